Background: an optimization exercise with open tools, aiming at small area, a short achievable clock period and few clock cycles. Do not read the settings as production practice. Where RTL was checked, it was by simulation tests only, not by an equivalence proof against the original. Order is by start time. A run may have started before the one above it ended, and the first run may already hold edits. Not every run is shown, and edits may drop behaviour that the tests do not exercise. For run 2, only the layout was checked, not whether the RTL still works.

### run.sh
#!/bin/bash
# synth_recipe.tcl (not shown) runs the flow's synth.tcl, then flattens the netlist and writes it again
# the make line also repeats each setting of config.mk as NAME=value (left out here)
make -C /OpenROAD-flow-scripts/flow DESIGN_CONFIG=/design/flow/config.mk WORK_HOME=/design/flow/orfs CLKGATE_MAP_FILE= SYNTH_SCRIPT=/design/flow/synth_recipe.tcl finish
### config.mk
export PLATFORM = sky130hd
export DESIGN_NAME = lifo_stack_engine_top
export DESIGN_NICKNAME = lifo_stack_engine_top
export VERILOG_FILES = /design/flow/design.v
export SDC_FILE = /design/flow/constraint.sdc
export NUM_CORES = 4
export LEC_CHECK = 0
export CAP_MARGIN = 20
export CORE_MARGIN = 2
export CORE_UTILIZATION = 40
export PLACE_DENSITY = 0.6
export SLEW_MARGIN = 20
### constraint.sdc
create_clock -name core_clock -period 6.0 [get_ports {i_clk}]
set_input_delay 1.2000 -clock core_clock [delete_from_list [all_inputs] [get_ports {i_clk}]]
set_output_delay 1.2000 -clock core_clock [all_outputs]
set_load 0.01 [all_outputs]
### design.v
package lse_pkg;
    localparam int DATA_W       = 32;
    localparam int CNT_W        = 7;
    localparam int CMD_W        = 3;
    localparam int STAT_W       = 2;
    localparam int RESULT_LIMIT = 64;
    localparam logic [CMD_W-1:0] CMD_PUSH   = 3'd0;
    localparam logic [CMD_W-1:0] CMD_POP    = 3'd1;
    localparam logic [CMD_W-1:0] CMD_LIST   = 3'd2;
    localparam logic [CMD_W-1:0] CMD_TOP3   = 3'd3;
    localparam logic [CMD_W-1:0] CMD_POPN   = 3'd4;
    localparam logic [CMD_W-1:0] CMD_BOT3   = 3'd5;
    localparam logic [STAT_W-1:0] ST_OK    = 2'd0;
    localparam logic [STAT_W-1:0] ST_FULL  = 2'd1;
    localparam logic [STAT_W-1:0] ST_EMPTY = 2'd2;
    localparam logic [STAT_W-1:0] ST_SHORT = 2'd3;
    typedef struct packed {
        logic [CMD_W-1:0]         op;
        logic signed [DATA_W-1:0] value;
        logic [CNT_W-1:0]         count;
    } t_cmd;
endpackage
module lse_ram #(
    parameter int W = 32,
    parameter int D = 64
) (
    input  logic                 i_clk,
    input  logic                 i_we,
    input  logic [$clog2(D)-1:0] i_waddr,
    input  logic [W-1:0]         i_wdata,
    input  logic                 i_re,
    input  logic [$clog2(D)-1:0] i_raddr,
    output logic [W-1:0]         o_rdata
);
    logic [W-1:0] r_mem [D];
    logic [W-1:0] r_rdata;
    always_ff @(posedge i_clk) begin
        if (i_we) begin
            r_mem[i_waddr] <= i_wdata;
        end
        if (i_re) begin
            r_rdata <= r_mem[i_raddr];
        end
    end
    assign o_rdata = r_rdata;
endmodule
import lse_pkg::*;
module lse_front (
    input  logic                     i_clk,
    input  logic                     i_rst_n,
    input  logic                     i_valid,
    output logic                     o_ready,
    input  logic [CMD_W-1:0]         i_command,
    input  logic signed [DATA_W-1:0] i_push_value,
    input  logic [CNT_W-1:0]         i_pop_count,
    output logic                     o_q_valid,
    input  logic                     i_q_ready,
    output lse_pkg::t_cmd                     o_q
);
    logic [CMD_W+DATA_W+CNT_W-1:0] r_q [2];
    logic       r_wp, r_rp;
    logic [1:0] r_cnt;
    logic [1:0] n_cnt;
    logic       cmd_ok, push, pop;
    lse_pkg::t_cmd       item;
    assign cmd_ok = (i_command <= CMD_BOT3);
    assign o_ready = (r_cnt != 2'd2);
    assign o_q_valid = (r_cnt != 2'd0);
    assign o_q = r_q[r_rp];
    assign push = i_valid && o_ready && cmd_ok;
    assign pop = o_q_valid && i_q_ready;
    always_comb begin
        item.op = i_command;
        item.value = i_push_value;
        item.count = (i_pop_count > CNT_W'(RESULT_LIMIT)) ? CNT_W'(RESULT_LIMIT) : i_pop_count;
        n_cnt = r_cnt + {1'b0, push} - {1'b0, pop};
    end
    always_ff @(posedge i_clk) begin
        if (!i_rst_n) begin
            r_wp <= 1'b0;
            r_rp <= 1'b0;
            r_cnt <= 2'd0;
        end else begin
            if (push) begin
                r_wp <= ~r_wp;
            end
            if (pop) begin
                r_rp <= ~r_rp;
            end
            r_cnt <= n_cnt;
        end
    end
    always_ff @(posedge i_clk) begin
        if (push) begin
            r_q[r_wp] <= item;
        end
    end
endmodule
import lse_pkg::*;
module lse_back #(
    parameter int DEPTH = 64
) (
    input  logic                         i_clk,
    input  logic                         i_rst_n,
    input  logic                         i_q_valid,
    output logic                         o_q_ready,
    input  lse_pkg::t_cmd                         i_q,
    output logic                         o_we,
    output logic [$clog2(DEPTH)-1:0]     o_waddr,
    output logic [DATA_W-1:0]            o_wdata,
    output logic                         o_re,
    output logic [$clog2(DEPTH)-1:0]     o_raddr,
    input  logic [DATA_W-1:0]            i_rdata,
    output logic                         o_res_valid,
    input  logic                         i_res_ready,
    output logic [STAT_W-1:0]            o_status,
    output logic signed [DATA_W-1:0]     o_data,
    output logic                         o_last
);
    localparam int AW = $clog2(DEPTH);
    localparam int FW = $clog2(DEPTH + 1);
    localparam logic [1:0] S_IDLE = 2'd0;
    localparam logic [1:0] S_EXEC = 2'd1;
    localparam logic [1:0] S_READ = 2'd2;
    logic [1:0]        r_state, n_state;
    logic [CMD_W-1:0]  r_op, n_op;
    logic [DATA_W-1:0] r_value, n_value;
    logic [CNT_W-1:0]  r_rem, n_rem;
    logic [AW-1:0]     r_ptr, n_ptr;
    logic [FW-1:0]     r_fill, n_fill;
    logic              r_rd_last, n_rd_last;
    logic              r_res_valid, n_res_valid;
    logic [STAT_W-1:0] r_status, n_status;
    logic [DATA_W-1:0] r_data, n_data;
    logic              r_last, n_last;
    logic              can_load, ld, ld_last;
    logic [STAT_W-1:0] ld_status;
    logic [DATA_W-1:0] ld_data;
    logic              full, lt3;
    assign can_load = !r_res_valid || i_res_ready;
    assign full = (r_fill == FW'(DEPTH));
    assign lt3 = (r_fill < FW'(3));
    always_comb begin
        n_state = r_state;
        n_op = r_op;
        n_value = r_value;
        n_rem = r_rem;
        n_ptr = r_ptr;
        n_fill = r_fill;
        n_rd_last = r_rd_last;
        o_q_ready = 1'b0;
        o_we = 1'b0;
        o_waddr = AW'(r_fill);
        o_wdata = r_value;
        o_re = 1'b0;
        o_raddr = '0;
        ld = 1'b0;
        ld_status = ST_OK;
        ld_data = '0;
        ld_last = 1'b1;
        unique case (r_state)
            S_IDLE: begin
                o_q_ready = 1'b1;
                if (i_q_valid) begin
                    n_op = i_q.op;
                    n_value = i_q.value;
                    n_state = S_EXEC;
                    if (i_q.op == CMD_LIST) begin
                        n_rem = (32'(r_fill) >= 32'(RESULT_LIMIT)) ? CNT_W'(RESULT_LIMIT)
                                                                   : CNT_W'(r_fill);
                        n_ptr = AW'(r_fill - FW'(1));
                    end else begin
                        n_rem = i_q.count;
                    end
                end
            end
            S_EXEC: begin
                unique case (r_op)
                    CMD_PUSH: begin
                        if (can_load) begin
                            ld = 1'b1;
                            n_state = S_IDLE;
                            if (full) begin
                                ld_status = ST_FULL;
                            end else begin
                                o_we = 1'b1;
                                n_fill = r_fill + FW'(1);
                            end
                        end
                    end
                    CMD_POP: begin
                        if (r_fill == '0) begin
                            if (can_load) begin
                                ld = 1'b1;
                                ld_status = ST_EMPTY;
                                n_state = S_IDLE;
                            end
                        end else begin
                            o_re = 1'b1;
                            o_raddr = AW'(r_fill - FW'(1));
                            n_fill = r_fill - FW'(1);
                            n_rd_last = 1'b1;
                            n_state = S_READ;
                        end
                    end
                    CMD_LIST: begin
                        if (r_rem == '0) begin
                            if (can_load) begin
                                ld = 1'b1;
                                ld_status = ST_EMPTY;
                                n_state = S_IDLE;
                            end
                        end else begin
                            o_re = 1'b1;
                            o_raddr = r_ptr;
                            n_ptr = r_ptr - AW'(1);
                            n_rem = r_rem - CNT_W'(1);
                            n_rd_last = (r_rem == CNT_W'(1));
                            n_state = S_READ;
                        end
                    end
                    CMD_TOP3, CMD_BOT3: begin
                        if (lt3) begin
                            if (can_load) begin
                                ld = 1'b1;
                                ld_status = ST_SHORT;
                                n_state = S_IDLE;
                            end
                        end else begin
                            o_re = 1'b1;
                            o_raddr = (r_op == CMD_TOP3) ? AW'(r_fill - FW'(3)) : AW'(2);
                            n_rd_last = 1'b1;
                            n_state = S_READ;
                        end
                    end
                    CMD_POPN: begin
                        if (r_rem == '0) begin
                            n_state = S_IDLE;
                        end else if (r_fill == '0) begin
                            if (can_load) begin
                                ld = 1'b1;
                                ld_status = ST_EMPTY;
                                ld_last = (r_rem == CNT_W'(1));
                                n_rem = r_rem - CNT_W'(1);
                                if (r_rem == CNT_W'(1)) begin
                                    n_state = S_IDLE;
                                end
                            end
                        end else begin
                            o_re = 1'b1;
                            o_raddr = AW'(r_fill - FW'(1));
                            n_fill = r_fill - FW'(1);
                            n_rem = r_rem - CNT_W'(1);
                            n_rd_last = (r_rem == CNT_W'(1));
                            n_state = S_READ;
                        end
                    end
                    default: begin
                        n_state = S_IDLE;
                    end
                endcase
            end
            S_READ: begin
                if (can_load) begin
                    ld = 1'b1;
                    ld_data = i_rdata;
                    ld_last = r_rd_last;
                    n_state = r_rd_last ? S_IDLE : S_EXEC;
                end
            end
            default: begin
                n_state = S_IDLE;
            end
        endcase
        n_res_valid = r_res_valid && !i_res_ready;
        n_status = r_status;
        n_data = r_data;
        n_last = r_last;
        if (ld) begin
            n_res_valid = 1'b1;
            n_status = ld_status;
            n_data = ld_data;
            n_last = ld_last;
        end
    end
    always_ff @(posedge i_clk) begin
        if (!i_rst_n) begin
            r_state <= S_IDLE;
            r_fill <= '0;
            r_res_valid <= 1'b0;
            r_rem <= '0;
        end else begin
            r_state <= n_state;
            r_fill <= n_fill;
            r_res_valid <= n_res_valid;
            r_rem <= n_rem;
        end
    end
    always_ff @(posedge i_clk) begin
        r_op <= n_op;
        r_value <= n_value;
        r_ptr <= n_ptr;
        r_rd_last <= n_rd_last;
        r_status <= n_status;
        r_data <= n_data;
        r_last <= n_last;
    end
    assign o_res_valid = r_res_valid;
    assign o_status = r_status;
    assign o_data = r_data;
    assign o_last = r_last;
endmodule
import lse_pkg::*;
module lifo_stack_engine_top #(
    parameter int DEPTH = 64
) (
    input  logic                     i_clk,
    input  logic                     i_rst_n,
    input  logic                     i_cmd_valid,
    output logic                     o_cmd_ready,
    input  logic [CMD_W-1:0]         i_command,
    input  logic signed [DATA_W-1:0] i_push_value,
    input  logic [CNT_W-1:0]         i_pop_count,
    output logic                     o_res_valid,
    input  logic                     i_res_ready,
    output logic [STAT_W-1:0]        o_status,
    output logic signed [DATA_W-1:0] o_data,
    output logic                     o_last
);
    localparam int AW = $clog2(DEPTH);
    logic              q_valid, q_ready;
    lse_pkg::t_cmd              q_item;
    logic              we, re;
    logic [AW-1:0]     waddr, raddr;
    logic [DATA_W-1:0] wdata, rdata;
    lse_front u_front (
        .i_clk        (i_clk),
        .i_rst_n      (i_rst_n),
        .i_valid      (i_cmd_valid),
        .o_ready      (o_cmd_ready),
        .i_command    (i_command),
        .i_push_value (i_push_value),
        .i_pop_count  (i_pop_count),
        .o_q_valid    (q_valid),
        .i_q_ready    (q_ready),
        .o_q          (q_item)
    );
    lse_back #(.DEPTH(DEPTH)) u_back (
        .i_clk       (i_clk),
        .i_rst_n     (i_rst_n),
        .i_q_valid   (q_valid),
        .o_q_ready   (q_ready),
        .i_q         (q_item),
        .o_we        (we),
        .o_waddr     (waddr),
        .o_wdata     (wdata),
        .o_re        (re),
        .o_raddr     (raddr),
        .i_rdata     (rdata),
        .o_res_valid (o_res_valid),
        .i_res_ready (i_res_ready),
        .o_status    (o_status),
        .o_data      (o_data),
        .o_last      (o_last)
    );
    lse_ram #(.W(DATA_W), .D(DEPTH)) u_ram (
        .i_clk   (i_clk),
        .i_we    (we),
        .i_waddr (waddr),
        .i_wdata (wdata),
        .i_re    (re),
        .i_raddr (raddr),
        .o_rdata (rdata)
    );
endmodule
==> results.sh, run 1 <==
export IMPL_slowest_stage="nor3_4"
export IMPL_final_max_slew_viol_count=0
export IMPL_rsz0062_at_grt="false"
export IMPL_insertion_delay_ns=0.86
export IMPL_worstReg2RegEnd="u_ram.r_rdata[27]"
export IMPL_post_cts_resized=0
export IMPL_vias=55407
export IMPL_hold_viol=0
export IMPL_fmax_ghz=0.181
export IMPL_synth_edf_count=2241
export IMPL_die_area_um2=226000
export IMPL_ioPinCount=83
export IMPL_ys_warnings_count=3
export IMPL_chipHeight_um=476
export IMPL_ys_ff_latch=2263
export IMPL_criticalPathCategory="reg2reg"
export IMPL_tightestPinTransition_ns=1.23
export IMPL_core_area_um2=222000
export IMPL_final_area_um2=102000
export IMPL_grt_pass1_vias=52677
export IMPL_crit_end="u_ram.r_rdata[27]"
export IMPL_cap_violations=0
export IMPL_drt_total_wl_mm=273
export IMPL_gp_congestion=0.895
export IMPL_area_growth_synth_to_final_pct=14.3
export IMPL_end_kind="register"
export IMPL_syn_num_nets=6047
export IMPL_grt_pass1_wl_mm=387
export IMPL_synth_cell_types=88
export IMPL_max_slew_margin_pct=17.7
export IMPL_die_x_um=476
export IMPL_routedWlPerCell_um=29.2
export IMPL_path_common_cell="a32oi_1"
export IMPL_synth_xor_area_share_pct=0.167
export IMPL_path_clk_slew_ns=0.06
export IMPL_cts_made_buffers=222
export IMPL_startpoint_type="register"
export IMPL_synthCells=5990
export IMPL_reg2reg_depth=11
export IMPL_synthArstFlopShare_pct=0
export IMPL_antenna_found_initial=28
export IMPL_grt_usage_pct=23.7
export IMPL_r2r_setup_slack_ns=0.46
export IMPL_synthFlopType="edfxtp_1"
export IMPL_io_buffers=82
export IMPL_yosysSeqAreaShare_pct=76.1
export IMPL_place_area_um2=94900
export IMPL_post_route_period_util_pct=92.3
export IMPL_min_from="u_back.r_state[0]"
export IMPL_post_route_drc_count=0
export IMPL_worst_slack_ns=0.461
export IMPL_cts_tree="done"
export IMPL_worst_ep_arrival_time_ns=6.10
export IMPL_fin_tns_setup_ns=0
export IMPL_start_util_pct=40.2
export IMPL_synth_comb_area_leader="simple AND/OR/NAND/NOR gates"
export IMPL_period_minus_slack_ns=5.54
export IMPL_syn_area_um2=89000
export IMPL_dp_slack_ns=0.568
export IMPL_fin_worst_skew_ns=0.0444
export IMPL_status="timing/DRC/antenna clean"
export IMPL_htreeDepth=4
export IMPL_synth_simple_gate_area_share_pct=9.91
export IMPL_yosys_area_share_adder_pct=0.155
export IMPL_viasPerCell=5.94
export IMPL_crit_start="u_back.r_rem[1]"
export IMPL_ant_nets=0
export IMPL_grt_max_degree=139
export IMPL_path_cells="inv_1 -> ha_1 -> nor3b_1 -> a21oi_2 -> a32oi_1 -> nand2_2 -> nor3_4 -> buf_4 -> a32oi_1 -> a32oi_1 -> o2bb2ai_1"
export IMPL_syn_avg_cell_area_um2=14.9
export IMPL_r2r_start="u_back.r_rem[1]"
export IMPL_worstPathRequired_ns=6.56
export IMPL_rows=173
export IMPL_cts_root_buf="clkbuf_16"
export IMPL_fillCellCount=19232
export IMPL_synth_mux_area_share_pct=3.13
export IMPL_ctsLongestPathBuffers=3
export IMPL_drive_gt1_share_pct=12.3
export IMPL_cts_sinks=2263
export IMPL_dp_hpwl_mm=157
export IMPL_hold_buffers=0
export IMPL_postCtsSetupBuffers=0
export IMPL_overflow=0
export IMPL_cp_max_fo=24
export IMPL_setup_viol=0
export IMPL_layout_nets=6221
export IMPL_holdCritPathClass="reg2reg"
export IMPL_synth_compound_area_share_pct=8.26
export IMPL_drt_pass1_iterations=9
export IMPL_detail_route_iter0_violations=8933
export IMPL_critPathMaxStageDelay_ns=0.93
cell usage after synthesis, types with 26 or more instances:
library cell     n  area [µm²]
o221ai_1        29         254
a31oi_1         58         363
buf_1           29         109
a21oi_1        158         791
a221o_1         31         310
nor3_1         173         866
mux2i_1        170        1700
mux4_2          26         586
o21ai_0        206        1030
edfxtp_1      2241       67300
a32oi_1        140        1230
buf_4           30         225
a32o_1          34         340
o22ai_1         60         375
clkbuf_1       207         777
a311oi_1        37         324
buf_2          132         661
nand3_1        226        1130
nor2_1         300        1130
or3_1          150         938
o211ai_1        44         330
o32ai_1         39         342
and3_1          49         307
nand2_1       1003        3760
mux2_2          37         417
worst min-delay path by stage:
stage               slack (ns)  depth (start not counted)                  to
finish                    0.53                          2   u_back.r_state[0]
detailed placement        0.53                          2   u_back.r_state[0]
global placement          0.51                          2   u_back.r_state[0]
global route              0.56                          1   u_back.r_value[9]
CTS                       0.54                          1  u_back.r_value[12]
floorplan                 0.49                          2   u_back.r_state[0]
sequential cells by signal (all words and copies together) (netlist names), named ones only:
register	count
u_back.r_ptr	6
u_back.r_state	2
u_back.r_status	2
u_back.r_data	32
u_back.r_rem	7
u_back.r_rd_last	1
u_front.r_q	84
u_back.r_op	3
u_ram.r_rdata	32
u_front.r_wp	1
u_back.r_value	32
u_back.r_res_valid	1
u_front.r_cnt	2
u_back.r_last	1
u_ram.r_mem	2048
u_front.r_rp	1
u_back.r_fill	7
layer usage:
metal	wire, µm	GRT usage, %	vias up
met4	10500	8.76	6
li1	-	-	23535
met3	28000	4.34	465
met2	123000	36.4	3138
met1	111000	33.7	28263
met5	37	0	-
logic make-up (layout without fill, tap and decap cells):
kind of cell               count (synthesis)  in the layout
AOI/OAI and AO/OA                       1027           1027
and+or+nand+nor                         1999           1999
DFF                                     2263           2263
xor gates and xnor gates                  17             17
adders and majority gates                 11             11
other                                      0              5
buffers and inverters                    437            794
muxes                                    236            236
layout by cell type (no fill, tap or decap), types with 52 or more instances in the layout:
cell type        instances
a21oi_1                154
a31oi_1                 58
a32oi_1                140
buf_4                  252
clkbuf_1                56
clkbuf_16              227
clkdlybuf4s50_1         82
clkinv_1                52
edfxtp_1              2241
mux2i_1                170
nand2_1                998
nand3_1                226
nor2_1                 230
nor2_4                  69
nor3_1                 172
o21ai_0                204
o22ai_1                 60
or3_1                  149
cell type report:
cell class / count / area (µm²) / area share, %
clock inverter: 124 / 1020 / 1.00
multi-input combinational: 3290 / 20000 / 19.6
sequential: 2263 / 67700 / 66.5
tap: 2975 / 3720 / 3.66
antenna: 5 / 12.5 / 0.0123
clock buffer: 283 / 5890 / 5.79
timing repair buffer: 365 / 3320 / 3.27
inverter: 22 / 82.6 / 0.0811
critical path: cells and delay by family, from the launching register on:
family                   cells  cell delay, ns
AO/OA/AOI/OAI                5            1.84
adder cells (fa/ha/maj)      1            0.23
buffers and inverters        2            0.62
flip-flops                   1            0.29
AND/OR/NAND/NOR              3            2.23
metrics by stage:
step | hold slack, ns | utilization [%] | cells
floorplan | 0.485 | - | 5990
global placement | 0.512 | 42.7 | 8910
detailed placement | 0.527 | 42.8 | 8915
CTS | 0.536 | 45.9 | 9322
global route | 0.563 | 45.9 | 9324
finish | 0.533 | 45.9 | 9327
Testbench counts, summed over its fixed seeds: cycles 35,765.
Power of run 1 is not shown: the default activity estimate is doubtful for this run.
==> inputs of run 2 (changes only) <==
==> design.v (replaced) <==
package lse_pkg;
    localparam int DATA_W       = 32;
    localparam int CNT_W        = 7;
    localparam int CMD_W        = 3;
    localparam int STAT_W       = 2;
    localparam int RESULT_LIMIT = 64;
    localparam logic [CMD_W-1:0] CMD_PUSH   = 3'd0;
    localparam logic [CMD_W-1:0] CMD_POP    = 3'd1;
    localparam logic [CMD_W-1:0] CMD_LIST   = 3'd2;
    localparam logic [CMD_W-1:0] CMD_TOP3   = 3'd3;
    localparam logic [CMD_W-1:0] CMD_POPN   = 3'd4;
    localparam logic [CMD_W-1:0] CMD_BOT3   = 3'd5;
    localparam logic [STAT_W-1:0] ST_OK    = 2'd0;
    localparam logic [STAT_W-1:0] ST_FULL  = 2'd1;
    localparam logic [STAT_W-1:0] ST_EMPTY = 2'd2;
    localparam logic [STAT_W-1:0] ST_SHORT = 2'd3;
    typedef struct packed {
        logic [CMD_W-1:0]         op;
        logic signed [DATA_W-1:0] value;
        logic [CNT_W-1:0]         count;
    } t_cmd;
endpackage
module lse_ram #(
    parameter int W = 32,
    parameter int D = 64
) (
    input  logic                 i_clk,
    input  logic                 i_we,
    input  logic [$clog2(D)-1:0] i_waddr,
    input  logic [W-1:0]         i_wdata,
    input  logic [$clog2(D)-1:0] i_raddr,
    output logic [W-1:0]         o_rdata
);
    logic [W-1:0] r_mem [D];
    always_ff @(posedge i_clk) begin
        if (i_we) begin
            r_mem[i_waddr] <= i_wdata;
        end
    end
    always_comb begin
        o_rdata = '0;
        for (int e = 0; e < D; e++) begin
            o_rdata = o_rdata | (r_mem[e] & {W{i_raddr == ($clog2(D))'(e)}});
        end
    end
endmodule
import lse_pkg::*;
module lse_back #(
    parameter int DEPTH = 64
) (
    input  logic                         i_clk,
    input  logic                         i_rst_n,
    input  logic                         i_cmd_valid,
    output logic                         o_cmd_ready,
    input  logic [CMD_W-1:0]             i_command,
    input  logic [DATA_W-1:0]            i_push_value,
    input  logic [CNT_W-1:0]             i_pop_count,
    output logic                         o_we,
    output logic [$clog2(DEPTH)-1:0]     o_waddr,
    output logic [DATA_W-1:0]            o_wdata,
    output logic [$clog2(DEPTH)-1:0]     o_raddr,
    input  logic [DATA_W-1:0]            i_rdata,
    output logic                         o_res_valid,
    input  logic                         i_res_ready,
    output logic [STAT_W-1:0]            o_status,
    output logic signed [DATA_W-1:0]     o_data,
    output logic                         o_last
);
    localparam int AW = $clog2(DEPTH);
    localparam int FW = $clog2(DEPTH + 1);
    logic              r_rdy, n_rdy;
    logic              r_cv, n_cv;
    logic [CMD_W-1:0]  r_cop;
    logic [AW-1:0]     r_crem;       
    logic [DATA_W-1:0] r_cval;
    logic [AW-1:0]     r_ra, n_ra;
    logic [FW-1:0]     r_fill, n_fill;
    logic              r_busy, n_busy;
    logic              r_blist, n_blist;
    logic [AW-1:0]     r_rem, n_rem;
    logic              r_ov, n_ov;
    logic [STAT_W-1:0] r_ost;
    logic              r_olast;
    logic [DATA_W-1:0] r_odata;
    logic              r_sv, n_sv;
    logic [STAT_W-1:0] r_sst;
    logic              r_slast;
    logic [DATA_W-1:0] r_sdata;
    logic              acc, cmd_keep, can, empty, full, lt3;
    logic              pv, puse, plast, step_ra, drain;
    logic [STAT_W-1:0] pst;
    logic [DATA_W-1:0] pdata;
    logic [1:0]        fdelta;       
    logic [AW-1:0]     crem_in, n_crem;
    logic [CMD_W-1:0]  n_cop;
    logic              cmulti;
    assign acc = i_cmd_valid && r_rdy;
    assign cmd_keep = (i_command <= CMD_BOT3) && !(i_command == CMD_POPN && i_pop_count == '0);
    assign crem_in = (i_pop_count > CNT_W'(RESULT_LIMIT)) ? AW'(RESULT_LIMIT - 1)
                                                          : AW'(i_pop_count - CNT_W'(1));
    assign can = !r_sv;
    assign empty = (r_fill == '0);
    assign full = r_fill[FW-1];
    assign lt3 = (r_fill < FW'(3));
    assign drain = r_ov && i_res_ready;
    always_comb begin
        pv = 1'b0;
        puse = 1'b0;
        plast = 1'b1;
        pst = ST_OK;
        fdelta = 2'd1;
        n_busy = r_busy;
        n_blist = r_blist;
        n_rem = r_rem;
        step_ra = 1'b0;
        o_we = 1'b0;
        if (can) begin
            if (r_busy) begin
                pv = 1'b1;
                plast = (r_rem == AW'(1));
                n_rem = r_rem - AW'(1);
                n_busy = (r_rem != AW'(1));
                step_ra = 1'b1;
                if (r_blist) begin
                    puse = 1'b1;
                end else if (empty) begin
                    pst = ST_EMPTY;
                end else begin
                    puse = 1'b1;
                    fdelta = 2'd0;
                end
            end else if (r_cv) begin
                pv = 1'b1;
                unique case (r_cop)
                    CMD_PUSH: begin
                        if (full) begin
                            pst = ST_FULL;
                        end else begin
                            o_we = 1'b1;
                            fdelta = 2'd2;
                        end
                    end
                    CMD_POP: begin
                        if (empty) begin
                            pst = ST_EMPTY;
                        end else begin
                            puse = 1'b1;
                            fdelta = 2'd0;
                        end
                    end
                    CMD_LIST: begin
                        if (empty) begin
                            pst = ST_EMPTY;
                        end else begin
                            puse = 1'b1;
                            plast = (r_fill == FW'(1));
                            if (r_fill != FW'(1)) begin
                                n_busy = 1'b1;
                                n_blist = 1'b1;
                                n_rem = AW'(r_fill - FW'(1));
                                step_ra = 1'b1;
                            end
                        end
                    end
                    CMD_POPN: begin
                        plast = (r_crem == '0);
                        if (r_crem != '0) begin
                            n_busy = 1'b1;
                            n_blist = 1'b0;
                            n_rem = r_crem;
                            step_ra = 1'b1;
                        end
                        if (empty) begin
                            pst = ST_EMPTY;
                        end else begin
                            puse = 1'b1;
                            fdelta = 2'd0;
                        end
                    end
                    default: begin  
                        if (lt3) begin
                            pst = ST_SHORT;
                        end else begin
                            puse = 1'b1;
                        end
                    end
                endcase
            end
        end
    end
    always_comb begin
        unique case (fdelta)
            2'd0: n_fill = r_fill - FW'(1);
            2'd2: n_fill = r_fill + FW'(1);
            default: n_fill = r_fill;
        endcase
    end
    assign o_waddr = AW'(r_fill);
    assign o_wdata = r_cval;
    assign o_raddr = r_ra;
    assign pdata = puse ? i_rdata : '0;
    always_comb begin
        n_cv = r_cv && !(can && !r_busy);
        n_cop = r_cop;
        n_crem = r_crem;
        n_ra = step_ra ? (r_ra - AW'(1)) : r_ra;
        if (acc) begin
            n_cv = cmd_keep;
            n_cop = i_command;
            n_crem = crem_in;
            if (i_command == CMD_BOT3) begin
                n_ra = AW'(2);
            end else if (i_command == CMD_TOP3) begin
                unique case (fdelta)
                    2'd0: n_ra = AW'(r_fill) - AW'(4);
                    2'd2: n_ra = AW'(r_fill) - AW'(2);
                    default: n_ra = AW'(r_fill) - AW'(3);
                endcase
            end else begin
                unique case (fdelta)
                    2'd0: n_ra = AW'(r_fill) - AW'(2);
                    2'd2: n_ra = AW'(r_fill);
                    default: n_ra = AW'(r_fill) - AW'(1);
                endcase
            end
        end
    end
    assign n_sv = (pv ? r_ov : r_sv) && !drain;
    assign n_ov = pv || r_sv || (r_ov && !i_res_ready);
    assign cmulti = (n_cop == CMD_LIST && n_fill >= FW'(2)) ||
                    (n_cop == CMD_POPN && n_crem != '0);
    always_comb begin
        if (n_busy) begin
            n_rdy = !n_sv && (n_rem == AW'(1));
        end else if (n_cv) begin
            n_rdy = !n_sv && !cmulti;
        end else begin
            n_rdy = 1'b1;
        end
    end
    always_ff @(posedge i_clk) begin
        if (!i_rst_n) begin
            r_rdy <= 1'b1;
            r_cv <= 1'b0;
            r_fill <= '0;
            r_busy <= 1'b0;
            r_ov <= 1'b0;
            r_sv <= 1'b0;
        end else begin
            r_rdy <= n_rdy;
            r_cv <= n_cv;
            r_fill <= n_fill;
            r_busy <= n_busy;
            r_ov <= n_ov;
            r_sv <= n_sv;
        end
    end
    always_ff @(posedge i_clk) begin
        r_cop <= n_cop;
        r_crem <= n_crem;
        r_ra <= n_ra;
        r_blist <= n_blist;
        r_rem <= n_rem;
        if (acc) begin
            r_cval <= i_push_value;
        end
        if (pv && !(r_ov && !i_res_ready)) begin
            r_ost <= pst;
            r_olast <= plast;
            r_odata <= pdata;
        end else if (r_sv && i_res_ready) begin
            r_ost <= r_sst;
            r_olast <= r_slast;
            r_odata <= r_sdata;
        end
        if (pv) begin
            r_sst <= pst;
            r_slast <= plast;
            r_sdata <= pdata;
        end
    end
    assign o_cmd_ready = r_rdy;
    assign o_res_valid = r_ov;
    assign o_status = r_ost;
    assign o_data = r_odata;
    assign o_last = r_olast;
endmodule
import lse_pkg::*;
module lifo_stack_engine_top #(
    parameter int DEPTH = 64
) (
    input  logic                     i_clk,
    input  logic                     i_rst_n,
    input  logic                     i_cmd_valid,
    output logic                     o_cmd_ready,
    input  logic [CMD_W-1:0]         i_command,
    input  logic signed [DATA_W-1:0] i_push_value,
    input  logic [CNT_W-1:0]         i_pop_count,
    output logic                     o_res_valid,
    input  logic                     i_res_ready,
    output logic [STAT_W-1:0]        o_status,
    output logic signed [DATA_W-1:0] o_data,
    output logic                     o_last
);
    localparam int AW = $clog2(DEPTH);
    logic              we;
    logic [AW-1:0]     waddr, raddr;
    logic [DATA_W-1:0] wdata, rdata;
    lse_back #(.DEPTH(DEPTH)) u_back (
        .i_clk        (i_clk),
        .i_rst_n      (i_rst_n),
        .i_cmd_valid  (i_cmd_valid),
        .o_cmd_ready  (o_cmd_ready),
        .i_command    (i_command),
        .i_push_value (i_push_value),
        .i_pop_count  (i_pop_count),
        .o_we         (we),
        .o_waddr      (waddr),
        .o_wdata      (wdata),
        .o_raddr      (raddr),
        .i_rdata      (rdata),
        .o_res_valid  (o_res_valid),
        .i_res_ready  (i_res_ready),
        .o_status     (o_status),
        .o_data       (o_data),
        .o_last       (o_last)
    );
    lse_ram #(.W(DATA_W), .D(DEPTH)) u_ram (
        .i_clk   (i_clk),
        .i_we    (we),
        .i_waddr (waddr),
        .i_wdata (wdata),
        .i_raddr (raddr),
        .o_rdata (rdata)
    );
endmodule
--- a/config.mk
+++ b/config.mk
@@ -7,2 +7,3 @@
 export LEC_CHECK = 0
+export ABC_AREA = 1
 export CAP_MARGIN = 20
==> run 2 against run 1 <==
Against the previous run:
- register-to-register slack improved by 0.90 ns
- worst hold slack lost 0.015 ns
- maximum frequency rose by 19%
- sequential cell count is 79 lower
- die area shrank 7.3%
- non-clock buffer count fell by 43
- final cell count shrank 3.8%
- critical path depth is 2 higher
- critical path type unchanged
- highest routed layer unchanged
==> results.sh, run 2 <==
export IMPL_post_route_drc_count=0
export IMPL_period_minus_slack_ns=4.64
export IMPL_cp_max_fo=20
export IMPL_max_slew_margin_pct=14.5
export IMPL_htreeDepth=4
export IMPL_cts_tree="done"
export IMPL_tightestPinTransition_ns=1.28
export IMPL_path_common_cell="nand2_1"
export IMPL_fmax_ghz=0.216
export IMPL_drive_gt1_share_pct=10.7
export IMPL_ys_warnings_count=2
export IMPL_r2r_setup_slack_ns=1.36
export IMPL_grt_pass1_vias=52148
export IMPL_final_common_cell="edfxtp_1"
export IMPL_fin_worst_skew_ns=0.0440
export IMPL_io_buffers=82
export IMPL_ioPinCount=83
export IMPL_synth_edf_count=2157
export IMPL_drt_total_wl_mm=362
export IMPL_largest_reg_flops=2048
export IMPL_synthArstFlopShare_pct=0
export IMPL_r2r_start="u_back.r_ra[2]"
export IMPL_start_util_pct=40.3
export IMPL_final_max_slew_viol_count=0
export IMPL_vias=57728
export IMPL_antenna_found_initial=21
export IMPL_synthFlopType="edfxtp_1"
export IMPL_gp_congestion=0.956
export IMPL_ant_nets=0
export IMPL_setup_viol=0
export IMPL_worst_slack_ns=1.36
export IMPL_crit_start="u_back.r_ra[2]"
export IMPL_synth_top_area_cell="edfxtp_1"
export IMPL_area_growth_synth_to_final_pct=15.4
export IMPL_dp_hpwl_mm=215
export IMPL_grt_pass1_wl_mm=474
export IMPL_post_route_period_util_pct=77.3
export IMPL_chipHeight_um=458
export IMPL_cts_made_buffers=211
export IMPL_largest_register="u_ram.r_mem"
export IMPL_rsz0062_at_grt="false"
export IMPL_end_kind="register"
export IMPL_criticalPathCategory="reg2reg"
export IMPL_viasPerCell=6.43
export IMPL_hold_viol=0
export IMPL_yosysTopAreaCellShare_pct=78.6
export IMPL_insertion_delay_ns=0.89
export IMPL_fin_tns_setup_ns=0
export IMPL_slowest_stage="nor2_1"
export IMPL_drt_pass1_iterations=8
export IMPL_final_area_um2=95200
export IMPL_dp_slack_ns=1.64
export IMPL_ys_ff_latch=2184
export IMPL_post_cts_resized=0
export IMPL_place_area_um2=88700
export IMPL_synthCells=5780
export IMPL_grt_max_degree=65
export IMPL_crit_end="u_back.r_odata[1]"
export IMPL_cts_root_buf="clkbuf_16"
export IMPL_die_area_um2=210000
export IMPL_routedWlPerCell_um=40.4
export IMPL_hold_buffers=0
export IMPL_synth_top_cells_by_count="edfxtp_1, nand2_1, inv_1"
export IMPL_worstReg2RegEnd="u_back.r_odata[1]"
export IMPL_reg2reg_depth=13
export IMPL_worst_ep_arrival_time_ns=5.39
export IMPL_holdCritPathClass="reg2reg"
export IMPL_rows=166
export IMPL_startpoint_type="register"
export IMPL_yosysSeqAreaShare_pct=79.2
export IMPL_grt_usage_pct=33.9
export IMPL_overflow=0
export IMPL_path_clk_slew_ns=0.07
export IMPL_syn_area_um2=82400
export IMPL_synth_most_common_cell="edfxtp_1"
export IMPL_layout_nets=6167
export IMPL_final_cell_mix="edfxtp_1, nand2_1, inv_1, nand4_1, clkbuf_16"
export IMPL_synth_cell_types=49
export IMPL_synthTopCellsByArea="edfxtp_1, nand2_1, nand4_1, a22oi_1, inv_1"
export IMPL_status="timing/DRC/antenna clean"
export IMPL_syn_num_nets=5845
export IMPL_postCtsSetupBuffers=0
export IMPL_core_area_um2=205000
export IMPL_worstPathRequired_ns=6.75
export IMPL_critPathMaxStageDelay_ns=0.89
export IMPL_ctsLongestPathBuffers=3
export IMPL_path_cells="nor2_1 -> nand2_1 -> nor2_4 -> buf_4 -> nand2_1 -> nand4_1 -> nor2_1 -> nand2_1 -> nor3_1 -> buf_4 -> nand2_1 -> nand3_1 -> nand2_1"
export IMPL_cap_violations=0
export IMPL_detail_route_iter0_violations=13385
export IMPL_cts_sinks=2184
export IMPL_syn_avg_cell_area_um2=14.3
export IMPL_die_x_um=458
[run 2: cell types whose count changed after synthesis, sizes merged, moves of 138 or more]
cell,change
mux2i,-170
or3,-150
nand2,+625
o21ai,-146
nand4,+223
a22oi,+138
inv,+284
a32oi,-140
[run 2: worst min path at each step]
stage / startpoint / to / slack (ns) / cells past startpoint
floorplan: u_back.r_crem[0] / u_back.r_crem[0] / 0.47 / 2
global placement: u_back.r_sdata[18] / u_back.r_odata[18] / 0.51 / 2
detailed placement: u_back.r_crem[0] / u_back.r_crem[0] / 0.50 / 2
CTS: u_back.r_sdata[18] / u_back.r_odata[18] / 0.52 / 2
global route: u_back.r_sdata[18] / u_back.r_odata[18] / 0.53 / 2
finish: u_back.r_sdata[18] / u_back.r_odata[18] / 0.52 / 2
[run 2: logic make-up (layout without fill, tap and decap cells)]
kind of cell,Yosys count,after routing,synth area share [%]
fa+ha+maj,19,19,0.288
buf+inv,524,1020,2.61
simple gates,2483,2483,12.8
flops,2184,2184,79.2
compound gates,554,554,4.96
other cells,0,12,0
xor+xnor,16,16,0.170
[run 2: area by class of cell]
type	instances	area (µm²)
multi-input combinational	3072	15700
clock inverter	115	790
timing repair buffer	322	3160
tap	2688	3360
fill	17858	110000
sequential	2184	65300
inverter	311	1170
antenna	12	30.0
clock buffer	272	5670
[run 2: metal layers]
metal  GRT usage (%)  vias to the layer above  part of all wire [%]
li1                -                    21904                     -
met1            44.6                    28584                    34
met2            48.3                     5943                    42
met3            10.7                     1279                    16
met4            22.1                       18                   7.9
met5               0                        -                 0.035
[run 2: metrics by stage]
| stage | std cells | utilization [%] | hold WS [ns] |
|---|---|---|---|
| 3_3_place_gp | 8568 | 43.2 | 0.505 |
| 3_5_place_dp | 8576 | 43.3 | 0.502 |
| 2_1_floorplan | 5780 | - | 0.468 |
| 6_report | 8976 | 46.5 | 0.518 |
| 5_1_grt | 8964 | 46.5 | 0.534 |
| 4_1_cts | 8963 | 46.4 | 0.517 |
[run 2: worst max-delay path: cells and delay by family (launching register included)]
| kind | cells | cell delay [ns] |
|---|---|---|
| and+or+nand+nor | 11 | 3.13 |
| DFF | 1 | 0.49 |
| buffers and inverters | 2 | 0.82 |
Power of run 2 is not shown: the default activity estimate is doubtful for this run.
==> inputs of run 3 (changes only) <==
--- a/design.v
+++ b/design.v
@@ -26,8 +26,7 @@
 ) (
-    input  logic                 i_clk,
-    input  logic                 i_we,
-    input  logic [$clog2(D)-1:0] i_waddr,
-    input  logic [W-1:0]         i_wdata,
-    input  logic [$clog2(D)-1:0] i_raddr,
-    output logic [W-1:0]         o_rdata
+    input  logic         i_clk,
+    input  logic [D-1:0] i_wsel,
+    input  logic [W-1:0] i_wdata,
+    input  logic [D-1:0] i_rsel,
+    output logic [W-1:0] o_rdata
 );
@@ -35,4 +34,6 @@
     always_ff @(posedge i_clk) begin
-        if (i_we) begin
-            r_mem[i_waddr] <= i_wdata;
+        for (int e = 0; e < D; e++) begin
+            if (i_wsel[e]) begin
+                r_mem[e] <= i_wdata;
+            end
         end
@@ -42,3 +43,3 @@
         for (int e = 0; e < D; e++) begin
-            o_rdata = o_rdata | (r_mem[e] & {W{i_raddr == ($clog2(D))'(e)}});
+            o_rdata = o_rdata | (r_mem[e] & {W{i_rsel[e]}});
         end
@@ -50,29 +51,27 @@
 ) (
-    input  logic                         i_clk,
-    input  logic                         i_rst_n,
-    input  logic                         i_cmd_valid,
-    output logic                         o_cmd_ready,
-    input  logic [CMD_W-1:0]             i_command,
-    input  logic [DATA_W-1:0]            i_push_value,
-    input  logic [CNT_W-1:0]             i_pop_count,
-    output logic                         o_we,
-    output logic [$clog2(DEPTH)-1:0]     o_waddr,
-    output logic [DATA_W-1:0]            o_wdata,
-    output logic [$clog2(DEPTH)-1:0]     o_raddr,
-    input  logic [DATA_W-1:0]            i_rdata,
-    output logic                         o_res_valid,
-    input  logic                         i_res_ready,
-    output logic [STAT_W-1:0]            o_status,
-    output logic signed [DATA_W-1:0]     o_data,
-    output logic                         o_last
+    input  logic                     i_clk,
+    input  logic                     i_rst_n,
+    input  logic                     i_cmd_valid,
+    output logic                     o_cmd_ready,
+    input  logic [CMD_W-1:0]         i_command,
+    input  logic [DATA_W-1:0]        i_push_value,
+    input  logic [CNT_W-1:0]         i_pop_count,
+    output logic [DEPTH-1:0]         o_wsel,
+    output logic [DATA_W-1:0]        o_wdata,
+    output logic [DEPTH-1:0]         o_rsel,
+    input  logic [DATA_W-1:0]        i_rdata,
+    output logic                     o_res_valid,
+    input  logic                     i_res_ready,
+    output logic [STAT_W-1:0]        o_status,
+    output logic signed [DATA_W-1:0] o_data,
+    output logic                     o_last
 );
     localparam int AW = $clog2(DEPTH);
-    localparam int FW = $clog2(DEPTH + 1);
     logic              r_rdy, n_rdy;
     logic              r_cv, n_cv;
-    logic [CMD_W-1:0]  r_cop;
-    logic [AW-1:0]     r_crem;       
+    logic [CMD_W-1:0]  r_cop, n_cop;
+    logic [AW-1:0]     r_crem, n_crem;   
     logic [DATA_W-1:0] r_cval;
-    logic [AW-1:0]     r_ra, n_ra;
-    logic [FW-1:0]     r_fill, n_fill;
+    logic [DEPTH-1:0]  r_rsel, n_rsel;
+    logic [DEPTH:0]    r_fill, n_fill;
     logic              r_busy, n_busy;
@@ -81,5 +80,5 @@
     logic              r_ov, n_ov;
-    logic [STAT_W-1:0] r_ost;
-    logic              r_olast;
-    logic [DATA_W-1:0] r_odata;
+    logic [STAT_W-1:0] r_ost, n_ost;
+    logic              r_olast, n_olast;
+    logic [DATA_W-1:0] r_odata, n_odata;
     logic              r_sv, n_sv;
@@ -88,10 +87,10 @@
     logic [DATA_W-1:0] r_sdata;
-    logic              acc, cmd_keep, can, empty, full, lt3;
-    logic              pv, puse, plast, step_ra, drain;
+    logic              acc, cmd_keep, can, empty, full, lt3, drain;
+    logic              pv, puse, plast, step_ra;
     logic [STAT_W-1:0] pst;
     logic [DATA_W-1:0] pdata;
-    logic [1:0]        fdelta;       
-    logic [AW-1:0]     crem_in, n_crem;
-    logic [CMD_W-1:0]  n_cop;
-    logic              cmulti;
+    logic              f_dn, f_up, f_hold;
+    logic [AW-1:0]     crem_in;
+    logic [DEPTH-1:0]  ld_rsel;
+    logic              ra_hold, ld_p, ld_s, o_hold, cmulti;
     assign acc = i_cmd_valid && r_rdy;
@@ -101,5 +100,5 @@
     assign can = !r_sv;
-    assign empty = (r_fill == '0);
-    assign full = r_fill[FW-1];
-    assign lt3 = (r_fill < FW'(3));
+    assign empty = r_fill[0];
+    assign full = r_fill[DEPTH];
+    assign lt3 = r_fill[0] || r_fill[1] || r_fill[2];
     assign drain = r_ov && i_res_ready;
@@ -110,3 +109,4 @@
         pst = ST_OK;
-        fdelta = 2'd1;
+        f_dn = 1'b0;
+        f_up = 1'b0;
         n_busy = r_busy;
@@ -115,3 +115,2 @@
         step_ra = 1'b0;
-        o_we = 1'b0;
         if (can) begin
@@ -119,13 +118,17 @@
                 pv = 1'b1;
-                plast = (r_rem == AW'(1));
-                n_rem = r_rem - AW'(1);
-                n_busy = (r_rem != AW'(1));
                 step_ra = 1'b1;
+                n_rem = r_rem - AW'(1);
                 if (r_blist) begin
                     puse = 1'b1;
-                end else if (empty) begin
-                    pst = ST_EMPTY;
+                    plast = r_rsel[0];
+                    n_busy = !r_rsel[0];
                 end else begin
-                    puse = 1'b1;
-                    fdelta = 2'd0;
+                    plast = (r_rem == AW'(1));
+                    n_busy = (r_rem != AW'(1));
+                    if (empty) begin
+                        pst = ST_EMPTY;
+                    end else begin
+                        puse = 1'b1;
+                        f_dn = 1'b1;
+                    end
                 end
@@ -138,4 +141,3 @@
                         end else begin
-                            o_we = 1'b1;
-                            fdelta = 2'd2;
+                            f_up = 1'b1;
                         end
@@ -147,3 +149,3 @@
                             puse = 1'b1;
-                            fdelta = 2'd0;
+                            f_dn = 1'b1;
                         end
@@ -155,7 +157,6 @@
                             puse = 1'b1;
-                            plast = (r_fill == FW'(1));
-                            if (r_fill != FW'(1)) begin
+                            plast = r_fill[1];
+                            if (!r_fill[1]) begin
                                 n_busy = 1'b1;
                                 n_blist = 1'b1;
-                                n_rem = AW'(r_fill - FW'(1));
                                 step_ra = 1'b1;
@@ -176,3 +177,3 @@
                             puse = 1'b1;
-                            fdelta = 2'd0;
+                            f_dn = 1'b1;
                         end
@@ -190,12 +191,9 @@
     end
-    always_comb begin
-        unique case (fdelta)
-            2'd0: n_fill = r_fill - FW'(1);
-            2'd2: n_fill = r_fill + FW'(1);
-            default: n_fill = r_fill;
-        endcase
-    end
-    assign o_waddr = AW'(r_fill);
+    assign f_hold = !f_dn && !f_up;
+    assign n_fill = ({(DEPTH + 1){f_dn}} & {1'b0, r_fill[DEPTH:1]}) |
+                    ({(DEPTH + 1){f_up}} & {r_fill[DEPTH-1:0], 1'b0}) |
+                    ({(DEPTH + 1){f_hold}} & r_fill);
+    assign o_wsel = r_fill[DEPTH-1:0];
     assign o_wdata = r_cval;
-    assign o_raddr = r_ra;
+    assign o_rsel = r_rsel;
     assign pdata = puse ? i_rdata : '0;
@@ -205,3 +203,2 @@
         n_crem = r_crem;
-        n_ra = step_ra ? (r_ra - AW'(1)) : r_ra;
         if (acc) begin
@@ -210,22 +207,27 @@
             n_crem = crem_in;
-            if (i_command == CMD_BOT3) begin
-                n_ra = AW'(2);
-            end else if (i_command == CMD_TOP3) begin
-                unique case (fdelta)
-                    2'd0: n_ra = AW'(r_fill) - AW'(4);
-                    2'd2: n_ra = AW'(r_fill) - AW'(2);
-                    default: n_ra = AW'(r_fill) - AW'(3);
-                endcase
-            end else begin
-                unique case (fdelta)
-                    2'd0: n_ra = AW'(r_fill) - AW'(2);
-                    2'd2: n_ra = AW'(r_fill);
-                    default: n_ra = AW'(r_fill) - AW'(1);
-                endcase
-            end
         end
     end
+    always_comb begin
+        if (i_command == CMD_BOT3) begin
+            ld_rsel = DEPTH'(4);
+        end else if (i_command == CMD_TOP3) begin
+            ld_rsel = {2'b00, n_fill[DEPTH:3]};
+        end else begin
+            ld_rsel = n_fill[DEPTH:1];
+        end
+    end
+    assign ra_hold = !acc && !step_ra;
+    assign n_rsel = ({DEPTH{acc}} & ld_rsel) |
+                    ({DEPTH{!acc && step_ra}} & {r_rsel[0], r_rsel[DEPTH-1:1]}) |
+                    ({DEPTH{ra_hold}} & r_rsel);
     assign n_sv = (pv ? r_ov : r_sv) && !drain;
     assign n_ov = pv || r_sv || (r_ov && !i_res_ready);
-    assign cmulti = (n_cop == CMD_LIST && n_fill >= FW'(2)) ||
+    assign ld_p = pv && (!r_ov || i_res_ready);
+    assign ld_s = !pv && r_sv && i_res_ready;
+    assign o_hold = !ld_p && !ld_s;
+    assign n_ost = ({STAT_W{ld_p}} & pst) | ({STAT_W{ld_s}} & r_sst) | ({STAT_W{o_hold}} & r_ost);
+    assign n_olast = (ld_p & plast) | (ld_s & r_slast) | (o_hold & r_olast);
+    assign n_odata = ({DATA_W{ld_p}} & pdata) | ({DATA_W{ld_s}} & r_sdata) |
+                     ({DATA_W{o_hold}} & r_odata);
+    assign cmulti = (n_cop == CMD_LIST && !n_fill[0] && !n_fill[1]) ||
                     (n_cop == CMD_POPN && n_crem != '0);
@@ -233,3 +235,3 @@
         if (n_busy) begin
-            n_rdy = !n_sv && (n_rem == AW'(1));
+            n_rdy = !n_sv && (n_blist ? n_rsel[0] : (n_rem == AW'(1)));
         end else if (n_cv) begin
@@ -244,3 +246,3 @@
             r_cv <= 1'b0;
-            r_fill <= '0;
+            r_fill <= (DEPTH + 1)'(1);
             r_busy <= 1'b0;
@@ -260,5 +262,8 @@
         r_crem <= n_crem;
-        r_ra <= n_ra;
+        r_rsel <= n_rsel;
         r_blist <= n_blist;
         r_rem <= n_rem;
+        r_ost <= n_ost;
+        r_olast <= n_olast;
+        r_odata <= n_odata;
         if (acc) begin
@@ -266,11 +271,2 @@
         end
-        if (pv && !(r_ov && !i_res_ready)) begin
-            r_ost <= pst;
-            r_olast <= plast;
-            r_odata <= pdata;
-        end else if (r_sv && i_res_ready) begin
-            r_ost <= r_sst;
-            r_olast <= r_slast;
-            r_odata <= r_sdata;
-        end
         if (pv) begin
@@ -304,5 +300,3 @@
 );
-    localparam int AW = $clog2(DEPTH);
-    logic              we;
-    logic [AW-1:0]     waddr, raddr;
+    logic [DEPTH-1:0]  wsel, rsel;
     logic [DATA_W-1:0] wdata, rdata;
@@ -316,6 +310,5 @@
         .i_pop_count  (i_pop_count),
-        .o_we         (we),
-        .o_waddr      (waddr),
+        .o_wsel       (wsel),
         .o_wdata      (wdata),
-        .o_raddr      (raddr),
+        .o_rsel       (rsel),
         .i_rdata      (rdata),
@@ -329,6 +322,5 @@
         .i_clk   (i_clk),
-        .i_we    (we),
-        .i_waddr (waddr),
+        .i_wsel  (wsel),
         .i_wdata (wdata),
-        .i_raddr (raddr),
+        .i_rsel  (rsel),
         .o_rdata (rdata)
==> flow/run.sh (new file) <==
#!/bin/bash
# The standard layout (standard.sh, all ORFS steps to finish), with
# one change: the buffers that buffer_ports puts on every input and output
# port are buf_4 cells instead of the default delay buffer. All of make's
# output goes to flow_standard.log in this folder; the tools' own logs stay
# under orfs/logs/.
set -euo pipefail
bash standard.sh "BUFFER_PORTS_ARGS=-buffer_cell sky130_fd_sc_hd__buf_4" finish > flow_standard.log 2>&1
==> standard.sh (new file) <==
#!/bin/bash
# synth_recipe.tcl (not shown) runs the flow's synth.tcl, then flattens the netlist and writes it again
# the make line also repeats each setting of config.mk as NAME=value (left out here)
make -C /OpenROAD-flow-scripts/flow DESIGN_CONFIG=/design/flow/config.mk WORK_HOME=/design/flow/orfs CLKGATE_MAP_FILE= SYNTH_SCRIPT=/design/flow/synth_recipe.tcl "${@:-finish}"
--- a/config.mk
+++ b/config.mk
@@ -10,4 +10,8 @@
 export CORE_MARGIN = 2
-export CORE_UTILIZATION = 40
-export PLACE_DENSITY = 0.6
+export CORE_UTILIZATION = 68
+export CTS_CLUSTER_DIAMETER = 100
+export CTS_CLUSTER_SIZE = 26
+export PLACE_DENSITY = 0.78
+export SETUP_SLACK_MARGIN = 3.8
 export SLEW_MARGIN = 20
+export TNS_END_PERCENT = 100
removed: run.sh
==> run 3 against run 2 <==
Against the previous run:
- count of clock-buffer cells in the layout shrank 135
- area after synthesis up 4.1%
- cell area is 0.57% lower
- die area decreased by 38%
- maximum frequency increased by 91%
- wire length shrank 12%
- critical endpoint is now o_cmd_ready
==> results.sh, run 3 <==
export IMPL_status="timing/DRC/antenna clean"
export IMPL_cts_root_buf="clkbuf_16"
export IMPL_gp_congestion=0.950
export IMPL_reg_largest_list="u_ram.r_mem (2048), u_back.r_fill (65), u_back.r_rsel (64)"
export IMPL_chipHeight_um=359
export IMPL_path_clk_slew_ns=0.10
export IMPL_insertion_delay_ns=0.76
export IMPL_htreeDepth=3
export IMPL_io_buffers=82
export IMPL_grt_pass1_vias=54627
export IMPL_post_route_drc_count=0
export IMPL_synth_cell_types=53
export IMPL_grt_pass1_wl_mm=423
export IMPL_reg2reg_depth=5
export IMPL_path_buf_inv=1
export IMPL_slowest_stage="dfxtp_4"
export IMPL_holdCritPathClass="reg2reg"
export IMPL_setup_viol=0
export IMPL_syn_area_um2=85800
export IMPL_worst_ep_arrival_time_ns=1.23
export IMPL_die_x_um=359
export IMPL_ioPinCount=83
export IMPL_cts_sinks=2300
export IMPL_synthFlopType="edfxtp_1"
export IMPL_synthTopCellsByArea="edfxtp_1, nand2_1, dfxtp_1, nand4_1, clkbuf_1"
export IMPL_ctsLongestPathBuffers=3
export IMPL_rows=130
export IMPL_ant_nets=0
export IMPL_ys_warnings_count=3
export IMPL_cts_tree="done"
export IMPL_largest_register="u_ram.r_mem"
export IMPL_postLayoutCoreUtil_pct=75.5
export IMPL_criticalPathCategory="reg2out"
export IMPL_overflow=0
export IMPL_detail_route_iter0_violations=14437
export IMPL_worstPathRequired_ns=4.80
export IMPL_max_slew_margin_pct=9.99
export IMPL_synth_most_common_cell="nand2_1"
export IMPL_rsz0062_at_grt="true"
export IMPL_start_util_pct=68.4
export IMPL_final_common_cell="nand2_1"
export IMPL_cp_max_fo=2
export IMPL_ys_ff_latch=2300
export IMPL_synth_top_area_cell="edfxtp_1"
export IMPL_routedWlPerCell_um=38.6
export IMPL_grt_max_degree=65
export IMPL_area_growth_synth_to_final_pct=10.3
export IMPL_crit_start="u_back.r_rdy"
export IMPL_fin_tns_setup_ns=0
export IMPL_critPathMaxStageDelay_ns=0.36
export IMPL_synthArstFlopShare_pct=0
export IMPL_post_route_period_util_pct=40.4
export IMPL_synth_top_cells_by_count="nand2_1, edfxtp_1, nand4_1"
export IMPL_syn_avg_cell_area_um2=13.4
export IMPL_largest_reg_flops=2048
export IMPL_synth_edf_count=2115
export IMPL_final_cell_mix="nand2_1, edfxtp_1, nand4_1, buf_4, nor2_1"
export IMPL_core_area_um2=125000
export IMPL_regArea_um2=67600
export IMPL_cap_violations=0
export IMPL_min_from="u_back.r_sdata[11]"
export IMPL_fillCellCount=7217
export IMPL_syn_num_nets=6457
export IMPL_drt_pass1_iterations=9
export IMPL_path_cells="buf_6"
export IMPL_synthCells=6407
export IMPL_dp_hpwl_mm=164
export IMPL_grt_usage_pct=48.6
export IMPL_antenna_found_initial=23
export IMPL_r2r_start="u_back.r_rsel[54]"
export IMPL_cts_made_buffers=98
export IMPL_drive_gt1_share_pct=12.5
export IMPL_critPathTopFamily="flip-flops"
export IMPL_startpoint_type="register"
export IMPL_drt_total_wl_mm=320
export IMPL_layout_nets=6615
export IMPL_period_minus_slack_ns=2.43
export IMPL_hold_viol=0
export IMPL_final_max_slew_viol_count=0
export IMPL_end_kind="output pin"
export IMPL_cp_num_cells=1
export IMPL_fmax_ghz=0.412
export IMPL_vias=60284
export IMPL_yosysTopAreaCellShare_pct=74.0
export IMPL_yosysSeqAreaShare_pct=78.3
export IMPL_hold_buffers=0
export IMPL_multi_input_area_um2=17500
export IMPL_viasPerCell=7.28
export IMPL_min_path_cells=2
export IMPL_fin_worst_skew_ns=0.0368
export IMPL_die_area_um2=129000
export IMPL_tightestPinTransition_ns=1.35
run 3: cells by family (layout without fill, tap and decap cells):
kind of cell    after synthesis  in the layout  share of synthesized area, %
flops                      2300           2300                          78.3
fa+ha+maj                     4              4                        0.0583
compound gates              414            414                          3.53
buf+inv                     528            722                          2.44
simple gates               3160           3164                          15.6
other cells                   0             30                             0
xor+xnor                      1              1                        0.0102
run 3: final cells by class:
cell class	count	share of cell area, %
Clock inverter	3	0.0476
Antenna cell	30	0.0793
Clock buffer	137	2.77
Timing Repair inverter	1	0.00793
Tap cell	1650	2.18
Multi-Input combinational cell	3583	18.5
Timing Repair Buffer	375	4.13
Inverter	206	0.891
Sequential cell	2300	71.4
run 3: final timing paths:
check,slack [ns],to
setup / recovery,3.57,o_cmd_ready
hold / removal,0.47,u_back.r_odata[11]
setup reg to reg,3.67,u_back.r_sdata[14]
hold reg to reg,0.47,u_back.r_odata[11]
run 3: metrics by stage:
stage / setup WS, ns / hold slack [ns] / std cells / area, µm²
after detailed placement: 1.97 / 0.448 / 8003 / 88800
after global placement: 2.00 / 0.437 / 8003 / 88800
after CTS: 3.54 / 0.468 / 8191 / 93200
final: 3.57 / 0.472 / 8285 / 94600
after floorplan: 3.73 / 0.435 / 6407 / 85900
after global routing: 3.57 / 0.483 / 8256 / 94600
run 3: repair_timing:
item,CTS,global route
setup buffers,41,60
pin swaps,16,32
gates resized for setup,309,148
gates cloned,7,4
endpoints found under the setup margin,234,151
run 3: per-layer routing:
| metal | track usage [%] | part of all wire (%) | routed length [µm] |
|---|---|---|---|
| met2 | 66.2 | 40 | 128000 |
| met5 | 0 | 0.14 | 446 |
| met4 | 37.7 | 10 | 31900 |
| met1 | 59.9 | 28 | 90400 |
| met3 | 23.4 | 22 | 69000 |
Testbench counts for the RTL of run 3, summed over its fixed seeds: cycles 16,877.
Power of run 3 is not shown: the default activity estimate is doubtful for this run.
==> inputs of run 4 (changes only) <==
--- a/config.mk
+++ b/config.mk
@@ -10,6 +10,6 @@
 export CORE_MARGIN = 2
-export CORE_UTILIZATION = 68
+export CORE_UTILIZATION = 60
 export CTS_CLUSTER_DIAMETER = 100
-export CTS_CLUSTER_SIZE = 26
-export PLACE_DENSITY = 0.78
+export CTS_CLUSTER_SIZE = 20
+export PLACE_DENSITY = 0.7
 export SETUP_SLACK_MARGIN = 3.8
==> run 4 against run 3 <==
Against the previous run:
- area after synthesis unchanged
- clock skew is 0.011 ns lower
- final cell count up 2.7%
- non-clock buffer count is 35 lower
- maximum frequency is 4.1% lower
- cell area increased by 0.73%
- critical path depth did not move
- setup slack worse by 0.10 ns
==> results.sh, run 4 <==
export IMPL_status="timing/DRC/antenna clean"
export IMPL_grt_usage_pct=44.2
export IMPL_ant_nets=0
export IMPL_place_area_um2=89100
export IMPL_antenna_found_initial=8
export IMPL_cts_sinks=2300
export IMPL_overflow=0
export IMPL_startpoint_type="register"
export IMPL_yosysTopAreaCellShare_pct=74.0
export IMPL_cts_made_buffers=132
export IMPL_drt_total_wl_mm=326
export IMPL_htreeDepth=4
export IMPL_final_area_um2=95300
export IMPL_synthTopCellsByArea="edfxtp_1, nand2_1, dfxtp_1, nand4_1, clkbuf_1"
export IMPL_ctsLongestPathBuffers=3
export IMPL_layout_nets=6614
export IMPL_criticalPathCategory="reg2out"
export IMPL_reg_largest_list="u_ram.r_mem (2048), u_back.r_fill (65), u_back.r_rsel (64)"
export IMPL_hold_viol=0
export IMPL_path_cells="buf_6"
export IMPL_post_route_period_util_pct=42.1
export IMPL_syn_num_nets=6457
export IMPL_rsz0062_at_grt="true"
export IMPL_area_growth_synth_to_final_pct=11.1
export IMPL_synth_most_common_cell="nand2_1"
export IMPL_drive_gt1_share_pct=12.2
export IMPL_rows=138
export IMPL_fmax_ghz=0.396
export IMPL_ys_warnings_count=3
export IMPL_grt_max_degree=68
export IMPL_end_kind="output pin"
export IMPL_synth_edf_count=2115
export IMPL_setup_viol=0
export IMPL_final_common_cell="nand2_1"
export IMPL_fin_worst_skew_ns=0.0258
export IMPL_syn_area_um2=85800
export IMPL_worstPathRequired_ns=4.80
export IMPL_critPathTopFamily="flip-flops"
export IMPL_fillCellCount=9673
export IMPL_gp_congestion=0.928
export IMPL_cts_root_buf="clkbuf_16"
export IMPL_worst_ep_arrival_time_ns=1.33
export IMPL_post_route_drc_count=0
export IMPL_die_x_um=382
export IMPL_max_slew_margin_pct=12.5
export IMPL_hold_buffers=0
export IMPL_grt_pass1_wl_mm=433
export IMPL_path_buf_inv=1
export IMPL_core_area_um2=142000
export IMPL_fin_tns_setup_ns=0
export IMPL_final_max_slew_viol_count=0
export IMPL_drt_pass1_iterations=9
export IMPL_chipHeight_um=382
export IMPL_detail_route_iter0_violations=13757
export IMPL_vias=59428
export IMPL_cap_violations=0
export IMPL_start_util_pct=60.5
export IMPL_path_clk_slew_ns=0.09
export IMPL_insertion_delay_ns=0.82
export IMPL_synth_cell_types=53
export IMPL_viasPerCell=6.99
export IMPL_dp_hpwl_mm=167
export IMPL_largest_reg_flops=2048
export IMPL_tightestPinTransition_ns=1.31
export IMPL_syn_avg_cell_area_um2=13.4
export IMPL_grt_pass1_vias=53060
export IMPL_synthFlopType="edfxtp_1"
export IMPL_synthArstFlopShare_pct=0
export IMPL_yosysSeqAreaShare_pct=78.3
export IMPL_cts_tree="done"
export IMPL_largest_register="u_ram.r_mem"
export IMPL_period_minus_slack_ns=2.53
export IMPL_synthCells=6407
export IMPL_synth_top_area_cell="edfxtp_1"
export IMPL_final_cell_mix="nand2_1, edfxtp_1, nand4_1, nor2_1, buf_4"
export IMPL_synth_top_cells_by_count="nand2_1, edfxtp_1, nand4_1"
export IMPL_die_area_um2=146000
export IMPL_routedWlPerCell_um=38.4
export IMPL_io_buffers=82
export IMPL_critPathMaxStageDelay_ns=0.40
export IMPL_slowest_stage="dfxtp_4"
export IMPL_holdCritPathClass="reg2reg"
export IMPL_ioPinCount=83
export IMPL_ys_ff_latch=2300
export IMPL_cp_max_fo=2
==> run 4: cell counts after synthesis <==
No cell type changed its count.
==> run 4: cell families (layout without fill, tap and decap cells) <==
| family | after synthesis | count (layout) | synth area share [%] |
|---|---|---|---|
| buf+inv | 528 | 722 | 2.44 |
| other cells | 0 | 10 | 0 |
| flops | 2300 | 2300 | 78.3 |
| simple gates | 3160 | 3164 | 15.6 |
| fa+ha+maj | 4 | 4 | 0.0583 |
| compound gates | 414 | 414 | 3.53 |
| xor+xnor | 1 | 1 | 0.0102 |
==> run 4: stage by stage <==
stage | instances | hold slack [ns] | setup WS (ns) | utilization (%)
6_report | 8505 | 0.464 | 3.47 | 67.2
5_1_grt | 8495 | 0.491 | 3.46 | 67.2
2_1_floorplan | 6407 | 0.435 | 3.73 | -
3_5_place_dp | 8244 | 0.443 | 2.17 | 62.9
3_3_place_gp | 8244 | 0.438 | 2.19 | 62.9
4_1_cts | 8454 | 0.468 | 3.45 | 66.4
==> run 4: worst paths after layout <==
path / from / endpoint / slack (ns) / cells after the start
hold reg to reg: u_back.r_sdata[30] / u_back.r_odata[30] / 0.46 / 2
setup / recovery: u_back.r_odata[14] / o_data[14] / 3.47 / 1
setup reg to reg: u_back.r_cop[2] / u_back.r_sdata[14] / 3.68 / 11
hold / removal: u_back.r_sdata[30] / u_back.r_odata[30] / 0.46 / 2
==> run 4: layout make-up <==
class | count | area (µm²) | area share (%)
clock buffers | 173 | 3630 | 3.81
inverters | 206 | 843 | 0.885
flip-flops and latches | 2300 | 67600 | 70.9
well taps | 1890 | 2360 | 2.48
diodes | 10 | 25.0 | 0.0263
clock inverters | 2 | 25.0 | 0.0263
repair buffers | 340 | 3530 | 3.71
repair inverters | 1 | 7.51 | 0.00788
multi-input cells | 3583 | 17300 | 18.1
==> run 4: per-layer routing <==
| layer | wire length (µm) | share of wire (%) | global-route usage, % | vias up |
|---|---|---|---|---|
| met5 | 307 | 0.094 | 0 | - |
| met4 | 26600 | 8.1 | 29.6 | 12 |
| met3 | 61400 | 19 | 16.3 | 1375 |
| met2 | 137000 | 42 | 63.1 | 6331 |
| met1 | 101000 | 31 | 56.9 | 28540 |
| li1 | - | - | - | 23170 |
==> run 4: what timing repair did <==
action	4_1_cts	5_1_grt
cloned	5	4
pin swaps	15	15
resized for setup	287	121
setup buffers	30	37
endpoints found under the setup margin	231	153
Power of run 4 is not shown: the default activity estimate is doubtful for this run.
==> inputs of run 5 (changes only) <==
--- a/config.mk
+++ b/config.mk
@@ -10,6 +10,6 @@
 export CORE_MARGIN = 2
-export CORE_UTILIZATION = 60
+export CORE_UTILIZATION = 64
 export CTS_CLUSTER_DIAMETER = 100
-export CTS_CLUSTER_SIZE = 20
-export PLACE_DENSITY = 0.7
+export CTS_CLUSTER_SIZE = 24
+export PLACE_DENSITY = 0.74
 export SETUP_SLACK_MARGIN = 3.8
==> run 5 against run 4 <==
Against the previous run:
- final cell count fell by 1.0%
- critical path type unchanged
- register-to-register slack improved by 0.04 ns
- still clean on timing, DRC and antenna
- count of clock-buffer cells in the layout fell by 21
- maximum frequency rose by 2.9%
- wire length fell by 2.0%
==> results.sh, run 5 <==
export IMPL_reg_largest_list="u_ram.r_mem (2048), u_back.r_fill (65), u_back.r_rsel (64)"
export IMPL_synthTopCellsByArea="edfxtp_1, nand2_1, dfxtp_1, nand4_1, clkbuf_1"
export IMPL_final_max_slew_viol_count=0
export IMPL_chipHeight_um=370
export IMPL_post_route_period_util_pct=41.0
export IMPL_largest_reg_flops=2048
export IMPL_yosysSeqAreaShare_pct=78.3
export IMPL_layout_nets=6639
export IMPL_syn_area_um2=85800
export IMPL_post_route_drc_count=0
export IMPL_synth_top_area_cell="edfxtp_1"
export IMPL_cts_made_buffers=106
export IMPL_io_buffers=82
export IMPL_ys_warnings_count=3
export IMPL_path_clk_slew_ns=0.11
export IMPL_critPathTopFamily="flip-flops"
export IMPL_synth_top_cells_by_count="nand2_1, edfxtp_1, nand4_1"
export IMPL_cap_violations=0
export IMPL_insertion_delay_ns=0.78
export IMPL_status="timing/DRC/antenna clean"
export IMPL_synthFlopType="edfxtp_1"
export IMPL_reg2reg_depth=5
export IMPL_synthCells=6407
export IMPL_yosysTopAreaCellShare_pct=74.0
export IMPL_largest_register="u_ram.r_mem"
export IMPL_die_x_um=370
export IMPL_setup_viol=0
export IMPL_min_path_cells=2
export IMPL_synth_cell_types=53
export IMPL_multi_input_area_um2=17400
export IMPL_htreeDepth=3
export IMPL_drive_gt1_share_pct=12.9
export IMPL_cts_root_buf="clkbuf_16"
export IMPL_drt_pass1_iterations=12
export IMPL_max_slew_margin_pct=14.5
export IMPL_worst_ep_arrival_time_ns=1.26
export IMPL_grt_pass1_vias=53668
export IMPL_grt_pass1_wl_mm=424
export IMPL_cp_num_cells=1
export IMPL_rsz0062_at_grt="true"
export IMPL_startpoint_type="register"
export IMPL_ctsLongestPathBuffers=3
export IMPL_synth_edf_count=2115
export IMPL_cp_max_fo=2
export IMPL_critPathMaxStageDelay_ns=0.37
export IMPL_worstPathRequired_ns=4.80
export IMPL_area_growth_synth_to_final_pct=10.9
export IMPL_regArea_um2=67600
export IMPL_cts_tree="done"
export IMPL_detail_route_iter0_violations=13391
export IMPL_fin_worst_skew_ns=0.0324
export IMPL_cts_sinks=2300
export IMPL_holdCritPathClass="reg2reg"
export IMPL_dp_hpwl_mm=166
export IMPL_rows=134
export IMPL_core_area_um2=133000
export IMPL_criticalPathCategory="reg2out"
export IMPL_gp_congestion=0.944
export IMPL_vias=60061
export IMPL_hold_viol=0
export IMPL_overflow=0
export IMPL_period_minus_slack_ns=2.46
export IMPL_path_buf_inv=1
export IMPL_ant_nets=0
export IMPL_fin_tns_setup_ns=0
export IMPL_grt_max_degree=65
export IMPL_drt_total_wl_mm=320
export IMPL_viasPerCell=7.13
export IMPL_start_util_pct=64.4
export IMPL_syn_num_nets=6457
export IMPL_synth_most_common_cell="nand2_1"
export IMPL_hold_buffers=0
export IMPL_synthArstFlopShare_pct=0
export IMPL_die_area_um2=137000
export IMPL_ys_ff_latch=2300
export IMPL_grt_usage_pct=46.1
export IMPL_final_cell_mix="nand2_1, edfxtp_1, nand4_1, buf_4, nor2_1"
export IMPL_routedWlPerCell_um=38.0
export IMPL_slowest_stage="dfxtp_4"
export IMPL_antenna_found_initial=16
export IMPL_ioPinCount=83
export IMPL_tightestPinTransition_ns=1.28
export IMPL_path_cells="buf_6"
export IMPL_final_common_cell="nand2_1"
export IMPL_fmax_ghz=0.407
export IMPL_fillCellCount=8392
export IMPL_end_kind="output pin"
export IMPL_syn_avg_cell_area_um2=13.4
## run 5: cell type report
cell class	count	share of cell area, %
tap	1768	2.32
timing repair buffer	394	4.34
antenna	15	0.0394
timing repair inverter	1	0.00789
clock inverter	3	0.0618
clock buffer	152	3.04
multi-input combinational	3580	18.3
inverter	206	0.873
sequential	2300	71.0
## run 5: metal layers
metal	global-route usage, %	wire length (µm)	share of wire (%)	vias up
met5	0	146	0.046	-
met4	33.4	28700	9.0	20
met3	19.0	63900	20	1650
met2	64.3	132000	41	6694
met1	58.5	95300	30	28487
li1	-	-	-	23210
## run 5: logic make-up (layout without fill, tap and decap cells)
kind of cell	after synthesis	in the layout	synth area share (%)
buffers and inverters	528	756	2.44
AND/OR/NAND/NOR	3160	3161	15.6
flip-flops	2300	2300	78.3
adder cells (fa/ha/maj)	4	4	0.0583
other	0	15	0
XOR/XNOR	1	1	0.0102
AO/OA/AOI/OAI	414	414	3.53
## run 5: what timing repair did
action,CTS,global route
gates resized for setup,319,134
gates cloned,8,1
pin swaps,17,41
setup endpoints to repair,231,160
setup buffers,37,72
## run 5: final timing paths
path,startpoint,to,slack [ns]
max,u_back.r_rdy,o_cmd_ready,3.54
min,u_back.r_sst[1],u_back.r_ost[1],0.47
max reg2reg,u_back.r_rsel[22],u_back.r_sdata[10],3.72
min reg2reg,u_back.r_sst[1],u_back.r_ost[1],0.47
## run 5: stage by stage
step / utilization [%] / worst slack (ns) / cells / instance area (µm²) / hold WS (ns)
floorplan: - / 3.73 / 6407 / 85900 / 0.435
global placement: 66.8 / 2.51 / 8131 / 89000 / 0.438
detailed placement: 66.8 / 2.53 / 8131 / 89000 / 0.447
CTS: 70.4 / 3.52 / 8331 / 93800 / 0.469
global route: 71.4 / 3.52 / 8405 / 95200 / 0.492
finish: 71.4 / 3.54 / 8419 / 95200 / 0.469
Power of run 5 is not shown: the default activity estimate is doubtful for this run.
==> inputs of run 6 (changes only) <==
--- a/config.mk
+++ b/config.mk
@@ -10,6 +10,6 @@
 export CORE_MARGIN = 2
-export CORE_UTILIZATION = 64
+export CORE_UTILIZATION = 71
 export CTS_CLUSTER_DIAMETER = 100
-export CTS_CLUSTER_SIZE = 24
-export PLACE_DENSITY = 0.74
+export CTS_CLUSTER_SIZE = 26
+export PLACE_DENSITY = 0.8
 export SETUP_SLACK_MARGIN = 3.8
==> run 6 against run 5 <==
Against the previous run:
- sequential share of layout area rose by 0.80 points
- critical path type unchanged
- global-route usage rose by 4.2 points
- sequential cell count did not move
- still clean
- register-to-register slack got worse by 0.08 ns
- setup slack got worse by 0.0088 ns
==> results.sh, run 6 <==
export IMPL_antenna_found_initial=12
export IMPL_routedWlPerCell_um=38.1
export IMPL_overflow=0
export IMPL_cts_tree="done"
export IMPL_setup_viol=0
export IMPL_start_util_pct=71.5
export IMPL_synth_edf_count=2115
export IMPL_synth_most_common_cell="nand2_1"
export IMPL_gp_congestion=0.959
export IMPL_grt_pass1_vias=54280
export IMPL_synth_cell_types=53
export IMPL_die_x_um=352
export IMPL_tightestPinTransition_ns=1.25
export IMPL_grtUsageMet1_pct=61.3
export IMPL_area_growth_synth_to_final_pct=9.76
export IMPL_ys_warnings_count=3
export IMPL_criticalPathCategory="reg2out"
export IMPL_use_met3_pct=24.7
export IMPL_synthArstFlopShare_pct=0
export IMPL_reg_largest_list="u_ram.r_mem (2048), u_back.r_fill (65), u_back.r_rsel (64)"
export IMPL_path_cells="buf_6"
export IMPL_yosysSeqAreaShare_pct=78.3
export IMPL_post_route_drc_count=0
export IMPL_htreeDepth=3
export IMPL_insertion_delay_ns=0.78
export IMPL_grt_usage_pct=50.3
export IMPL_ant_nets=0
export IMPL_holdCritPathClass="reg2reg"
export IMPL_largest_register="u_ram.r_mem"
export IMPL_synth_top_cells_by_count="nand2_1, edfxtp_1, nand4_1"
export IMPL_ctsLongestPathBuffers=3
export IMPL_drt_pass1_iterations=11
export IMPL_largest_reg_flops=2048
export IMPL_regArea_um2=67600
export IMPL_rsz0062_at_grt="true"
export IMPL_max_slew_margin_pct=16.5
export IMPL_synthFlopType="edfxtp_1"
export IMPL_cp_max_fo=2
export IMPL_layout_nets=6590
export IMPL_fillCellCount=6388
export IMPL_rows=127
export IMPL_syn_area_um2=85800
export IMPL_post_route_period_util_pct=41.1
export IMPL_end_kind="output pin"
export IMPL_critPathMaxStageDelay_ns=0.37
export IMPL_cap_violations=0
export IMPL_startpoint_type="register"
export IMPL_chipHeight_um=352
export IMPL_viasPerCell=7.37
export IMPL_drt_total_wl_mm=313
export IMPL_final_max_slew_viol_count=0
export IMPL_vias=60568
export IMPL_cts_root_buf="clkbuf_16"
export IMPL_final_cell_mix="nand2_1, edfxtp_1, nand4_1, buf_4, nor2_1"
export IMPL_grt_busiest_layer="met2"
export IMPL_io_buffers=82
export IMPL_synthTopCellsByArea="edfxtp_1, nand2_1, dfxtp_1, nand4_1, clkbuf_1"
export IMPL_worstPathRequired_ns=4.80
export IMPL_met2_usage_pct=68.9
export IMPL_cts_sinks=2300
export IMPL_synthCells=6407
export IMPL_fin_tns_setup_ns=0
export IMPL_core_area_um2=120000
export IMPL_synth_top_area_cell="edfxtp_1"
export IMPL_dp_hpwl_mm=161
export IMPL_die_area_um2=124000
export IMPL_path_clk_slew_ns=0.10
export IMPL_grt_max_degree=65
export IMPL_final_common_cell="nand2_1"
export IMPL_hold_viol=0
export IMPL_fmax_ghz=0.405
export IMPL_slowest_stage="dfxtp_4"
export IMPL_worst_ep_arrival_time_ns=1.27
export IMPL_yosysTopAreaCellShare_pct=74.0
export IMPL_syn_num_nets=6457
export IMPL_multi_input_area_um2=17400
export IMPL_critPathTopFamily="flip-flops"
export IMPL_syn_avg_cell_area_um2=13.4
export IMPL_ioPinCount=83
export IMPL_detail_route_iter0_violations=14128
export IMPL_fin_worst_skew_ns=0.0349
export IMPL_path_buf_inv=1
export IMPL_drive_gt1_share_pct=12.1
export IMPL_ys_ff_latch=2300
export IMPL_grt_pass1_wl_mm=414
export IMPL_status="timing/DRC/antenna clean"
export IMPL_cts_made_buffers=98
export IMPL_period_minus_slack_ns=2.47
==> run 6: changes by cell type in the layout (fill, tap and decap cells not counted), moves of 6 or more <==
| cell | delta |
|---|---|
| buf_4 | -17 |
| buf_6 | -12 |
| dfxtp_2 | -11 |
| nor2_1 | +11 |
| dfxtp_4 | +10 |
| buf_12 | -9 |
| nor2_4 | -9 |
| clkbuf_16 | -7 |
| diode_2 | +7 |
| clkbuf_1 | -6 |
| nor3_1 | +6 |
| nor4_1 | +6 |
==> run 6: area by class of cell <==
class                      count  area share [%]
clock buffer                 138            2.83
clock inverter                 6          0.0904
tap                         1612            2.14
timing repair buffer         351            3.74
timing repair inverter         1         0.00797
multi-input combinational   3582            18.4
sequential                  2300            71.8
antenna                       22          0.0585
inverter                     206           0.893
==> run 6: timing repair <==
action,CTS,global route
setup buffers,48,40
setup endpoints to repair,232,137
pin swaps,13,36
gates cloned,6,2
hold buffers,0,0
gates resized for setup,296,129
==> run 6: metrics by stage <==
step / hold slack [ns] / std cells / setup WS [ns] / util [%] / area, µm²
final: 0.461 / 8218 / 3.53 / 78.5 / 94200
after global routing: 0.485 / 8197 / 3.53 / 78.4 / 94100
after CTS: 0.464 / 8154 / 3.55 / 77.6 / 93100
after detailed placement: 0.444 / 7956 / 2.16 / 73.9 / 88700
after global placement: 0.439 / 7956 / 2.23 / 73.9 / 88700
after floorplan: 0.435 / 6407 / 3.73 / - / 85900
==> run 6: layer usage <==
metal  wire length, µm  vias to the layer above
met5               476                        -
met4             30800                       24
met1             88300                    27990
li1                  -                    23136
met2            126000                     7388
met3             67100                     2030
==> run 6: worst paths after layout <==
kind,to,slack (ns),start,depth (start not counted)
min reg2reg,u_back.r_odata[15],0.46,u_back.r_sdata[15],2
max,o_data[9],3.53,u_back.r_odata[9],1
max reg2reg,u_back.r_rsel[1],3.64,u_back.r_fill[1],7
min,u_back.r_odata[15],0.46,u_back.r_sdata[15],2
==> run 6: kinds of logic after synthesis <==
| logic type | after synthesis | synth area share (%) |
|---|---|---|
| adders and majority gates | 4 | 0.0583 |
| and+or+nand+nor | 3160 | 15.6 |
| DFF | 2300 | 78.3 |
| xor gates and xnor gates | 1 | 0.0102 |
| buffers and inverters | 528 | 2.44 |
| AOI/OAI and AO/OA | 414 | 3.53 |
Power of run 6 is not shown: the default activity estimate is doubtful for this run.

==> what the ideal ports hide <==
The results above use ideal ports. As a check the final layouts listed here were re-extracted and re-timed, cells and wires unchanged. Step 1 sets driving cells, clkbuf_16 on the clock port and buf_2 on the other inputs (assumed; they add their load-dependent delay and slew). Step 2 moves the port delays by t, midway between the first and last clock arrival at a register: inputs arrive t later, outputs are due t later. That takes back most of the time a late clock gives input paths. a / b / c = no drivers / after step 1 / after step 2; a / b = the first two.
| run | t, ns | slack for setup (ns) | worst hold slack (ns) | slew at the worst register clock pin (ns) | worst data-port slew with drivers (ns) |
|---|---|---|---|---|---|
| run 1 | 0.935 | 0.461 / 0.461 / 0.461 | 0.533 / 0.533 / 0.533 | 0.07 / 0.07 | 0.08 |
| run 2 | 0.948 | 1.360 / 1.360 / 1.360 | 0.518 / 0.518 / 0.518 | 0.07 / 0.07 | 0.06 |
| run 3 | 0.814 | 3.574 / 3.499 / 3.118 | 0.472 / 0.472 / 0.472 | 0.11 / 0.11 | 0.09 |
| run 4 | 0.887 | 3.472 / 3.393 / 2.966 | 0.464 / 0.464 / 0.464 | 0.09 / 0.09 | 0.07 |
| run 5 | 0.839 | 3.542 / 3.469 / 3.061 | 0.469 / 0.469 / 0.469 | 0.11 / 0.11 | 0.08 |
| run 6 | 0.841 | 3.533 / 3.455 / 3.080 | 0.461 / 0.461 / 0.461 | 0.11 / 0.11 | 0.08 |
After both steps every run listed still meets setup and hold. For run 4, which loses most, drivers alone change the setup slack by -0.079 ns; drivers and shift together by -0.506 ns.
